Background: an optimization exercise with open tools, aiming at small area. Do not read the settings as production practice.
In this exercise RTL edits were held to simulation tests only and were not proved equivalent to the original.
The runs stand in the order in which they began. Some may have run side by side, so a run need not build on the results above it, and the first need not be the original design.
The series may have gaps, and a smaller design here may also do less where the tests do not look.
No activity file was given, so power comes from the tool's default toggle rates. The flow treats the clock pin as an ideal source, which a real chip does not have.

<file path="flow/flow/run.sh">
#!/bin/bash
# Standard ORFS layout with three changes: ports buffered with buf_1 instead of the
# default delay buffer, a clock tree built from smaller clock buffers without dummy loads,
# and the settings in config.mk. Each tool's output goes to its own log file here.
set -euo pipefail
bash standard.sh \
  "BUFFER_PORTS_ARGS=-buffer_cell sky130_fd_sc_hd__buf_1" \
  "CTS_ARGS=-sink_clustering_enable -repair_clock_nets -dont_use_dummy_load -buf_list {sky130_fd_sc_hd__clkbuf_4 sky130_fd_sc_hd__clkbuf_8}" \
  finish > make_finish.log 2>&1
</file>
<file path="flow/standard.sh">
#!/bin/bash
# synth_recipe.tcl (not shown) runs the flow's synth.tcl, then flattens the netlist and writes it again
# the make line also repeats each setting of config.mk as NAME=value (left out here)
make -C /OpenROAD-flow-scripts/flow DESIGN_CONFIG=/design/flow/config.mk WORK_HOME=/design/flow/orfs CLKGATE_MAP_FILE= SYNTH_SCRIPT=/design/flow/synth_recipe.tcl "${@:-finish}"
</file>
<file path="flow/config.mk">
export PLATFORM = sky130hd
export DESIGN_NAME = tych_tx_buf
export DESIGN_NICKNAME = tych_tx_buf
export VERILOG_FILES = /design/flow/design.v
export SDC_FILE = /design/flow/constraint.sdc
export NUM_CORES = 4
export LEC_CHECK = 0
export CAP_MARGIN = 20
export CORE_MARGIN = 2
export CORE_UTILIZATION = 40
export SLEW_MARGIN = 20
</file>
<file path="flow/constraint.sdc">
create_clock -name core_clock -period 6.0 [get_ports {clk}]
set_input_delay 1.2000 -clock core_clock [delete_from_list [all_inputs] [get_ports {clk}]]
set_output_delay 1.2000 -clock core_clock [all_outputs]
set_load 0.01 [all_outputs]
</file>
<file path="flow/design.v">
package tych_pkg;
  typedef struct packed {
    logic [511:0] data;
    logic         sop;
    logic         eop;
    logic         valid;
    logic         error;
    logic         skip_crc;
  } mac_avltx_t;
endpackage
module tych_tx_buf (
  input  logic                     clk,
  input  logic                     rst,
  input  tych_pkg::mac_avltx_t     in_tx,
  output logic                     in_ready,
  output tych_pkg::mac_avltx_t     out_tx,
  output logic [2:0]               level,
  input  logic                     out_ready,
  output logic [31:0]              pkt_count,
  output logic [15:0]              frame_err_count
);
  localparam int W = 516;    
  logic [W-1:0] mem_q [4];
  logic [W-1:0] wr_entry;
  logic [W-1:0] head;
  logic [3:0]   wsel_q;      
  logic [3:0]   wnot_q;      
  logic [3:0]   we, keep;    
  logic [3:0]   rsel_q;      
  logic [3:0]   hsel;        
  logic [2:0]   level_q, level_d;
  logic [31:0]  pkt_cnt_q;
  logic [15:0]  err_cnt_q;
  logic         in_pkt_q;
  logic         nonempty;
  logic         push_hs, orphan, sop_in_pkt, store, pop;
  assign in_ready   = rst && !level_q[2];
  assign push_hs    = in_tx.valid && in_ready;
  assign orphan     = push_hs && !in_pkt_q && !in_tx.sop;
  assign sop_in_pkt = push_hs && in_pkt_q && in_tx.sop;
  assign store      = push_hs && (in_pkt_q || in_tx.sop);
  assign nonempty   = (level_q != 3'd0);
  assign pop        = nonempty && out_ready;
  assign hsel       = rsel_q & {4{nonempty}};
  assign we         = wsel_q & {4{store}};
  assign keep       = wnot_q | {4{!store}};
  assign wr_entry = {in_tx.data, in_tx.sop, in_tx.eop,
                     in_tx.error || sop_in_pkt, in_tx.skip_crc};
  always_comb begin
    head = '0;
    for (int i = 0; i < 4; i++) head = head | (mem_q[i] & {W{hsel[i]}});
  end
  always_comb begin
    case ({store, pop})
      2'b10:   level_d = level_q + 3'd1;
      2'b01:   level_d = level_q - 3'd1;
      default: level_d = level_q;
    endcase
  end
  always_ff @(posedge clk or negedge rst) begin
    if (!rst) begin
      wsel_q    <= 4'b0001;
      wnot_q    <= 4'b1110;
      rsel_q    <= 4'b0001;
      level_q   <= '0;
      pkt_cnt_q <= '0;
      err_cnt_q <= '0;
      in_pkt_q  <= 1'b0;
    end else begin
      if (store) wsel_q <= {wsel_q[2:0], wsel_q[3]};
      if (store) wnot_q <= {wnot_q[2:0], wnot_q[3]};
      if (pop)   rsel_q <= {rsel_q[2:0], rsel_q[3]};
      level_q <= level_d;
      if (store) in_pkt_q <= !in_tx.eop;
      if (pop && head[2] && (pkt_cnt_q != '1)) pkt_cnt_q <= pkt_cnt_q + 32'd1;
      if ((orphan || sop_in_pkt) && (err_cnt_q != '1)) err_cnt_q <= err_cnt_q + 16'd1;
    end
  end
  always_ff @(posedge clk) begin
    for (int i = 0; i < 4; i++) begin
      mem_q[i] <= (wr_entry & {W{we[i]}}) | (mem_q[i] & {W{keep[i]}});
    end
  end
  assign out_tx = {head[515:4], head[3:2], nonempty, head[1:0]};
  assign level           = level_q;
  assign pkt_count       = pkt_cnt_q;
  assign frame_err_count = err_cnt_q;
endmodule
</file>
==> run summary, run 1 <==
* Run status: complete, no violations
* Maximum clock frequency at 186 MHz
* Total Power at 0.0262 W
* Vias in the first global route at 61,017
* CORE AREA at 188,000 um^2
* Register area share after synthesis at 0.566
* Initial core utilization at 0.403
* Root buf cell: clkbuf_8
* Synthesis-to-layout area growth at 13.5%
* CTS max path bufs at 4
* Syn Nets at 7,188
* Share of layout cells above drive strength 1 at 0.0682
* Global-route wire length before repair at 397,000 um
* Max rail drop VDD at 180 uV
* Post-CTS Setup Inserts at 0
* Final setup vio count at 0
* Slew Limit Fails at 0
* CTS tree: done
* Vias at 62,998
* Tightest Pin Transition at 1.21 ns
* Synth cell types at 50
* Share of the synthesized area in the top cell type at 0.545
* Final worst path period need at 5.36 ns
* Worst-path maximum fanout at 94
* DP Worst Slack at 1.85 ns
* Crit path largest cell delay at 0.91 ns
* Switching share of total power at 0.248
* Seq pwr share at 0.543
* Crit path buffers/inverters at 2
* DRT Pass-1 Iters at 6
* Multi-input gate area at 29,300 um^2
* Initial antenna violation count at 94
* Die ar. at 193,000 um^2
* RSZ-0062 raised after global routing: no
* Synth Register Bits at 2,128
* DP Area at 80,900 um^2
* Final critical-path share of the clock period at 0.894
* Worst EP required at 4.80 ns
* Routed WL per cell at 26.5 um
* H-tree levels at 5
* Post-CTS Hold Buffers at 0
* Pwr per Cell Area at 304 nW/um^2
* Fin cells at 10,116
* Asr flop ratio synth at 0.0301
* Clock share of power at 0.403
* EDFF count, synth at 0
* Gate power share at 0.053
* Syn_area_per_cell at 11.4 um^2
* Final Wtd Congestion at 0.950
* Hpwl dp at 161,000 um
* Clk_skew at 0.101 ns
* WS Path Type: flop to output port
* # fillers at 17,714
* Nets at 8,077
* Post-synthesis instance area at 75,800 um^2
* Later-pin clock latency in the skew report at 1.08 ns
* Post-route ant nets at 0
* Total GRT Usage at 0.262
* Slowest CP cell: nor3_1
* P_int at 0.0197 W
* Leakage at 33.8 nW
* Ys Warns at 2
* Num ports at 1,089
* Psw at 0.00650 W
* Crit-path cells: nor3_1 > and2b_4 > buf_12 > a22oi_1 > nand2_1 > buf_1
* Row count at 159
* Synth top area cells: dfxtp_1 55%, a22o_1 24%, a22oi_1 10%
* Die outline height at 439 um
* Post-layout instance area at 86,000 um^2
* Crit path capture type: output port
* # DRC at 0
* Post-Route WL at 268,000 um
* Post-route setup TNS at 0 ns
* Port Buf Inserts at 1,088
* TritonCTS buffer count at 361
* Placed Cells at 9,685
* Ys flop type: dfxtp_1
* CP Data Arrival Time at 4.16 ns
* Area leader, netlist: dfxtp_1
* Total grt overflow at 0
* DRT iter0 DRCs at 5,309
* Cells after synthesis at 6,664
* Pin count of the biggest net entering global routing at 148
* CTS clk-pin slew, worst paths at 0.06 ns
* Hold crit path type: primary input to asynchronous set/reset pin
* Clock Sinks at 2,128
* Critical Path Source Type: flop
* Die X at 439 um
* Max Cap Viol at 0
* Post_cts resized at 0
* Vias/cell at 6.23
* Setup ws final at 0.636 ns
* Cell family with most CP delay: simple AND/OR/NAND/NOR gates
* Worst slew margin at 0.195
* Register area at 42,900 um^2
* Hold Fails Final Rpt at 0
[per-layer routing]
layer / vias to the layer above / routed length, um / global-route usage
li1: 27612 / - / -
met1: 31659 / 109000 / 0.344
met2: 3010 / 121000 / 0.394
met3: 655 / 24100 / 0.0668
met4: 62 / 13200 / 0.139
met5: - / 478 / 0
[synth_stat cells, types with 2 or more instances]
cell and number:
a21oi_1 5, a22o_1 2062, a22oi_1 1030, a31oi_1 5, a41oi_1 3, and2_1 5
and2b_1 2, and3_1 6, and4_1 10, buf_1 25, buf_2 418, buf_4 16
buf_6 59, clkbuf_1 172, dfrtp_1 59, dfstp_2 5, dfxtp_1 2064, ha_1 3
inv_1 7, mux2_2 2, nand2_1 572, nand2b_1 5, nand3_1 15, nand4_1 14
nor2_1 23, nor2b_1 3, nor3_1 5, o21ai_0 5, xnor2_1 28, xor2_1 16
[path summary, 6_finish.rpt]
kind                              from             to  slack (ns)  cells past startpoint
max in group asynchronous          rst      wsel_q[1]        4.94                      2
min                                rst  err_cnt_q[12]        0.36                      2
min in group core_clock     in_tx[484]  mem_q[0][483]        0.43                      2
max reg2reg                 level_q[2]  mem_q[1][304]        2.63                      5
min reg2reg                mem_q[0][1]    mem_q[0][1]        0.46                      2
max                         level_q[2]    out_tx[122]        0.64                      6
[cells by family (layout without fill, tap and decap cells)]
group                    after synthesis  count (layout)  share of synthesized area
adder cells (fa/ha/maj)                4               4                   0.000760
XOR/XNOR                              44              44                    0.00509
other                                  0              70                          0
buffers and inverters                698            1585                     0.0481
AO/OA/AOI/OAI                       3119            3119                      0.343
flip-flops                          2128            2128                      0.566
multiplexers                           3               3                   0.000429
AND/OR/NAND/NOR                      668             668                     0.0359
[layout make-up]
| class | count | area share |
|---|---|---|
| sequential | 2128 | 0.499 |
| clock buffer | 361 | 0.0577 |
| timing repair buffer | 1216 | 0.0645 |
| multi-input combinational | 3838 | 0.340 |
| inverter | 8 | 0.000349 |
| tap | 2495 | 0.0363 |
| antenna | 70 | 0.00204 |
[power by group through the flow]
stage	combinational, W	sequential, W	clock, W
4_1_cts	0.00137	0.0142	0.0107
6_report	0.00140	0.0142	0.0105
5_1_grt	0.00147	0.0142	0.0113
3_5_place_dp	0.00137	0.0145	0
3_3_place_gp	0.00136	0.0145	0
2_1_floorplan	0.000706	0.0145	0
[worst reg2reg max path, stage by stage, from the launching register on]
cell	delay, ns
dfrtp_1	0.45
and3b_1	0.47
o21a_4	0.37
nand2b_4	0.64
buf_12	0.54
a22o_1	0.72
[registers in the layout, summed over array words and instances (netlist names)]
name / count
err_cnt_q: 16
in_pkt_q: 1
level_q: 3
mem_q: 2064
pkt_cnt_q: 32
rsel_q: 4
wnot_q: 4
wsel_q: 4
[metrics by stage]
stage | hold slack, ns | utilization
CTS | 0.316 | 0.457
detailed placement | 0.445 | 0.430
global placement | 0.441 | 0.430
floorplan | 0.425 | -
global route | 0.356 | 0.458
finish | 0.358 | 0.458
[cell usage in the layout, fill, tap and decap left out, types with 3 or more instances in the layout]
cell / n
a21oi_1: 5
a22o_1: 2062
a22oi_1: 1030
a31oi_1: 5
a41oi_1: 3
and2_4: 4
and3_1: 6
and4_1: 10
buf_1: 1087
buf_12: 40
buf_4: 88
clkbuf_8: 361
dfrtp_1: 59
dfstp_2: 5
dfxtp_1: 2064
diode_2: 70
ha_1: 3
inv_1: 7
nand2_1: 572
nand2b_4: 4
nand3_1: 15
nand4_1: 14
nor2_1: 23
nor3_1: 5
o21ai_0: 5
xnor2_1: 28
xor2_1: 16
==> inputs of run 2 (changes only) <==
--- a/flow/config.mk
+++ b/flow/config.mk
@@ -8,4 +8,4 @@
 export CAP_MARGIN = 20
 export CORE_MARGIN = 2
-export CORE_UTILIZATION = 40
+export CORE_UTILIZATION = 60
 export SLEW_MARGIN = 20
==> run 2 against run 1 <==
Effect of this change:
- first-iteration DRC count up 33%
- register-to-register slack better by 0.31 ns
- clock-buffer cell count down 14
- flip-flop and latch count unchanged
- sequential share of layout area up 0.66 points
- synthesized cell count unchanged
- worst setup slack better by 0.28 ns
- power down 1.4%
- clock skew down 0.051 ns
- critical endpoint is now out_tx[185]
- largest cell class unchanged
==> run summary, run 2 <==
* Initial antenna violation count at 138 (+47%)
* Die ar. at 129,000 um^2 (-33%)
* Total GRT Usage at 0.387 (+0.126)
* Vias in the first global route at 60,159 (-1.4%)
* Hold Fails Final Rpt at 0 (unchanged)
* Post-synthesis instance area at 75,800 um^2 (unchanged)
* Post-CTS Hold Buffers at 0 (unchanged)
* Synth top area cells: dfxtp_1 55%, a22o_1 24%, a22oi_1 10%
* Share of the synthesized area in the top cell type at 0.545 (unchanged)
* Run status: complete, no violations
* Clock Sinks at 2,128 (unchanged)
* Vias/cell at 6.83 (+9.7%)
* Clk_skew at 0.0501 ns (-0.0509 ns)
* Maximum clock frequency at 197 MHz (+5.5%)
* Crit-path cells: nor3_1 > nor2b_4 > buf_4 > buf_4 > a22oi_1 > nand2_1 > buf_1
* Num ports at 1,089 (unchanged)
* Nets at 8,040 (-0.46%)
* Setup ws final at 0.914 ns (+0.277 ns)
* Syn Nets at 7,188 (unchanged)
* Post_cts resized at 0 (unchanged)
* Total Power at 0.0258 W (-1.4%)
* Asr flop ratio synth at 0.0301 (unchanged)
* Syn_area_per_cell at 11.4 um^2 (unchanged)
* Crit path launch: level_q[2]
* Initial core utilization at 0.604 (+0.201)
* Synth cell types at 50 (unchanged)
* Psw at 0.00631 W (-2.9%)
* Top flop regs: mem_q (2064), pkt_cnt_q (32), err_cnt_q (16)
* Routed WL per cell at 28.4 um (+7.4%)
* Hold_ws at 0.434 ns (+0.0764 ns)
* Worst EP required at 4.80 ns (about the same)
* Post-Route WL at 263,000 um (-1.8%)
* CTS clk-pin slew, worst paths at 0.06 ns (about the same)
* Synth top cells by count: 2,064 x dfxtp_1, 2,062 x a22o_1, 1,030 x a22oi_1
* Crit path buffers/inverters at 3 (+1)
* Critical Path Source Type: flop
* Max Cap Viol at 0 (unchanged)
* Leakage at 33.6 nW (-0.44%)
* Area leader, netlist: dfxtp_1
* Max rail drop VDD at 239 uV (+33%)
* Post-route setup TNS at 0 ns (unchanged)
* Most frequent cells in the layout: 2,064 x dfxtp_1, 2,062 x a22o_1, 1,087 x buf_1
* Crit path top cell by count: buf_4
* # DRC at 0 (unchanged)
* H-tree levels at 5 (unchanged)
* Most common cell in the synthesized netlist: dfxtp_1
* Hold crit path type: primary input to asynchronous set/reset pin
* Max reg flops at 2,064 (unchanged)
* Synth Register Bits at 2,128 (unchanged)
* Crit path capture type: output port
* Final setup vio count at 0 (unchanged)
* Global-route wire length before repair at 391,000 um (-1.5%)
* Row count at 130 (-18%)
* Root buf cell: clkbuf_8
* Port Buf Inserts at 1,088 (unchanged)
* CTS tree: done
* Seq pwr share at 0.551 (+0.008)
* P_int at 0.0195 W (-0.92%)
* Cell family with most CP delay: simple AND/OR/NAND/NOR gates
* DRT iter0 DRCs at 7,055 (+33%)
* DP Worst Slack at 1.97 ns (+0.126 ns)
* Clock share of power at 0.396 (-0.007)
* Later-pin clock latency in the skew report at 1.02 ns (-0.06 ns)
* Final critical-path share of the clock period at 0.848 (-0.0462)
* DRT Pass-1 Iters at 6 (unchanged)
* Share of layout cells above drive strength 1 at 0.0636 (-0.00459)
* Tightest Pin Transition at 1.11 ns (-0.102 ns)
* RSZ-0062 raised after global routing: no
* Total grt overflow at 0 (unchanged)
* CTS max path bufs at 4 (unchanged)
* Pin count of the biggest net entering global routing at 161 (+8.8%)
* Final Wtd Congestion at 0.894 (-5.9%)
* RR Startpoint: level_q[2]
* Cells after synthesis at 6,664 (unchanged)
* Ys flop type: dfxtp_1
* Gate power share at 0.053 (about the same)
* Worst-path maximum fanout at 28 (-70%)
* Slowest CP cell: nor3_1
* Synthesis-to-layout area growth at 12.1%
* Final core utilization at 0.677 (+0.220)
* Pwr per Cell Area at 304 nW/um^2 (-0.12%)
* Vias at 63,194 (+0.31%)
* Largest Register: mem_q
* Most common cell after layout, fill and taps aside: dfxtp_1
* WS Path Type: flop to output port
* CORE AREA at 125,000 um^2 (-33%)
* Die outline height at 359 um (-18%)
* Crit path largest cell delay at 0.84 ns (-0.07 ns)
* Worst slew margin at 0.263 (+0.0680)
* # fillers at 10,063 (-43%)
* CP Data Arrival Time at 3.89 ns (-0.27 ns)
* Register area share after synthesis at 0.566 (unchanged)
* EDFF count, synth at 0 (unchanged)
* Switching share of total power at 0.245 (-0.00377)
* Hpwl dp at 161,000 um (-0.22%)
* TritonCTS buffer count at 347 (-3.9%)
* Ys Warns at 2 (unchanged)
* Die X at 359 um (-18%)
* Final worst path period need at 5.09 ns (-0.277 ns)
* Post-route ant nets at 0 (unchanged)
* Post-CTS Setup Inserts at 0 (unchanged)
* Slew Limit Fails at 0 (unchanged)
==> run 2: changes by cell type in the layout (fill, tap and decap cells not counted) <==
| cell | delta |
|---|---|
| diode_2 | +18 |
| a2111oi_4 | +1 |
| clkbuf_8 | -14 |
| buf_12 | +20 |
| buf_4 | -43 |
| a2111oi_2 | -1 |
==> run 2: kinds of logic after synthesis <==
family                   synth area share
XOR/XNOR                          0.00509
flip-flops                          0.566
AO/OA/AOI/OAI                       0.343
buffers and inverters              0.0481
adder cells (fa/ha/maj)          0.000760
AND/OR/NAND/NOR                    0.0359
multiplexers                     0.000429
==> run 2: through the flow <==
step / instances / cell area (um^2)
global placement: 8817 / 79900
detailed placement: 8817 / 79900
finish: 9252 / 84900
floorplan: 6664 / 75800
CTS: 9164 / 84700
global route: 9241 / 84900
==> run 2: layout make-up <==
| cell class | instances | area, um^2 | area share |
|---|---|---|---|
| diodes | 88 | 220 | 0.00259 |
| clock buffers | 347 | 4780 | 0.0562 |
| well taps | 1650 | 2060 | 0.0243 |
| flip-flops and latches | 2128 | 42900 | 0.506 |
| inverters | 8 | 30.0 | 0.000354 |
| repair buffers | 1193 | 5620 | 0.0662 |
| multi-input cells | 3838 | 29300 | 0.345 |
==> run 2: power by group through the flow <==
stage	clock, W	sequential (W)	combinational [W]
after CTS	0.0103	0.0142	0.00134
after detailed placement	0	0.0145	0.00134
after floorplan	0	0.0145	0.000706
final	0.0102	0.0142	0.00137
after global placement	0	0.0145	0.00133
after global routing	0.0109	0.0142	0.00144
==> run 2: worst paths after layout <==
kind,endpoint,slack (ns),cells past startpoint
worst min register to register,mem_q[3][1],0.46,2
min in group core_clock,mem_q[3][1],0.46,2
worst max-delay path,out_tx[185],0.91,7
worst max register to register,mem_q[0][17],2.94,5
worst min-delay path,err_cnt_q[4],0.43,2
max in group asynchronous,wnot_q[0],4.96,2
==> run 2: metal layers <==
metal / part of all wire / vias to the layer above / global-route usage
met3: 0.11 / 748 / 0.127
met5: 0.0020 / - / 0
met2: 0.44 / 3295 / 0.562
met1: 0.39 / 31517 / 0.489
li1: - / 27550 / -
met4: 0.065 / 84 / 0.266
==> inputs of run 3 (changes only) <==
--- a/flow/flow/run.sh
+++ b/flow/flow/run.sh
@@ -6,4 +6,4 @@
 bash standard.sh \
   "BUFFER_PORTS_ARGS=-buffer_cell sky130_fd_sc_hd__buf_1" \
-  "CTS_ARGS=-sink_clustering_enable -repair_clock_nets -dont_use_dummy_load -buf_list {sky130_fd_sc_hd__clkbuf_4 sky130_fd_sc_hd__clkbuf_8}" \
+  "CTS_ARGS=-sink_clustering_enable -repair_clock_nets -dont_use_dummy_load -buf_list {sky130_fd_sc_hd__clkbuf_16} -sink_clustering_size 28 -sink_clustering_max_diameter 60" \
   finish > make_finish.log 2>&1
--- a/flow/config.mk
+++ b/flow/config.mk
@@ -8,4 +8,4 @@
 export CAP_MARGIN = 20
 export CORE_MARGIN = 2
-export CORE_UTILIZATION = 60
+export CORE_UTILIZATION = 50
 export SLEW_MARGIN = 20
==> run 3 against run 2 <==
Effect of this change:
- die area is 20% higher
- highest routed layer unchanged
- clock skew is 0.0034 ns higher
- combinational power is 4% higher
- worst hold slack better by 0.022 ns
- power is 4.8% lower
- worst setup slack worse by 0.033 ns
- synthesized cell count stayed put
- largest cell class unchanged
- clock power is 12% lower
- clock-buffer cell count is 203 lower
- core utilization is 12 points lower
==> run summary, run 3 <==
* Run status: complete, no violations
* Syn Nets at 7,188 (unchanged)
* Vias/cell at 6.55 (-4.1%)
* CTS max path bufs at 3 (-1)
* Reg2reg path depth at 5 (unchanged)
* Max reg flops at 2,064 (unchanged)
* CORE AREA at 150,000 um^2 (+20%)
* Flop2flop setup slack at 3.04 ns (+0.10 ns)
* Register area at 42,900 um^2 (unchanged)
* Worst Hold Launch: mem_q[2][1]
* Asr flop ratio synth at 0.0301 (unchanged)
* Synthesis-to-layout area growth at 11.3%
* Ys flop type: dfxtp_1
* DRT Pass-1 Iters at 6 (unchanged)
* Worst EP required at 4.80 ns (about the same)
* Leakage at 33.0 nW (-1.9%)
* Worst-path maximum fanout at 121 (+330%)
* Hold_ws at 0.456 ns (+0.0217 ns)
* Post_cts resized at 0 (unchanged)
* Placed Cells at 9,201 (+4.4%)
* Initial antenna violation count at 138 (unchanged)
* Pin count of the biggest net entering global routing at 137 (-15%)
* Slew Limit Fails at 0 (unchanged)
* Synth Register Bits at 2,128 (unchanged)
* WHS Path Cells at 2
* H-tree levels at 4 (-1)
* Initial core utilization at 0.505 (-0.0995)
* Critical Path Source Type: flop
* Share of layout cells above drive strength 1 at 0.0401 (-0.0235)
* Root buf cell: clkbuf_16
* Synth top area cells: dfxtp_1 55%, a22o_1 24%, a22oi_1 10%
* Total GRT Usage at 0.329 (-0.0588)
* Tightest Pin Transition at 1.01 ns (-0.0922 ns)
* Largest Register: mem_q
* Later-pin clock latency in the skew report at 0.80 ns (-0.22 ns)
* Die outline height at 393 um (+9.4%)
* Hold Fails Final Rpt at 0 (unchanged)
* Syn_area_per_cell at 11.4 um^2 (unchanged)
* Final Wtd Congestion at 0.886 (-0.92%)
* Nets at 7,856 (-2.3%)
* Post-Route WL at 268,000 um (+2.0%)
* Maximum clock frequency at 195 MHz (-0.64%)
* Hpwl dp at 166,000 um (+2.9%)
* EDFF count, synth at 0 (unchanged)
* Worst R2R End: mem_q[0][313]
* DRT iter0 DRCs at 5,577 (-21%)
* Area leader, netlist: dfxtp_1
* WS Path Type: flop to output port
* Crit path capture type: output port
* Hold Path End: mem_q[2][1]
* Max Cap Viol at 0 (unchanged)
* Worst slew margin at 0.319 (+0.0562)
* Most common cell in the synthesized netlist: dfxtp_1
* Most common cell after layout, fill and taps aside: dfxtp_1
* Top flop regs: mem_q (2064), pkt_cnt_q (32), err_cnt_q (16)
* Post-route setup TNS at 0 ns (unchanged)
* Share of the synthesized area in the top cell type at 0.545 (unchanged)
* Max rail drop VDD at 270 uV (+13%)
* Synth cell types at 50 (unchanged)
* Clock Sinks at 2,128 (unchanged)
* RSZ-0062 raised after global routing: no
* Die ar. at 155,000 um^2 (+20%)
* Vias in the first global route at 58,426 (-2.9%)
* Vias at 61,746 (-2.3%)
* Pwr per Cell Area at 291 nW/um^2 (-4.1%)
* Final critical-path share of the clock period at 0.853 (+0.00548)
* CP Data Arrival Time at 3.92 ns (+0.03 ns)
* # fillers at 13,286 (+32%)
* Post-CTS Hold Buffers at 0 (unchanged)
* Clk_skew at 0.0536 ns (+0.00344 ns)
* Most frequent cells in the layout: 2,064 x dfxtp_1, 2,062 x a22o_1, 1,087 x buf_1
* Register area share after synthesis at 0.566 (unchanged)
* Final setup vio count at 0 (unchanged)
* Ys Warns at 2 (unchanged)
* Post-synthesis instance area at 75,800 um^2 (unchanged)
* Multi-input gate area at 29,300 um^2 (about the same)
* Total grt overflow at 0 (unchanged)
* Row count at 142 (+9.2%)
* Synth top cells by count: 2,064 x dfxtp_1, 2,062 x a22o_1, 1,030 x a22oi_1
* Final worst path period need at 5.12 ns (+0.0329 ns)
* CTS clk-pin slew, worst paths at 0.06 ns (about the same)
* Global-route wire length before repair at 398,000 um (+1.8%)
* TritonCTS buffer count at 144 (-59%)
* Port Buf Inserts at 1,088 (unchanged)
* Num ports at 1,089 (unchanged)
* Final core utilization at 0.562 (-0.116)
* Die X at 393 um (+9.4%)
* RR Startpoint: level_q[2]
* CTS tree: done
* Cells after synthesis at 6,664 (unchanged)
* # DRC at 0 (unchanged)
* Post-route ant nets at 0 (unchanged)
* Post-CTS Setup Inserts at 0 (unchanged)
* Fin cells at 9,426 (+1.9%)
* Hold crit path type: flop to flop
* Routed WL per cell at 28.4 um (about the same)
## run 3: routing by layer
layer / vias to the layer above / GRT usage / share of wire
li1: 27239 / - / -
met2: 2670 / 0.479 / 0.44
met3: 532 / 0.0917 / 0.094
met5: - / 0 / 0.0022
met1: 31213 / 0.439 / 0.41
met4: 92 / 0.182 / 0.049
## run 3: where the power goes
group | switching (W) | internal [W] | leakage [nW]
sequential | 0.0000388 | 0.0141 | 17.5
combinational | 0.00120 | 0.000224 | 13.7
clock | 0.00470 | 0.00425 | 1.78
total | 0.00594 | 0.0186 | 33.0
## run 3: critical path, stage by stage, from the launching register on
cell and delay [ns]:
dfrtp_1 0.44, nor3_1 0.85, and2b_4 0.51, buf_12 0.29
a22oi_1 0.54, nand2_1 0.13, buf_1 0.16
## run 3: area by class of cell
cell class	count	share of cell area
inverter	8	0.000356
tap	2016	0.0299
clock buffer	144	0.0427
multi-input combinational	3838	0.347
antenna	80	0.00237
timing repair buffer	1212	0.0683
sequential	2128	0.509
## run 3: how the worst max path moves through the flow
stage | start | endpoint | slack (ns)
global placement | level_q[2] | out_tx[72] | 1.84
global route | level_q[0] | out_tx[72] | 0.80
floorplan | level_q[2] | out_tx[412] | 2.97
finish | level_q[2] | out_tx[252] | 0.88
CTS | level_q[0] | out_tx[72] | 0.95
detailed placement | level_q[2] | out_tx[72] | 1.76
## run 3: logic make-up (layout without fill, tap and decap cells)
kind of cell / Yosys count / count (layout) / synth area share
AO/OA/AOI/OAI: 3119 / 3119 / 0.343
XOR/XNOR: 44 / 44 / 0.00509
adder cells (fa/ha/maj): 4 / 4 / 0.000760
buffers and inverters: 698 / 1364 / 0.0481
flip-flops: 2128 / 2128 / 0.566
multiplexers: 3 / 3 / 0.000429
other: 0 / 80 / 0
AND/OR/NAND/NOR: 668 / 668 / 0.0359
## run 3: through the flow
stage	area [um^2]	power (W)	setup slack, ns
3_3_place_gp	80500	0.0159	1.84
6_report	84300	0.0246	0.881
4_1_cts	84100	0.0247	0.953
3_5_place_dp	80500	0.0159	1.76
2_1_floorplan	75800	0.0152	2.97
5_1_grt	84300	0.0253	0.800
==> inputs of run 4 (changes only) <==
--- a/flow/flow/run.sh
+++ b/flow/flow/run.sh
@@ -6,4 +6,4 @@
 bash standard.sh \
   "BUFFER_PORTS_ARGS=-buffer_cell sky130_fd_sc_hd__buf_1" \
-  "CTS_ARGS=-sink_clustering_enable -repair_clock_nets -dont_use_dummy_load -buf_list {sky130_fd_sc_hd__clkbuf_16} -sink_clustering_size 28 -sink_clustering_max_diameter 60" \
+  "CTS_ARGS=-sink_clustering_enable -repair_clock_nets -dont_use_dummy_load -buf_list {sky130_fd_sc_hd__clkbuf_8} -sink_clustering_size 16 -sink_clustering_max_diameter 50" \
   finish > make_finish.log 2>&1
--- a/flow/config.mk
+++ b/flow/config.mk
@@ -6,6 +6,6 @@
 export NUM_CORES = 4
 export LEC_CHECK = 0
-export CAP_MARGIN = 20
+export CAP_MARGIN = 0
 export CORE_MARGIN = 2
 export CORE_UTILIZATION = 50
-export SLEW_MARGIN = 20
+export SLEW_MARGIN = 0
==> run 4 against run 3 <==
Effect of this change:
- still clean on timing, DRC and antenna
- clock skew rose by 0.018 ns
- clock power fell by 18%
- synthesized area did not move
- clock-buffer cell count rose by 42
- critical path depth did not move
- via count barely moved
- largest power group unchanged
==> run summary, run 4 <==
* Reg2reg path depth at 5 (unchanged)
* Syn_area_per_cell at 11.4 um^2 (unchanged)
* Seq pwr share at 0.618 (+0.040)
* Switching share of total power at 0.253 (+0.0116)
* Worst slew margin at 0.248 (-0.0708)
* Row count at 142 (unchanged)
* Worst EP required at 4.80 ns (about the same)
* Crit path buffers/inverters at 2 (unchanged)
* Synth Register Bits at 2,128 (unchanged)
* Cells after synthesis at 6,664 (unchanged)
* Syn Nets at 7,188 (unchanged)
* TritonCTS buffer count at 186 (+29%)
* Area leader, netlist: dfxtp_1
* Synth top area cells: dfxtp_1 55%, a22o_1 24%, a22oi_1 10%
* Top flop regs: mem_q (2064), pkt_cnt_q (32), err_cnt_q (16)
* Final worst path period need at 5.21 ns (+0.0874 ns)
* Port Buf Inserts at 1,088 (unchanged)
* Max rail drop VDD at 190 uV (-30%)
* Post-Route WL at 269,000 um (+0.25%)
* Later-pin clock latency in the skew report at 0.94 ns (+0.14 ns)
* Ys flop type: dfxtp_1
* Num ports at 1,089 (unchanged)
* CP Data Arrival Time at 4.01 ns (+0.09 ns)
* Worst Hold Launch: mem_q[2][1]
* Maximum clock frequency at 192 MHz (-1.7%)
* Slowest CP cell: nor3_1
* Synthesis-to-layout area growth at 9.85%
* Final Wtd Congestion at 0.886 (unchanged)
* Routed WL per cell at 28.4 um (-0.19%)
* Flop2flop setup slack at 2.97 ns (-0.07 ns)
* Total grt overflow at 0 (unchanged)
* Ys Warns at 2 (unchanged)
* Tightest Pin Transition at 1.13 ns (+0.114 ns)
* Post-route ant nets at 0 (unchanged)
* Nets at 7,897 (+0.52%)
* CTS max path bufs at 3 (unchanged)
* Post_cts resized at 0 (unchanged)
* Most common cell in the synthesized netlist: dfxtp_1
* Crit-path cells: nor3_1 > and2b_4 > buf_12 > a22oi_1 > nand2_1 > buf_1
* Die outline height at 393 um (unchanged)
* DRT iter0 DRCs at 5,757 (+3.2%)
* P_int at 0.0171 W (-8.0%)
* Synth cell types at 50 (unchanged)
* Critical Path Source Type: flop
* Crit path largest cell delay at 0.80 ns (-0.05 ns)
* Die X at 393 um (unchanged)
* Initial core utilization at 0.505 (unchanged)
* Most frequent cells in the layout: 2,064 x dfxtp_1, 2,062 x a22o_1, 1,087 x buf_1
* Asr flop ratio synth at 0.0301 (unchanged)
* # fillers at 13,429 (+1.1%)
* Pin count of the biggest net entering global routing at 137 (unchanged)
* Pwr per Cell Area at 276 nW/um^2 (-5.4%)
* Worst-path maximum fanout at 121 (unchanged)
* Crit path launch: level_q[0]
* Hpwl dp at 166,000 um (unchanged)
* Post-CTS Setup Inserts at 0 (unchanged)
* WS Path Type: flop to output port
* Vias in the first global route at 58,551 (+0.21%)
* Worst path depth at 6 (unchanged)
* EDFF count, synth at 0 (unchanged)
* Root buf cell: clkbuf_8
* Final setup vio count at 0 (unchanged)
* Final core utilization at 0.554 (-0.00713)
* CORE AREA at 150,000 um^2 (unchanged)
* Leakage at 32.5 nW (-1.4%)
* Initial antenna violation count at 141 (+2.2%)
* Worst R2R End: mem_q[3][313]
* Die ar. at 155,000 um^2 (unchanged)
* Share of layout cells above drive strength 1 at 0.0454 (+0.00534)
* Final critical-path share of the clock period at 0.868 (+0.0146)
* Run status: complete, no violations
* Psw at 0.00581 W (-2.1%)
* Post-synthesis instance area at 75,800 um^2 (unchanged)
* Slew Limit Fails at 0 (unchanged)
* Cell family with most CP delay: simple AND/OR/NAND/NOR gates
* Vias/cell at 6.52 (-0.47%)
* Clock Sinks at 2,128 (unchanged)
* Register area share after synthesis at 0.566 (unchanged)
* Most common cell after layout, fill and taps aside: dfxtp_1
* Crit path capture type: output port
* Total GRT Usage at 0.329 (+0.000392)
* Hold Fails Final Rpt at 0 (unchanged)
* # DRC at 0 (unchanged)
* Vias at 61,721 (-0.040%)
* CTS clk-pin slew, worst paths at 0.08 ns (+0.02 ns)
* Post-route setup TNS at 0 ns (unchanged)
* Clock share of power at 0.320 (-0.044)
* RR Startpoint: level_q[2]
* Global-route wire length before repair at 399,000 um (+0.17%)
* RSZ-0062 raised after global routing: no
* H-tree levels at 4 (unchanged)
* Clk_skew at 0.0718 ns (+0.0182 ns)
* Max Cap Viol at 0 (unchanged)
* CTS tree: done
* Largest Register: mem_q
* Synth top cells by count: 2,064 x dfxtp_1, 2,062 x a22o_1, 1,030 x a22oi_1
* Fin cells at 9,467 (+0.43%)
* Placed Cells at 9,201 (unchanged)
* Post-CTS Hold Buffers at 0 (unchanged)
* Share of the synthesized area in the top cell type at 0.545 (unchanged)
* Hold crit path type: flop to flop
* Critical Path End: out_tx[338]
* DRT Pass-1 Iters at 6 (unchanged)
* Gate power share at 0.062 (+0.004)
* Max reg flops at 2,064 (unchanged)
==> run 4: logic make-up after synthesis <==
family | count (synthesis) | synth area share
DFF | 2128 | 0.566
and+or+nand+nor | 668 | 0.0359
buffers and inverters | 698 | 0.0481
AOI/OAI and AO/OA | 3119 | 0.343
muxes | 3 | 0.000429
xor gates and xnor gates | 44 | 0.00509
adders and majority gates | 4 | 0.000760
==> run 4: worst min-delay path by stage <==
stage                              to  slack [ns]  cells past startpoint
after floorplan           mem_q[2][1]        0.43                      2
after global placement    mem_q[2][1]        0.44                      2
after detailed placement  mem_q[2][1]        0.44                      2
after CTS                   rsel_q[2]        0.43                      2
after global routing        wnot_q[1]        0.48                      2
final                     mem_q[2][1]        0.46                      2
==> run 4: tightest hold or removal path, stage by stage, from the launching register on <==
cell and delay [ns]:
dfxtp_1 0.33, nand2_1 0.04, o21ai_0 0.05
==> run 4: power by group through the flow <==
stage | sequential [W] | combinational (W) | clock, W
global route | 0.0142 | 0.00149 | 0.00798
finish | 0.0142 | 0.00142 | 0.00733
floorplan | 0.0145 | 0.000706 | 0
detailed placement | 0.0145 | 0.00140 | 0
global placement | 0.0145 | 0.00139 | 0
CTS | 0.0142 | 0.00140 | 0.00747
==> run 4: layout make-up <==
type                    instances  area, um^2  share of cell area
clock buffers                 186        2560              0.0308
diodes                         80         200             0.00241
well taps                    2016        2520              0.0303
multi-input cells            3838       29300               0.352
inverters                       8        30.0            0.000361
flip-flops and latches       2128       42900               0.516
repair buffers               1211        5730              0.0689
==> run 4: layer usage <==
metal,up-vias,global-route usage,part of all wire
met5,-,0,0.0020
met4,94,0.179,0.054
met3,604,0.0940,0.094
met2,2758,0.479,0.44
met1,30987,0.439,0.41
li1,27278,-,-
==> run 4: stage by stage <==
step	cell area (um^2)	setup slack, ns	power, W	hold WS (ns)
floorplan	75800	2.97	0.0152	0.425
global placement	80500	1.84	0.0159	0.439
detailed placement	80500	1.76	0.0159	0.444
CTS	83000	0.780	0.0231	0.425
global route	83200	0.617	0.0237	0.482
finish	83200	0.793	0.0229	0.460
==> inputs of run 5 (changes only) <==
--- a/flow/flow/run.sh
+++ b/flow/flow/run.sh
@@ -6,4 +6,4 @@
 bash standard.sh \
   "BUFFER_PORTS_ARGS=-buffer_cell sky130_fd_sc_hd__buf_1" \
-  "CTS_ARGS=-sink_clustering_enable -repair_clock_nets -dont_use_dummy_load -buf_list {sky130_fd_sc_hd__clkbuf_8} -sink_clustering_size 16 -sink_clustering_max_diameter 50" \
+  "CTS_ARGS=-sink_clustering_enable -repair_clock_nets -dont_use_dummy_load -buf_list {sky130_fd_sc_hd__clkbuf_16} -sink_clustering_size 24 -sink_clustering_max_diameter 90" \
   finish > make_finish.log 2>&1
==> run 5 against run 4 <==
Effect of this change:
- final cell count is 1.0% lower
- clock-buffer cell count is 85 lower
- clock power is 2% higher
- via count is 0.65% lower
- non-clock buffer count stayed put
- register-to-register slack better by 0.02 ns
- critical path depth stayed put
- die area stayed put
- fmax is 1.4% higher
- final area hardly changed
- worst setup slack better by 0.073 ns
==> run summary, run 5 <==
* Final Wtd Congestion at 0.886 (unchanged)
* Worst slew margin at 0.250 (+0.00243)
* Register area share after synthesis at 0.566 (unchanged)
* Vias/cell at 6.54 (+0.39%)
* Syn Nets at 7,188 (unchanged)
* # fillers at 13,355 (-0.55%)
* Synth Register Bits at 2,128 (unchanged)
* Tightest Pin Transition at 1.12 ns (-0.00364 ns)
* Final worst path period need at 5.13 ns (-0.0725 ns)
* Max rail drop VDD at 216 uV (+14%)
* Post-route ant nets at 0 (unchanged)
* DP Worst Slack at 1.76 ns (unchanged)
* Pwr per Cell Area at 277 nW/um^2 (+0.61%)
* Max reg flops at 2,064 (unchanged)
* Largest Register: mem_q
* Run status: complete, no violations
* Leakage at 32.4 nW (-0.29%)
* Synth top cells by count: 2,064 x dfxtp_1, 2,062 x a22o_1, 1,030 x a22oi_1
* Vias in the first global route at 57,775 (-1.3%)
* Most common cell in the synthesized netlist: dfxtp_1
* Ys flop type: dfxtp_1
* Routed WL per cell at 28.5 um (+0.54%)
* Final setup vio count at 0 (unchanged)
* Row count at 142 (unchanged)
* Post-CTS Setup Inserts at 0 (unchanged)
* Setup ws final at 0.866 ns (+0.0725 ns)
* CP Data Arrival Time at 3.93 ns (-0.08 ns)
* Post_cts resized at 0 (unchanged)
* EDFF count, synth at 0 (unchanged)
* Initial antenna violation count at 132 (-6.4%)
* Hpwl dp at 166,000 um (unchanged)
* H-tree levels at 3 (-1)
* Area leader, netlist: dfxtp_1
* Total GRT Usage at 0.327 (-0.00219)
* Die X at 393 um (unchanged)
* Synth top area cells: dfxtp_1 55%, a22o_1 24%, a22oi_1 10%
* Share of layout cells above drive strength 1 at 0.0343 (-0.0111)
* Final critical-path share of the clock period at 0.856 (-0.0121)
* DRT iter0 DRCs at 5,497 (-4.5%)
* Slew Limit Fails at 0 (unchanged)
* RSZ-0062 raised after global routing: no
* Most common cell after layout, fill and taps aside: dfxtp_1
* Worst-path maximum fanout at 121 (unchanged)
* Crit path capture type: output port
* Hold crit path type: flop to flop
* Share of the synthesized area in the top cell type at 0.545 (unchanged)
* CTS tree: done
* Reg2reg path depth at 5 (unchanged)
* # DRC at 0 (unchanged)
* Pin count of the biggest net entering global routing at 137 (unchanged)
* Initial core utilization at 0.505 (unchanged)
* Post-synthesis instance area at 75,800 um^2 (unchanged)
* Post-route setup TNS at 0 ns (unchanged)
* TritonCTS buffer count at 101 (-46%)
* WS Path Type: flop to output port
* Post-Route WL at 267,000 um (-0.50%)
* Synthesis-to-layout area growth at 9.76% (about the same)
* Post-CTS Hold Buffers at 0 (unchanged)
* Flop2flop setup slack at 2.99 ns (+0.02 ns)
* Die ar. at 155,000 um^2 (unchanged)
* Global-route wire length before repair at 397,000 um (-0.58%)
* Vias at 61,319 (-0.65%)
* Port Buf Inserts at 1,088 (unchanged)
* Total grt overflow at 0 (unchanged)
* Hold Fails Final Rpt at 0 (unchanged)
* Clk_skew at 0.0383 ns (-0.0334 ns)
* Ys Warns at 2 (unchanged)
* RR Startpoint: level_q[2]
* Maximum clock frequency at 195 MHz (+1.4%)
* Later-pin clock latency in the skew report at 0.75 ns (-0.19 ns)
* Syn_area_per_cell at 11.4 um^2 (unchanged)
* Worst EP required at 4.80 ns (about the same)
* Critical Path Source Type: flop
* Critical Path End: out_tx[338]
* Num ports at 1,089 (unchanged)
* Nets at 7,812 (-1.1%)
* Root buf cell: clkbuf_16
* Cells after synthesis at 6,664 (unchanged)
* Asr flop ratio synth at 0.0301 (unchanged)
* Most frequent cells in the layout: 2,064 x dfxtp_1, 2,062 x a22o_1, 1,087 x buf_1
* Clock Sinks at 2,128 (unchanged)
* CORE AREA at 150,000 um^2 (unchanged)
* CTS max path bufs at 3 (unchanged)
* Die outline height at 393 um (unchanged)
* DRT Pass-1 Iters at 7 (+1)
* Synth cell types at 50 (unchanged)
* CTS clk-pin slew, worst paths at 0.10 ns (+0.02 ns)
* Top flop regs: mem_q (2064), pkt_cnt_q (32), err_cnt_q (16)
* Max Cap Viol at 0 (unchanged)
* Crit path launch: level_q[2]
* Worst R2R End: mem_q[3][325]
==> run 5: worst min path at each step <==
stage / startpoint / endpoint / cells after the start
after floorplan: mem_q[2][1] / mem_q[2][1] / 2
after global placement: mem_q[2][1] / mem_q[2][1] / 2
after detailed placement: mem_q[2][1] / mem_q[2][1] / 2
after CTS: mem_q[2][1] / mem_q[2][1] / 2
after global routing: wnot_q[1] / wnot_q[2] / 2
final: mem_q[2][1] / mem_q[2][1] / 2
==> run 5: power breakdown <==
part	internal (W)	leakage, nW	switching (W)	total (W)
registers	0.0141	17.5	0.0000387	0.0142
logic	0.000219	13.7	0.00119	0.00141
clock network	0.00301	1.25	0.00445	0.00746
==> run 5: kinds of logic after synthesis <==
group / Yosys count / synth area share
fa+ha+maj: 4 / 0.000760
flops: 2128 / 0.566
mux: 3 / 0.000429
buf+inv: 698 / 0.0481
simple gates: 668 / 0.0359
compound gates: 3119 / 0.343
xor+xnor: 44 / 0.00509
==> run 5: routing by layer <==
| layer | GRT usage | vias up | routed length, um |
|---|---|---|---|
| met2 | 0.482 | 2624 | 118000 |
| met5 | 0 | - | 600 |
| met4 | 0.162 | 96 | 13200 |
| met3 | 0.0884 | 509 | 24200 |
| li1 | - | 27113 | - |
| met1 | 0.440 | 30977 | 111000 |
==> run 5: area by class of cell <==
| cell class | instances | area (um^2) | share of cell area |
|---|---|---|---|
| sequential | 2128 | 42900 | 0.516 |
| timing repair buffer | 1211 | 5730 | 0.0689 |
| clock buffer | 101 | 2530 | 0.0304 |
| tap | 2016 | 2520 | 0.0303 |
| antenna | 67 | 168 | 0.00202 |
| inverter | 8 | 30.0 | 0.000361 |
| multi-input combinational | 3838 | 29300 | 0.352 |
==> run 5: stage by stage <==
stage | utilization | area, um^2 | std cells | hold WS [ns] | total power (W)
after floorplan | - | 75800 | 6664 | 0.425 | 0.0152
after global placement | 0.536 | 80500 | 9201 | 0.439 | 0.0159
after detailed placement | 0.536 | 80500 | 9201 | 0.444 | 0.0159
after CTS | 0.553 | 83000 | 9302 | 0.466 | 0.0232
after global routing | 0.554 | 83100 | 9356 | 0.479 | 0.0238
final | 0.554 | 83200 | 9369 | 0.465 | 0.0231
==> run 5: worst max-delay path: stages, from the launching register on <==
cell	delay, ns
dfrtp_1	0.46
nor3_1	0.82
and2b_4	0.49
buf_12	0.31
a22oi_1	0.54
nand2_1	0.10
buf_1	0.15
==> inputs of run 6 (changes only) <==
==> flow/flow/run.sh (replaced) <==
#!/bin/bash
# Standard ORFS layout with these changes: ports buffered with buf_1 instead of the
# default delay buffer, a clock tree built from smaller clock buffers without dummy loads,
# the read multiplexer's gates re-covered with smaller cells before floorplanning
# (flow/remap.tcl), the large buffers (buf_6 and up) kept out of placement-time fanout
# repair, and the settings in config.mk. Synthesis runs first, unchanged.
# Each tool's output goes to its own log file here.
set -euo pipefail
bash standard.sh synth > make_synth.log 2>&1
bash standard.sh \
  "DONT_USE_CELLS=sky130_fd_sc_hd__probe_p_8 sky130_fd_sc_hd__probec_p_8 sky130_fd_sc_hd__lpflow_bleeder_1 sky130_fd_sc_hd__lpflow_clkbufkapwr_1 sky130_fd_sc_hd__lpflow_clkbufkapwr_16 sky130_fd_sc_hd__lpflow_clkbufkapwr_2 sky130_fd_sc_hd__lpflow_clkbufkapwr_4 sky130_fd_sc_hd__lpflow_clkbufkapwr_8 sky130_fd_sc_hd__lpflow_clkinvkapwr_1 sky130_fd_sc_hd__lpflow_clkinvkapwr_16 sky130_fd_sc_hd__lpflow_clkinvkapwr_2 sky130_fd_sc_hd__lpflow_clkinvkapwr_4 sky130_fd_sc_hd__lpflow_clkinvkapwr_8 sky130_fd_sc_hd__lpflow_decapkapwr_12 sky130_fd_sc_hd__lpflow_decapkapwr_3 sky130_fd_sc_hd__lpflow_decapkapwr_4 sky130_fd_sc_hd__lpflow_decapkapwr_6 sky130_fd_sc_hd__lpflow_decapkapwr_8 sky130_fd_sc_hd__lpflow_inputiso0n_1 sky130_fd_sc_hd__lpflow_inputiso0p_1 sky130_fd_sc_hd__lpflow_inputiso1n_1 sky130_fd_sc_hd__lpflow_inputiso1p_1 sky130_fd_sc_hd__lpflow_inputisolatch_1 sky130_fd_sc_hd__lpflow_isobufsrc_1 sky130_fd_sc_hd__lpflow_isobufsrc_16 sky130_fd_sc_hd__lpflow_isobufsrc_2 sky130_fd_sc_hd__lpflow_isobufsrc_4 sky130_fd_sc_hd__lpflow_isobufsrc_8 sky130_fd_sc_hd__lpflow_isobufsrckapwr_16 sky130_fd_sc_hd__lpflow_lsbuf_lh_hl_isowell_tap_1 sky130_fd_sc_hd__lpflow_lsbuf_lh_hl_isowell_tap_2 sky130_fd_sc_hd__lpflow_lsbuf_lh_hl_isowell_tap_4 sky130_fd_sc_hd__lpflow_lsbuf_lh_isowell_4 sky130_fd_sc_hd__lpflow_lsbuf_lh_isowell_tap_1 sky130_fd_sc_hd__lpflow_lsbuf_lh_isowell_tap_2 sky130_fd_sc_hd__lpflow_lsbuf_lh_isowell_tap_4 sky130_fd_sc_hd__buf_6 sky130_fd_sc_hd__buf_8 sky130_fd_sc_hd__buf_12 sky130_fd_sc_hd__buf_16" \
  "PRE_FLOORPLAN_TCL=$PWD/flow/remap.tcl" \
  "BUFFER_PORTS_ARGS=-buffer_cell sky130_fd_sc_hd__buf_1" \
  "CTS_ARGS=-sink_clustering_enable -repair_clock_nets -dont_use_dummy_load -buf_list {sky130_fd_sc_hd__clkbuf_16} -sink_clustering_size 27 -sink_clustering_max_diameter 90" \
  finish > make_finish.log 2>&1
==> flow/flow/remap.tcl (new file) <==
# Re-cover each OR of four AND pairs, which synthesis maps as
#   nand2(a22oi(p, q), a22oi(r, s)),
# as nand2(a222oi(p, q, r), nand2(s)): the same function in less cell area.
set block [ord::get_db_block]
set db [ord::get_db]
set m_a222oi [$db findMaster sky130_fd_sc_hd__a222oi_1]
set m_nand2 [$db findMaster sky130_fd_sc_hd__nand2_1]

proc out_net_single_load {inst pin} {
  set it [$inst findITerm $pin]
  set net [$it getNet]
  if {$net eq "NULL"} { return "" }
  if {[llength [$net getBTerms]] != 0} { return "" }
  if {[llength [$net getITerms]] != 2} { return "" }
  return $net
}

proc driver_inst {net} {
  foreach it [$net getITerms] {
    if {[$it isOutputSignal]} { return [$it getInst] }
  }
  return ""
}

set n 0
set cands {}
foreach inst [$block getInsts] {
  if {[[$inst getMaster] getName] ne "sky130_fd_sc_hd__nand2_1"} { continue }
  set na [[$inst findITerm A] getNet]
  set nb [[$inst findITerm B] getNet]
  if {$na eq "NULL" || $nb eq "NULL" || $na eq $nb} { continue }
  set da [driver_inst $na]
  set dbi [driver_inst $nb]
  if {$da eq "" || $dbi eq ""} { continue }
  if {[[$da getMaster] getName] ne "sky130_fd_sc_hd__a22oi_1"} { continue }
  if {[[$dbi getMaster] getName] ne "sky130_fd_sc_hd__a22oi_1"} { continue }
  if {[out_net_single_load $da Y] eq "" || [out_net_single_load $dbi Y] eq ""} { continue }
  lappend cands [list $inst $da $dbi]
}

foreach c $cands {
  lassign $c top g1 g2
  set y1 [[$g1 findITerm Y] getNet]
  set y2 [[$g2 findITerm Y] getNet]
  set p1 [[$g1 findITerm A1] getNet]
  set p2 [[$g1 findITerm A2] getNet]
  set q1 [[$g1 findITerm B1] getNet]
  set q2 [[$g1 findITerm B2] getNet]
  set r1 [[$g2 findITerm A1] getNet]
  set r2 [[$g2 findITerm A2] getNet]
  set s1 [[$g2 findITerm B1] getNet]
  set s2 [[$g2 findITerm B2] getNet]
  set n1 [$g1 getName]
  set n2 [$g2 getName]
  odb::dbInst_destroy $g1
  odb::dbInst_destroy $g2
  set a [odb::dbInst_create $block $m_a222oi "${n1}_rm"]
  [$a findITerm A1] connect $p1
  [$a findITerm A2] connect $p2
  [$a findITerm B1] connect $q1
  [$a findITerm B2] connect $q2
  [$a findITerm C1] connect $r1
  [$a findITerm C2] connect $r2
  [$a findITerm Y] connect $y1
  set b [odb::dbInst_create $block $m_nand2 "${n2}_rm"]
  [$b findITerm A] connect $s1
  [$b findITerm B] connect $s2
  [$b findITerm Y] connect $y2
  incr n
}
puts "remap: re-covered $n four-pair OR gates"
==> run 6 against run 5 <==
Effect of this change:
- wire length down 2.0%
- first-iteration DRC count grew 29%
- clock-buffer cell count fell by 8
- synthesized cell count stayed put
- largest power group unchanged
- clock power shrank 3.6%
- die area is 0.84% lower
- via count is 0.43% lower
==> run summary, run 6 <==
* Run status: complete, no violations
* Vias at 61,053 (-0.43%)
* H-tree levels at 3 (unchanged)
* Max reg flops at 2,064 (unchanged)
* Crit path capture type: output port
* Most common cell in the synthesized netlist: dfxtp_1
* Vias in the first global route at 56,771 (-1.7%)
* Placed Cells at 9,185 (-0.17%)
* Tightest Pin Transition at 1.27 ns (+0.150 ns)
* Critical Path Source Type: flop
* Flop2flop setup slack at 2.78 ns (-0.21 ns)
* Final critical-path share of the clock period at 0.890 (+0.0341)
* Worst-path maximum fanout at 41 (-66%)
* Max Cap Viol at 0 (unchanged)
* Die outline height at 392 um (-0.42%)
* EDFF count, synth at 0 (unchanged)
* Synth cell types at 50 (unchanged)
* Later-pin clock latency in the skew report at 0.75 ns (about the same)
* Final setup vio count at 0 (unchanged)
* Post_cts resized at 0 (unchanged)
* Num ports at 1,089 (unchanged)
* CORE AREA at 150,000 um^2 (-0.36%)
* Vias/cell at 6.52 (-0.43%)
* Hpwl dp at 157,000 um (-5.3%)
* Maximum clock frequency at 187 MHz (-3.8%)
* DRT iter0 DRCs at 7,106 (+29%)
* Final worst path period need at 5.34 ns (+0.205 ns)
* Asr flop ratio synth at 0.0301 (unchanged)
* RSZ-0062 raised after global routing: no
* CTS tree: done
* Register area share after synthesis at 0.566 (unchanged)
* Clk_skew at 0.0641 ns (+0.0258 ns)
* Fin cells at 9,369 (unchanged)
* Pin count of the biggest net entering global routing at 202 (+47%)
* Nets at 7,788 (-0.31%)
* Final Wtd Congestion at 0.837 (-5.5%)
* Cell family with most CP delay: simple AND/OR/NAND/NOR gates
* DRT Pass-1 Iters at 10 (+3)
* Synth Register Bits at 2,128 (unchanged)
* TritonCTS buffer count at 93 (-7.9%)
* Port Buf Inserts at 1,088 (unchanged)
* Crit path buffers/inverters at 2 (unchanged)
* Hold Fails Final Rpt at 0 (unchanged)
* Initial antenna violation count at 141 (+6.8%)
* Post-CTS Setup Inserts at 0 (unchanged)
* Routed WL per cell at 28.0 um (-2.0%)
* Post-CTS Hold Buffers at 0 (unchanged)
* Syn Nets at 7,188 (unchanged)
* Share of the synthesized area in the top cell type at 0.545 (unchanged)
* CTS clk-pin slew, worst paths at 0.11 ns (about the same)
* Ys Warns at 2 (unchanged)
* Ys flop type: dfxtp_1
* Top flop regs: mem_q (2064), pkt_cnt_q (32), err_cnt_q (16)
* Worst EP required at 4.80 ns (about the same)
* Post-route setup TNS at 0 ns (unchanged)
* Yosys chip area at 75,800 um^2
* WS Path Type: flop to output port
* Clock Sinks at 2,128 (unchanged)
* Synth top area cells: dfxtp_1 55%, a22o_1 24%, a22oi_1 10%
* Area leader, netlist: dfxtp_1
* CTS max path bufs at 3 (unchanged)
* Pwr per Cell Area at 275 nW/um^2 (-0.73%)
* Hold crit path type: primary input to asynchronous set/reset pin
* Row count at 142 (unchanged)
* Multi-input gate area at 28,600 um^2 (-2.2%)
* Die ar. at 153,000 um^2 (-0.84%)
* Initial core utilization at 0.502 (-0.00251)
* Max rail drop VDD at 226 uV (+4.6%)
* Root buf cell: clkbuf_16
* # fillers at 13,267 (-0.66%)
* Share of layout cells above drive strength 1 at 0.0289 (-0.00539)
* Most common cell after layout, fill and taps aside: dfxtp_1
* Leakage at 32.8 nW (+1.2%)
* Post-Route WL at 262,000 um (-2.0%)
* Register area at 42,900 um^2 (unchanged)
* Slowest CP cell: nor3_1
* CP Data Arrival Time at 4.14 ns (+0.21 ns)
* Synth top cells by count: 2,064 x dfxtp_1, 2,062 x a22o_1, 1,030 x a22oi_1
* Crit-path cells: nor3_1 > and2b_4 > clkdlybuf4s18_2 > a222oi_1 > nand2_1 > buf_1
* Largest Register: mem_q
* Worst slew margin at 0.149 (-0.101)
* Crit path largest cell delay at 0.84 ns (+0.02 ns)
* Total GRT Usage at 0.321 (-0.00627)
* Total grt overflow at 0 (unchanged)
* Slew Limit Fails at 0 (unchanged)
* # DRC at 0 (unchanged)
* Cells after synthesis at 6,664 (unchanged)
* Post-route ant nets at 0 (unchanged)
* Global-route wire length before repair at 383,000 um (-3.4%)
* Die X at 392 um (-0.42%)
* Most frequent cells in the layout: 2,064 x dfxtp_1, 2,062 x a22o_1, 1,087 x nand2_1, 1,087 x buf_1, 515 x a222oi_1
## run 6: layout make-up
| class | instances | area share |
|---|---|---|
| clock buffers | 93 | 0.0281 |
| well taps | 2016 | 0.0304 |
| repair buffers | 1195 | 0.0749 |
| flip-flops and latches | 2128 | 0.518 |
| inverters | 8 | 0.000362 |
| multi-input cells | 3838 | 0.345 |
| diodes | 91 | 0.00275 |
## run 6: report_power, final
part | switching [W] | internal, W | leakage, nW
combinational | 0.00119 | 0.000230 | 14.2
clock | 0.00441 | 0.00279 | 1.15
sequential | 0.0000443 | 0.0141 | 17.5
## run 6: stage by stage
step | utilization | total power, W | worst slack (ns) | area (um^2) | hold slack, ns
global route | 0.553 | 0.0235 | 0.440 | 82800 | 0.424
detailed placement | 0.537 | 0.0159 | 1.50 | 80300 | 0.442
global placement | 0.537 | 0.0159 | 1.55 | 80300 | 0.435
finish | 0.554 | 0.0228 | 0.661 | 82900 | 0.418
floorplan | - | 0.0152 | 2.80 | 75100 | 0.424
CTS | 0.552 | 0.0229 | 0.652 | 82600 | 0.391
## run 6: path summary, 6_finish.rpt
check | endpoint | depth (start not counted) | startpoint
hold / removal | err_cnt_q[6] | 1 | rst
setup / recovery | out_tx[78] | 6 | level_q[2]
hold reg to reg | wnot_q[3] | 2 | wnot_q[2]
setup reg to reg | mem_q[3][386] | 5 | level_q[2]
min in group core_clock | wnot_q[3] | 2 | wnot_q[2]
max in group asynchronous | wsel_q[3] | 2 | rst
## run 6: routing by layer
metal  up-vias  routed length [um]  track usage
met1     30772              108000        0.431
met2      2624              117000        0.476
met4        90               12000        0.161
met5         -                 605            0
met3       478               24800       0.0830
li1      27089                   -            -
## run 6: worst reg2reg max path, cell delays in order, from the launching register on
cell       delay, ns
dfrtp_1         0.46
and3b_1         0.42
o21a_4          0.36
nand2b_4        0.47
bufbuf_16       0.61
a22o_1          0.80
## run 6: cells by family after synthesis
family                   after synthesis  share of synthesized area
XOR/XNOR                              44                    0.00509
AND/OR/NAND/NOR                      668                     0.0359
flip-flops                          2128                      0.566
AO/OA/AOI/OAI                       3119                      0.343
multiplexers                           3                   0.000429
buffers and inverters                698                     0.0481
adder cells (fa/ha/maj)                4                   0.000760
==> inputs of run 7 (changes only) <==
==> flow/flow/run.sh (replaced) <==
#!/bin/bash
# Standard ORFS layout with four changes: ports buffered with buf_1 instead of the
# default delay buffer, a clock tree built from smaller clock buffers without dummy loads,
# the read multiplexer's gates re-covered with smaller cells before floorplanning
# (flow/remap.tcl), and the settings in config.mk. Each tool's output goes to its own log file here.
set -euo pipefail
bash standard.sh \
  "PRE_FLOORPLAN_TCL=$PWD/flow/remap.tcl" \
  "BUFFER_PORTS_ARGS=-buffer_cell sky130_fd_sc_hd__buf_1" \
  "CTS_ARGS=-sink_clustering_enable -repair_clock_nets -dont_use_dummy_load -buf_list {sky130_fd_sc_hd__clkbuf_16} -sink_clustering_size 27 -sink_clustering_max_diameter 90" \
  finish > make_finish.log 2>&1
==> run 7 against run 6 <==
Effect of this change:
- still clean
- final cell count is 0.12% lower
- global-route usage up 0.28 points
- die area unchanged
- largest power group unchanged
==> run summary, run 7 <==
* Run status: complete, no violations
* Share of the synthesized area in the top cell type at 0.545 (unchanged)
* Num ports at 1,089 (unchanged)
* Slowest CP cell: nor3_1
* Initial core utilization at 0.502 (unchanged)
* Critical Path Source Type: flop
* Synth top area cells: dfxtp_1 55%, a22o_1 24%, a22oi_1 10%
* Post-CTS Hold Buffers at 0 (unchanged)
* Synth top cells by count: 2,064 x dfxtp_1, 2,062 x a22o_1, 1,030 x a22oi_1
* Reg2reg path depth at 5 (unchanged)
* Pin count of the biggest net entering global routing at 166 (-18%)
* Worst-path maximum fanout at 46 (+12%)
* Nets at 7,786 (-0.026%)
* Row count at 142 (unchanged)
* Final setup vio count at 0 (unchanged)
* Die X at 392 um (unchanged)
* Share of layout cells above drive strength 1 at 0.0309 (+0.00194)
* Post-CTS Setup Inserts at 0 (unchanged)
* CTS max path bufs at 3 (unchanged)
* Final critical-path share of the clock period at 0.855 (-0.0348)
* Crit-path cells: nor3_1 > and2b_4 > buf_4 > a222oi_1 > nand2_1 > buf_1
* Port Buf Inserts at 1,088 (unchanged)
* Syn Nets at 7,188 (unchanged)
* Maximum clock frequency at 195 MHz (+4.1%)
* Gate power share at 0.063 (about the same)
* RSZ-0062 raised after global routing: no
* Clock Sinks at 2,128 (unchanged)
* Total Power at 0.0227 W (-0.59%)
* Clock share of power at 0.311 (-0.005)
* # DRC at 0 (unchanged)
* Crit path buffers/inverters at 2 (unchanged)
* P_int at 0.0171 W (-0.57%)
* Total grt overflow at 0 (unchanged)
* Post-route ant nets at 0 (unchanged)
* Psw at 0.00560 W (-0.63%)
* Hold_ws at 0.455 ns (+0.0375 ns)
* Max Cap Viol at 0 (unchanged)
* Worst slew margin at 0.224 (+0.0747)
* Die outline height at 392 um (unchanged)
* Area leader, netlist: dfxtp_1
* # fillers at 13,328 (+0.46%)
* Pwr per Cell Area at 276 nW/um^2 (+0.21%)
* Synth cell types at 50 (unchanged)
* Seq pwr share at 0.626 (+0.004)
* Worst EP required at 4.80 ns (about the same)
* Global-route wire length before repair at 387,000 um (+0.86%)
* CTS clk-pin slew, worst paths at 0.10 ns (about the same)
* Worst R2R End: mem_q[1][212]
* Crit path largest cell delay at 0.94 ns (+0.10 ns)
* Routed WL per cell at 28.2 um (+0.85%)
* Max rail drop VDD at 228 uV (+1.0%)
* Hold crit path type: flop to flop
* Vias at 61,444 (+0.64%)
* RR Startpoint: level_q[2]
* Ys flop type: dfxtp_1
* Yosys chip area at 75,800 um^2 (unchanged)
* Register area at 42,900 um^2 (unchanged)
* Asr flop ratio synth at 0.0301 (unchanged)
* Hold Fails Final Rpt at 0 (unchanged)
* Multi-input gate area at 28,600 um^2 (unchanged)
* Final worst path period need at 5.13 ns (-0.209 ns)
* Vias in the first global route at 57,253 (+0.85%)
* Worst Hold Launch: wnot_q[0]
* Post_cts resized at 0 (unchanged)
* Switching share of total power at 0.247 (about the same)
* Post-route setup TNS at 0 ns (unchanged)
* TritonCTS buffer count at 90 (-3.2%)
* WHS Path Cells at 2
* Hold Path End: wnot_q[1]
* CTS tree: done
* Root buf cell: clkbuf_16
* Later-pin clock latency in the skew report at 0.75 ns (about the same)
* Largest Register: mem_q
* CORE AREA at 150,000 um^2 (unchanged)
* Final Wtd Congestion at 0.830 (-0.81%)
* Top flop regs: mem_q (2064), pkt_cnt_q (32), err_cnt_q (16)
* DRT iter0 DRCs at 7,264 (+2.2%)
* Max reg flops at 2,064 (unchanged)
* Crit path launch: level_q[2]
* Initial antenna violation count at 127 (-9.9%)
* Most common cell in the synthesized netlist: dfxtp_1
* Total GRT Usage at 0.323 (+0.00285)
* Clk_skew at 0.0768 ns (+0.0127 ns)
* Slew Limit Fails at 0 (unchanged)
* H-tree levels at 3 (unchanged)
* Synth Register Bits at 2,128 (unchanged)
* WS Path Type: flop to output port
* Most frequent cells in the layout: 2,064 x dfxtp_1, 2,062 x a22o_1, 1,087 x nand2_1, 1,087 x buf_1, 515 x a222oi_1
* CP Data Arrival Time at 3.93 ns (-0.21 ns)
* Register area share after synthesis at 0.566 (unchanged)
* Post-Route WL at 264,000 um (+0.73%)
* Flop2flop setup slack at 2.82 ns (+0.04 ns)
* Tightest Pin Transition at 1.16 ns (-0.110 ns)
* Most common cell after layout, fill and taps aside: dfxtp_1
* Crit path capture type: output port
* EDFF count, synth at 0 (unchanged)
* Die ar. at 153,000 um^2 (unchanged)
* Vias/cell at 6.57 (+0.76%)
* Ys Warns at 2 (unchanged)
* DRT Pass-1 Iters at 8 (-2)
* Cell family with most CP delay: simple AND/OR/NAND/NOR gates
* Leakage at 32.3 nW (-1.6%)
* Cells after synthesis at 6,664 (unchanged)
* Hpwl dp at 159,000 um (+1.6%)
==> run 7: how the worst max path moves through the flow <==
stage | to | slack (ns) | cells after the start
after global placement | out_tx[372] | 1.73 | 6
after global routing | out_tx[372] | 0.66 | 6
after floorplan | out_tx[504] | 2.80 | 7
final | out_tx[372] | 0.87 | 6
after CTS | out_tx[372] | 0.84 | 6
after detailed placement | out_tx[372] | 1.64 | 6
==> run 7: cell families (layout without fill, tap and decap cells) <==
| family | count (synthesis) | in the layout | synth area share |
|---|---|---|---|
| buffers and inverters | 698 | 1294 | 0.0481 |
| multiplexers | 3 | 3 | 0.000429 |
| flip-flops | 2128 | 2128 | 0.566 |
| other | 0 | 82 | 0 |
| adder cells (fa/ha/maj) | 4 | 4 | 0.000760 |
| AND/OR/NAND/NOR | 668 | 1183 | 0.0359 |
| XOR/XNOR | 44 | 44 | 0.00509 |
| AO/OA/AOI/OAI | 3119 | 2604 | 0.343 |
==> run 7: tightest hold or removal path, cell delays in order, from the launching register on <==
cell	delay [ns]
dfrtp_1	0.39
nand2_1	0.07
nand2_1	0.04
==> run 7: metrics by stage <==
stage          setup WS, ns  instances  utilization  instance area, um^2
2_1_floorplan          2.80       6664            -                75100
3_3_place_gp           1.73       9186        0.533                79700
3_5_place_dp           1.64       9186        0.533                79700
4_1_cts               0.838       9276        0.548                82000
5_1_grt               0.664       9338        0.549                82200
6_report              0.870       9358        0.550                82200
==> run 7: power by group through the flow <==
stage,clock (W),combinational (W),sequential [W]
floorplan,0,0.000706,0.0145
global placement,0,0.00140,0.0145
detailed placement,0,0.00140,0.0145
CTS,0.00719,0.00141,0.0142
global route,0.00767,0.00149,0.0142
finish,0.00705,0.00142,0.0142
==> run 7: metal layers <==
metal / up-vias / share of wire / GRT usage / routed length (um)
met2: 2690 / 0.44 / 0.478 / 117000
li1: 27055 / - / - / -
met4: 82 / 0.053 / 0.176 / 13900
met3: 536 / 0.093 / 0.0830 / 24500
met1: 31081 / 0.41 / 0.432 / 108000
met5: - / 0.0021 / 0 / 545
==> run 7: layout make-up <==
cell class,count,area share
inverter,8,0.000365
tap,2016,0.0307
antenna,82,0.00250
timing repair buffer,1196,0.0687
multi-input combinational,3838,0.348
sequential,2128,0.522
clock buffer,90,0.0274
==> inputs of run 8 (changes only) <==
--- a/flow/flow/run.sh
+++ b/flow/flow/run.sh
@@ -8,4 +8,4 @@
   "PRE_FLOORPLAN_TCL=$PWD/flow/remap.tcl" \
   "BUFFER_PORTS_ARGS=-buffer_cell sky130_fd_sc_hd__buf_1" \
-  "CTS_ARGS=-sink_clustering_enable -repair_clock_nets -dont_use_dummy_load -buf_list {sky130_fd_sc_hd__clkbuf_16} -sink_clustering_size 27 -sink_clustering_max_diameter 90" \
+  "CTS_ARGS=-sink_clustering_enable -repair_clock_nets -dont_use_dummy_load -buf_list {sky130_fd_sc_hd__clkbuf_16} -sink_clustering_size 31 -sink_clustering_max_diameter 100" \
   finish > make_finish.log 2>&1
==> run 8 against run 7 <==
Effect of this change:
- wire length about the same
- first-iteration DRC count down 0.26%
- fmax up 0.93%
- largest cell class unchanged
==> run summary, run 8 <==
* DRT iter0 DRCs at 7,245 (-0.26%)
* Yosys chip area at 75,800 um^2 (unchanged)
* Most frequent cells in the layout: 2,064 x dfxtp_1, 2,062 x a22o_1, 1,087 x nand2_1, 1,087 x buf_1, 515 x a222oi_1
* Root buf cell: clkbuf_16
* Die outline height at 392 um (unchanged)
* Vias/cell at 6.56 (about the same)
* Clock share of power at 0.299 (-0.012)
* Num ports at 1,089 (unchanged)
* Pwr per Cell Area at 272 nW/um^2 (-1.3%)
* Leakage at 32.2 nW (-0.46%)
* # DRC at 0 (unchanged)
* Total GRT Usage at 0.323 (-0.000369)
* Most common cell in the synthesized netlist: dfxtp_1
* Max reg flops at 2,064 (unchanged)
* P_int at 0.0167 W (-1.9%)
* Hold crit path type: flop to flop
* Seq pwr share at 0.637 (+0.011)
* Crit path largest cell delay at 0.94 ns (about the same)
* Post-CTS Setup Inserts at 0 (unchanged)
* Global-route wire length before repair at 386,000 um (-0.15%)
* Maximum clock frequency at 197 MHz (+0.93%)
* Routed WL per cell at 28.2 um (about the same)
* Hold Fails Final Rpt at 0 (unchanged)
* Port Buf Inserts at 1,088 (unchanged)
* H-tree levels at 3 (unchanged)
* Max rail drop VDD at 195 uV (-15%)
* Share of the synthesized area in the top cell type at 0.545 (unchanged)
* Row count at 142 (unchanged)
* Cells after synthesis at 6,664 (unchanged)
* Most common cell after layout, fill and taps aside: dfxtp_1
* Max Cap Viol at 0 (unchanged)
* TritonCTS buffer count at 78 (-13%)
* Later-pin clock latency in the skew report at 0.72 ns (-0.03 ns)
* Vias at 61,380 (-0.10%)
* CORE AREA at 150,000 um^2 (unchanged)
* RSZ-0062 raised after global routing: no
* Gate power share at 0.064 (about the same)
* Crit-path cells: nor3_1 > and2b_4 > buf_4 > a222oi_1 > nand2_1 > buf_1
* Synth top area cells: dfxtp_1 55%, a22o_1 24%, a22oi_1 10%
* Area leader, netlist: dfxtp_1
* Critical Path Source Type: flop
* Top flop regs: mem_q (2064), pkt_cnt_q (32), err_cnt_q (16)
* Syn Nets at 7,188 (unchanged)
* Clock Sinks at 2,128 (unchanged)
* Post-Route WL at 264,000 um (about the same)
* Post-layout instance area at 81,900 um^2 (-0.35%)
* Worst-path maximum fanout at 46 (unchanged)
* Setup ws final at 0.917 ns (+0.0471 ns)
* Final core utilization at 0.548 (-0.00192)
* Final worst path period need at 5.08 ns (-0.0471 ns)
* CTS max path bufs at 3 (unchanged)
* Final critical-path share of the clock period at 0.847 (-0.00784)
* CTS clk-pin slew, worst paths at 0.12 ns (+0.02 ns)
* Post-CTS Hold Buffers at 0 (unchanged)
* DP Area at 79,700 um^2 (unchanged)
* Die X at 392 um (unchanged)
* Crit path capture type: output port
* WS Path Type: flop to output port
* Synth cell types at 50 (unchanged)
* Psw at 0.00555 W (-0.90%)
* Ys Warns at 2 (unchanged)
* CP Data Arrival Time at 3.88 ns (-0.05 ns)
* Clk_skew at 0.0245 ns (-0.0523 ns)
* Largest Register: mem_q
* Hpwl dp at 159,000 um (unchanged)
* Worst EP required at 4.80 ns (about the same)
* Total grt overflow at 0 (unchanged)
* Slowest CP cell: nor3_1
* Synth Register Bits at 2,128 (unchanged)
* Nets at 7,774 (-0.15%)
* DP Worst Slack at 1.64 ns (unchanged)
* Worst slew margin at 0.219 (-0.00444)
* Synth top cells by count: 2,064 x dfxtp_1, 2,062 x a22o_1, 1,030 x a22oi_1
* Final Wtd Congestion at 0.830 (unchanged)
* Register area share after synthesis at 0.566 (unchanged)
* Pin count of the biggest net entering global routing at 166 (unchanged)
* CTS tree: done
* Total Power at 0.0223 W (-1.7%)
* Post-route ant nets at 0 (unchanged)
* EDFF count, synth at 0 (unchanged)
* Switching share of total power at 0.249 (+0.00192)
* Initial antenna violation count at 128 (+0.79%)
* Vias in the first global route at 57,073 (-0.31%)
* Die ar. at 153,000 um^2 (unchanged)
* DRT Pass-1 Iters at 10 (+2)
* Tightest Pin Transition at 1.17 ns (+0.00666 ns)
* Asr flop ratio synth at 0.0301 (unchanged)
* Share of layout cells above drive strength 1 at 0.0292 (-0.00160)
* Post_cts resized at 0 (unchanged)
* Initial core utilization at 0.502 (unchanged)
* Slew Limit Fails at 0 (unchanged)
* Final setup vio count at 0 (unchanged)
* Ys flop type: dfxtp_1
* Post-route setup TNS at 0 ns (unchanged)
* Run status: complete, no violations
==> run 8: cell types whose count changed in the layout (fill, tap and decap cells not counted) <==
cell | previous run | this run
clkbuf_16 | 90 | 78
diode_2 | 82 | 87
==> run 8: logic make-up (layout without fill, tap and decap cells) <==
logic type,count (synthesis),after routing,synth area share
xor gates and xnor gates,44,44,0.00509
and+or+nand+nor,668,1183,0.0359
AOI/OAI and AO/OA,3119,2604,0.343
DFF,2128,2128,0.566
buffers and inverters,698,1282,0.0481
muxes,3,3,0.000429
adders and majority gates,4,4,0.000760
other,0,87,0
==> run 8: worst paths after layout <==
check	end	from	cells past startpoint	slack (ns)
setup reg to reg	mem_q[1][279]	level_q[2]	5	2.86
max in group asynchronous	err_cnt_q[0]	rst	2	4.74
min in group asynchronous	level_q[0]	rst	2	0.70
hold / removal	wnot_q[2]	wnot_q[1]	2	0.47
setup / recovery	out_tx[372]	level_q[2]	6	0.92
hold reg to reg	wnot_q[2]	wnot_q[1]	2	0.47
==> run 8: final cells by class <==
type	instances	area (um^2)
Tap cell	2016	2520
Inverter	8	30.0
Sequential cell	2128	42900
Antenna cell	87	218
Timing Repair Buffer	1196	5650
Multi-Input combinational cell	3838	28600
Fill cell	13346	67700
Clock buffer	78	1950
==> run 8: critical path: cells and delay by family (launching register included) <==
kind | cells | cell delay [ns]
compound gates | 1 | 0.38
buf+inv | 2 | 0.58
flops | 1 | 0.46
simple gates | 3 | 1.70
==> run 8: metal layers <==
layer / GRT usage / share of wire
met2: 0.477 / 0.44
met1: 0.432 / 0.40
met5: 0 / 0.0021
met3: 0.0845 / 0.097
met4: 0.174 / 0.053
==> run 8: through the flow <==
step | hold WS [ns] | cells
finish | 0.474 | 9351
global route | 0.490 | 9327
CTS | 0.468 | 9264
detailed placement | 0.452 | 9186
global placement | 0.444 | 9186
floorplan | 0.424 | 6664
==> run 8: power groups by stage <==
| stage | sequential (W) | clock (W) | combinational (W) |
|---|---|---|---|
| 6_report | 0.0142 | 0.00667 | 0.00142 |
| 2_1_floorplan | 0.0145 | 0 | 0.000706 |
| 5_1_grt | 0.0142 | 0.00725 | 0.00149 |
| 3_5_place_dp | 0.0145 | 0 | 0.00140 |
| 4_1_cts | 0.0142 | 0.00679 | 0.00141 |
| 3_3_place_gp | 0.0145 | 0 | 0.00140 |
==> inputs of run 9 (changes only) <==
--- a/flow/config.mk
+++ b/flow/config.mk
@@ -8,4 +8,4 @@
 export CAP_MARGIN = 0
 export CORE_MARGIN = 2
-export CORE_UTILIZATION = 50
+export CORE_UTILIZATION = 60
 export SLEW_MARGIN = 0
==> run 9 against run 8 <==
Effect of this change:
- final cell count is 4.3% lower
- sequential power hardly changed
- critical endpoint is now out_tx[93]
- synthesized cell count stayed put
- die area is 17% lower
- first-iteration DRC count is 19% higher
- largest cell class unchanged
- via count is 0.59% higher
- final area is 1.1% lower
- flip-flop and latch count stayed put
- non-clock buffer count is 29 lower
- critical path type unchanged
- now fails the layout checks on slew limit
- clock skew is 0.0054 ns higher
==> run summary, run 9 <==
* Vias at 61,744 (+0.59%)
* Seq pwr share at 0.640 (+0.003)
* RR Startpoint: level_q[2]
* Syn Nets at 7,188 (unchanged)
* Vias in the first global route at 57,251 (+0.31%)
* H-tree levels at 3 (unchanged)
* RSZ-0062 raised after global routing: no
* Worst EP required at 4.80 ns (about the same)
* Post-route ant nets at 0 (unchanged)
* Initial core utilization at 0.606 (+0.104)
* Run status: finished with violations
* Nets at 7,745 (-0.37%)
* Critical Path Source Type: flop
* Largest Register: mem_q
* Total GRT Usage at 0.379 (+0.0563)
* Reg2reg path depth at 6 (+1)
* WHS Path Cells at 2 (unchanged)
* Clock share of power at 0.299 (about the same)
* WS Path Type: flop to output port
* Initial antenna violation count at 135 (+5.5%)
* Register area at 42,900 um^2 (unchanged)
* Hold_ws at 0.474 ns (+0.000206 ns)
* Global-route wire length before repair at 378,000 um (-2.0%)
* CORE AREA at 124,000 um^2 (-17%)
* Leakage at 31.9 nW (-0.71%)
* Final worst path period need at 5.37 ns (+0.284 ns)
* Pin count of the biggest net entering global routing at 191 (+15%)
* Psw at 0.00547 W (-1.5%)
* CTS clk-pin slew, worst paths at 0.12 ns (about the same)
* Clock Sinks at 2,128 (unchanged)
* Root buf cell: clkbuf_16
* Clk_skew at 0.0299 ns (+0.00541 ns)
* Multi-input gate area at 28,600 um^2 (unchanged)
* DRT Pass-1 Iters at 12 (+2)
* Hpwl dp at 156,000 um (-2.2%)
* Crit path capture type: output port
* Most common cell after layout, fill and taps aside: dfxtp_1
* Hold Path End: wnot_q[1]
* EDFF count, synth at 0 (unchanged)
* Register area share after synthesis at 0.566 (unchanged)
* Post-CTS Hold Buffers at 0 (unchanged)
* Final critical-path share of the clock period at 0.895 (+0.0474)
* Switching share of total power at 0.247 (-0.00238)
* CTS max path bufs at 3 (unchanged)
* Maximum clock frequency at 186 MHz (-5.3%)
* Hold Fails Final Rpt at 0 (unchanged)
* Die X at 358 um (-8.6%)
* Area leader, netlist: dfxtp_1
* Asr flop ratio synth at 0.0301 (unchanged)
* Max rail drop VDD at 305 uV (+56%)
* P_int at 0.0167 W (-0.20%)
* Worst R2R End: mem_q[2][217]
* Post-CTS Setup Inserts at 0 (unchanged)
* Post_cts resized at 0 (unchanged)
* Vias/cell at 6.90 (+5.1%)
* Ys flop type: dfxtp_1
* Top flop regs: mem_q (2064), pkt_cnt_q (32), err_cnt_q (16)
* Die outline height at 358 um (-8.6%)
* # DRC at 0 (unchanged)
* Share of the synthesized area in the top cell type at 0.545 (unchanged)
* Worst Hold Launch: wnot_q[1]
* Yosys chip area at 75,800 um^2 (unchanged)
* Gate power share at 0.061 (-0.003)
* Port Buf Inserts at 1,088 (unchanged)
* Flop2flop setup slack at 2.57 ns (-0.29 ns)
* CP Data Arrival Time at 4.17 ns (+0.29 ns)
* Most common cell in the synthesized netlist: dfxtp_1
* Ys Warns at 2 (unchanged)
* SO Viols: slew limit
* Synth top area cells: dfxtp_1 55%, a22o_1 24%, a22oi_1 10%
* Final Wtd Congestion at 0.892 (+7.4%)
* Row count at 129 (-9.2%)
* DRT iter0 DRCs at 8,631 (+19%)
* Total grt overflow at 0 (unchanged)
* Worst-path maximum fanout at 55 (+20%)
* # fillers at 10,157 (-24%)
* Later-pin clock latency in the skew report at 0.71 ns (about the same)
* Synth Register Bits at 2,128 (unchanged)
* Synth top cells by count: 2,064 x dfxtp_1, 2,062 x a22o_1, 1,030 x a22oi_1
* Tightest Pin Transition at 1.52 ns (+0.345 ns)
* Worst slew margin at -0.0109 (-0.230)
* Routed WL per cell at 28.8 um (+2.2%)
* Hold crit path type: flop to flop
* Slew Limit Fails at 46 (+46)
* Max Cap Viol at 0 (unchanged)
* Share of layout cells above drive strength 1 at 0.0253 (-0.00390)
* Die ar. at 128,000 um^2 (-17%)
* TritonCTS buffer count at 78 (unchanged)
* Most frequent cells in the layout: 2,064 x dfxtp_1, 2,062 x a22o_1, 1,087 x nand2_1, 1,087 x buf_1, 515 x a222oi_1
* Pwr per Cell Area at 274 nW/um^2 (+0.56%)
* Max reg flops at 2,064 (unchanged)
* Cells after synthesis at 6,664 (unchanged)
* Num ports at 1,089 (unchanged)
* Post-Route WL at 258,000 um (-2.2%)
* Final setup vio count at 0 (unchanged)
* Post-route setup TNS at 0 ns (unchanged)
* Synth cell types at 50 (unchanged)
* CTS tree: done
-- run 9: cell type report --
class	count	area share
diodes	93	0.00287
repair buffers	1167	0.0645
flip-flops and latches	2128	0.530
well taps	1637	0.0253
clock buffers	78	0.0241
inverters	8	0.000371
multi-input cells	3838	0.353
-- run 9: metal layers --
metal | GRT usage | routed length, um | up-vias
met3 | 0.105 | 27400 | 578
met5 | 0 | 529 | -
met2 | 0.557 | 115000 | 3215
met4 | 0.225 | 14800 | 80
met1 | 0.500 | 101000 | 30911
li1 | - | - | 26960
-- run 9: cells by family (layout without fill, tap and decap cells) --
| logic type | after synthesis | count (layout) | synth area share |
|---|---|---|---|
| AOI/OAI and AO/OA | 3119 | 2604 | 0.343 |
| DFF | 2128 | 2128 | 0.566 |
| buffers and inverters | 698 | 1253 | 0.0481 |
| and+or+nand+nor | 668 | 1183 | 0.0359 |
| xor gates and xnor gates | 44 | 44 | 0.00509 |
| adders and majority gates | 4 | 4 | 0.000760 |
| muxes | 3 | 3 | 0.000429 |
| other | 0 | 93 | 0 |
-- run 9: how the worst max path moves through the flow --
stage               cells after the start          end        from  slack (ns)
global route                            8   out_tx[93]  level_q[2]        0.51
global placement                        8  out_tx[119]  level_q[2]        1.54
detailed placement                      8  out_tx[119]  level_q[2]        1.53
floorplan                               7  out_tx[504]  level_q[2]        2.80
CTS                                     8  out_tx[119]  level_q[2]        0.75
finish                                  8   out_tx[93]  level_q[2]        0.63
-- run 9: critical path, cell delays in order (launching register included) --
cell and delay, ns:
dfrtp_1 0.51, nor3_1 0.10, buf_4 0.18, nor2b_4 0.49
buf_4 0.68, buf_4 0.66, a222oi_1 0.23, nand2_1 0.24
buf_1 0.20
-- run 9: stage by stage --
stage	utilization	setup WS [ns]	area (um^2)	power, W	std cells
3_3_place_gp	0.636	1.54	78900	0.0158	8778
6_report	0.654	0.633	81000	0.0222	8949
2_1_floorplan	-	2.80	75100	0.0152	6664
3_5_place_dp	0.636	1.53	78900	0.0158	8778
4_1_cts	0.652	0.752	80800	0.0222	8856
5_1_grt	0.654	0.514	81000	0.0228	8936
-- run 9: power groups by stage --
| stage | Combinational [W] | Sequential (W) | Clock, W |
|---|---|---|---|
| finish | 0.00136 | 0.0142 | 0.00662 |
| CTS | 0.00132 | 0.0142 | 0.00668 |
| floorplan | 0.000706 | 0.0145 | 0 |
| detailed placement | 0.00132 | 0.0145 | 0 |
| global placement | 0.00132 | 0.0145 | 0 |
| global route | 0.00141 | 0.0142 | 0.00713 |

## re-timing with driven ports
In the flow no input, the clock included, has a driving cell. The finished layouts below were timed again as built, in two steps. Step 1 (the two cells are an assumption about what drives the block):
set clk [get_ports {clk}]
set_driving_cell -lib_cell sky130_fd_sc_hd__clkbuf_16 $clk
set_driving_cell -lib_cell sky130_fd_sc_hd__buf_2 [delete_from_list [all_inputs] $clk]
Step 2 moves the port delays by t, midway between the first and last clock arrival at a register: inputs arrive t later, outputs are due t later. That takes back most of the time a late clock gives input paths. Three values: ideal, step 1, step 2; two values: the first two.
| run | t (ns) | setup slack, ns | worst hold slack (ns) |
|---|---|---|---|
| run 1 | 1.119 | 0.636 / 0.554 / 1.673 | 0.358 / 0.299 / 0.456 |
| run 2 | 1.074 | 0.914 / 0.831 / 1.905 | 0.434 / 0.432 / 0.461 |
| run 3 | 0.841 | 0.881 / 0.793 / 1.633 | 0.456 / 0.456 / 0.456 |
| run 4 | 0.969 | 0.793 / 0.706 / 1.674 | 0.460 / 0.460 / 0.460 |
| run 5 | 0.808 | 0.866 / 0.777 / 1.586 | 0.465 / 0.465 / 0.465 |
| run 6 | 0.803 | 0.661 / 0.573 / 1.376 | 0.418 / 0.357 / 0.439 |
| run 7 | 0.799 | 0.870 / 0.781 / 1.580 | 0.455 / 0.455 / 0.455 |
| run 8 | 0.800 | 0.917 / 0.830 / 1.630 | 0.474 / 0.474 / 0.474 |
| run 9 | 0.782 | 0.633 / 0.552 / 1.334 | 0.474 / 0.474 / 0.474 |
